From an optimization exercise on the open Yosys and OpenROAD flow, aimed at small area, a short achievable clock period and few clock cycles per item; shortcuts taken in it are not production practice.
RTL that was checked went through simulation tests only; none was proved equivalent to the original.
The runs stand in the order in which they began. Some may have run side by side, so a run need not build on the results above it, and the first need not be the original design.
The series may have gaps, and a smaller design here may also do less where the tests do not look.
No functional check of the RTL was part of runs 3 and 4.

==> flow/run.sh <==
#!/bin/bash
# synth_recipe.tcl (not shown) runs the flow's synth.tcl, then flattens the netlist and writes it again
# the make line also repeats each setting of config.mk as NAME=value (left out here)
make -C /OpenROAD-flow-scripts/flow DESIGN_CONFIG=/design/flow/config.mk WORK_HOME=/design/flow/orfs CLKGATE_MAP_FILE= SYNTH_SCRIPT=/design/flow/synth_recipe.tcl finish
==> flow/config.mk <==
export PLATFORM = sky130hd
export DESIGN_NAME = binary_op_pipe
export DESIGN_NICKNAME = binary_op_pipe
export VERILOG_FILES = /design/flow/design.v
export SDC_FILE = /design/flow/constraint.sdc
export NUM_CORES = 4
export LEC_CHECK = 0
export CAP_MARGIN = 20
export CORE_MARGIN = 2
export CORE_UTILIZATION = 40
export SLEW_MARGIN = 20
==> flow/constraint.sdc <==
create_clock -name core_clock -period 12.0 [get_ports {clk}]
set_input_delay 2.4000 -clock core_clock [delete_from_list [all_inputs] [get_ports {clk}]]
set_output_delay 2.4000 -clock core_clock [all_outputs]
set_load 0.01 [all_outputs]
==> flow/design.v <==
package hdbe_op_pkg;
  typedef enum logic [3:0] {
    ADD  = 4'd0,
    SUB  = 4'd1,
    MUL  = 4'd2,
    SHL  = 4'd3,
    LSHR = 4'd4,
    ASHR = 4'd5,
    AND  = 4'd6,
    OR   = 4'd7,
    XOR  = 4'd8
  } op_e;
  localparam logic [3:0] OpLastLegal = 4'd8;
  typedef struct packed {
    logic ovf;
    logic zero;
    logic illegal;
  } op_flags_t;
  function automatic logic op_is_legal(input logic [3:0] op);
    op_is_legal = (op <= OpLastLegal);
  endfunction
endpackage
module binary_op_alu
#(
  parameter int ParamBitWidth = 32
) (
  input  logic [3:0]               op,
  input  logic [ParamBitWidth-1:0] lhs,
  input  logic [ParamBitWidth-1:0] rhs,
  output logic [ParamBitWidth-1:0] result,
  output hdbe_op_pkg::op_flags_t    flags
);
  localparam int W = ParamBitWidth;
  localparam int AmtW = (W > 32) ? W : 32;
  logic [W-1:0]        sum_s;
  logic [W-1:0]        diff_s;
  logic [2*W-1:0]      prod_s;
  logic [W-1:0]        shl_s;
  logic [W-1:0]        lshr_s;
  logic [W-1:0]        ashr_s;
  logic [AmtW-1:0]     amt_s;
  logic                amt_big_s;
  logic                sign_s;
  assign sum_s  = lhs + rhs;
  assign diff_s = lhs - rhs;
  assign prod_s = $signed({{W{lhs[W-1]}}, lhs}) * $signed({{W{rhs[W-1]}}, rhs});
  assign amt_s     = AmtW'(rhs);
  assign amt_big_s = (amt_s >= AmtW'(W));
  assign sign_s    = lhs[W-1];
  assign shl_s     = lhs << rhs;
  assign lshr_s    = lhs >> rhs;
  assign ashr_s    = $signed(lhs) >>> rhs;
  always_comb begin
    result        = '0;
    flags         = '0;
    case (op)
      hdbe_op_pkg::ADD: begin
        result    = sum_s;
        flags.ovf = (lhs[W-1] == rhs[W-1]) && (sum_s[W-1] != lhs[W-1]);
      end
      hdbe_op_pkg::SUB: begin
        result    = diff_s;
        flags.ovf = (lhs[W-1] != rhs[W-1]) && (diff_s[W-1] != lhs[W-1]);
      end
      hdbe_op_pkg::MUL: begin
        result    = prod_s[W-1:0];
        flags.ovf = (prod_s[2*W-1:W] != {W{prod_s[W-1]}});
      end
      hdbe_op_pkg::SHL:  result = amt_big_s ? '0 : shl_s;
      hdbe_op_pkg::LSHR: result = amt_big_s ? '0 : lshr_s;
      hdbe_op_pkg::ASHR: result = amt_big_s ? {W{sign_s}} : ashr_s;
      hdbe_op_pkg::AND:  result = lhs & rhs;
      hdbe_op_pkg::OR:   result = lhs | rhs;
      hdbe_op_pkg::XOR:  result = lhs ^ rhs;
      default: begin
        result    = '0;
        flags.ovf = 1'b0;
      end
    endcase
    flags.illegal = !hdbe_op_pkg::op_is_legal(op);
    flags.zero    = (result == '0);
  end
endmodule
module binary_op_pipe
#(
  parameter int ParamBitWidth = 32,
  parameter int ParamLatency  = 2,
  parameter int ParamTagWidth = 8
) (
  input  logic                     clk,
  input  logic                     reset,
  input  logic                     in_valid,
  output logic                     in_ready,
  input  logic [3:0]               in_op,
  input  logic [ParamBitWidth-1:0] in_lhs,
  input  logic [ParamBitWidth-1:0] in_rhs,
  input  logic [ParamTagWidth-1:0] in_tag,
  output logic                     out_valid,
  input  logic                     out_ready,
  output logic [ParamBitWidth-1:0] out_result,
  output logic [ParamTagWidth-1:0] out_tag,
  output logic                     out_ovf,
  output logic                     out_zero,
  output logic                     out_illegal
);
  localparam int W = ParamBitWidth;
  localparam int T = ParamTagWidth;
  logic [W-1:0] alu_result_s;
  hdbe_op_pkg::op_flags_t    alu_flags_s;
  logic [W-1:0] load_result_s;
  logic [T-1:0] load_tag_s;
  hdbe_op_pkg::op_flags_t    load_flags_s;
  binary_op_alu #(
    .ParamBitWidth(W)
  ) u_alu (
    .op     (in_op),
    .lhs    (in_lhs),
    .rhs    (in_rhs),
    .result (alu_result_s),
    .flags  (alu_flags_s)
  );
  always_comb begin
    if (in_valid) begin
      load_result_s = alu_result_s;
      load_tag_s    = in_tag;
      load_flags_s  = alu_flags_s;
    end else begin
      load_result_s = '0;
      load_tag_s    = '0;
      load_flags_s  = '0;
    end
  end
  generate
    if (ParamLatency == 0) begin : g_comb
      always_comb begin
        if (reset) begin
          out_valid   = 1'b0;
          out_result  = '0;
          out_tag     = '0;
          out_ovf     = 1'b0;
          out_zero    = 1'b0;
          out_illegal = 1'b0;
          in_ready    = 1'b1;
        end else begin
          out_valid   = in_valid;
          out_result  = load_result_s;
          out_tag     = load_tag_s;
          out_ovf     = load_flags_s.ovf;
          out_zero    = load_flags_s.zero;
          out_illegal = load_flags_s.illegal;
          in_ready    = out_ready;
        end
      end
    end else begin : g_pipe
      localparam int Depth = ParamLatency;
      logic [Depth-1:0] valid_r;
      logic [Depth*W-1:0] result_r;
      logic [Depth*T-1:0] tag_r;
      logic [Depth*3-1:0] flags_r;
      logic             advance_s;
      assign advance_s = !valid_r[Depth-1] || out_ready;
      assign in_ready  = advance_s;
      always_ff @(posedge clk or posedge reset) begin
        if (reset) begin
          valid_r <= '0;
          result_r <= '0;
          tag_r    <= '0;
          flags_r  <= '0;
        end else if (advance_s) begin
          valid_r[0]  <= in_valid;
          result_r[0 +: W] <= load_result_s;
          tag_r[0 +: T]    <= load_tag_s;
          flags_r[0 +: 3]  <= load_flags_s;
          for (int i = 1; i < Depth; i++) begin
            valid_r[i]  <= valid_r[i-1];
            result_r[i*W +: W] <= result_r[(i-1)*W +: W];
            tag_r[i*T +: T]    <= tag_r[(i-1)*T +: T];
            flags_r[i*3 +: 3]  <= flags_r[(i-1)*3 +: 3];
          end
        end
      end
      assign out_valid   = valid_r[Depth-1];
      assign out_result  = result_r[(Depth-1)*W +: W];
      assign out_tag     = tag_r[(Depth-1)*T +: T];
      hdbe_op_pkg::op_flags_t        flags_last_s;
      assign flags_last_s = flags_r[(Depth-1)*3 +: 3];
      assign out_ovf     = flags_last_s.ovf;
      assign out_zero    = flags_last_s.zero;
      assign out_illegal = flags_last_s.illegal;
    end
  endgenerate
endmodule
==> out/results.txt, run 1 <==
syn avg cell area - 8.79 um^2
CTS Buffer Depth - 2
die area - 126000 um^2
crit path time final - 11.53 ns
number of port buffers - 124
total congestion overflow - 0
slowest cell on the critical path - clkdlybuf4s50_1
clock sink count - 88
met3 Use GR - 0.0675
largest net degree at the start of global routing - 89
max-cap violations - 0
GR Layer Usage met1 - 0.465
WS Path Type - in -> reg
vias in the first global route - 45200
H-tree levels - 3
root buf cell - clkbuf_16
Crit path arrival time - 11.78 ns
Syn Nets - 7049
Seq cells post-synth - 88
Yosys Warn Count - 2
Initial Util - 0.404
DPL Wire Length - 172000 um
Startpoint Class - input port
CTS tree - done
Num CTS Buffers - 9
Tcrit/Tclk final - 0.961
Post-CTS Setup Repair Bufs - 0
GP Congestion - 1.04
dominant synthesized flop cell - dfrtp_1
clock transition at the registers of the reported paths - 0.11 ns
worst rel slew slack - 0.184
Yosys cell types - 99
hold slack - 0.466 ns
register area - 2200 um^2
setup violators final - 0
Least-Margin Pin Slew - 1.21 ns
I/O Pins - 125
Layout area overhead - 9.02%
Fmax - 86.8 MHz
worst endpoint required time - 12.25 ns
Final Slew Violations - 0
initial antenna violation count - 10
share of cells above drive strength 1 - 0.0905
final WL - 210000 um
sequential-to-total area share from yosys stat - 0.0447
fillers - 12100
Synth Instances - 5605
Cell Area, Synth - 49200 um^2
RSZ-0062 raised after global routing - false
Post-synth EDFFs - 0
CTS Hold Bufs - 0
residual DRC count - 0
critical path endpoint category - register
Iteration-0 DRC Markers - 5356
commonest cells after routing, fill and taps aside - fa_1 (1084), nand2_1 (899), inv_1 (787)
Hold Vio Cnt, Final - 0
first-pass GRT wire length - 310000 um
grt peak-use layer - met2
GRT Util Overall - 0.336
R2R setup slack - 8.97 ns
Routed WL per cell - 28.8 um
DIE HEIGHT - 355 um
clock skew - 0.0354 ns
later-pin clock latency in the skew report - 0.40 ns
Final #Nets - 7083
setup TNS - 0 ns
asr flop ratio synth - 1.00
ANT nets after route - 0
area of the multi-input gates - 42200 um^2
via count - 43800
commonest non-fill, non-tap cell in the layout - fa_1
GR Util met2 - 0.499
most used cell, CP - fa_1
Die Wd - 355 um
Core Region - 122000 um^2
CP max stage delay - 0.72 ns
via-per-instance ratio - 6.02
min-delay worst type - reg -> reg
CP Max Fanout - 11
Core Rows - 128
status - finished clean
drt pass-1 iters - 8
-- path summary, 6_finish.rpt --
path	startpoint	end	cells past startpoint
worst max-delay path	in_rhs[5]	g_pipe.flags_r[2]	28
worst min-delay path	g_pipe.tag_r[1]	g_pipe.tag_r[1]	2
worst max register to register	g_pipe.valid_r[1]	g_pipe.flags_r[1]	11
worst min register to register	g_pipe.tag_r[1]	g_pipe.tag_r[1]	2
max in group asynchronous	reset	g_pipe.flags_r[4]	3
min in group asynchronous	reset	g_pipe.result_r[32]	2
-- Yosys cell counts (all sizes together), types with 35 or more instances --
library cell  instances  area [um^2]
o21ai               163          820
xnor2                44          385
inv                 794         2980
nor2                594         2230
a21oi               177          901
buf                 155          845
mux2i                82          821
nor3                 64          330
clkbuf              273         1020
fa                 1084        21700
nand2               901         3380
o211ai               37          278
a21o                 42          315
a221oi               38          333
mux4                 83         1870
dfrtp                88         2200
nand4                46          288
a211oi               39          293
ha                  280         3500
nand3                43          220
o21a                 35          263
-- per-stage QoR --
step                      cells   util  worst slack [ns]  area [um^2]
final                      7270  0.440             0.473        53700
after global routing       7269  0.440            0.0693        53700
after CTS                  7269  0.440             0.528        53700
after detailed placement   7253  0.437             0.125        53400
after global placement     7253  0.437             0.109        53400
after floorplan            5605      -             0.158        49200
-- state kept, by name, summed over array words and instances, names as in the netlist --
signal,flops
g_pipe.valid_r,2
g_pipe.result_r,64
g_pipe.tag_r,16
g_pipe.flags_r,6
-- area by class of cell --
cell class	instances	area share
antenna	1	0.0000466
sequential	88	0.0410
clock buffer	9	0.00420
inverter	816	0.0572
multi-input combinational	4273	0.786
tap	1625	0.0379
timing repair buffer	451	0.0729
clock inverter	7	0.00131
-- routing by layer --
| layer | wire (um) | part of all wire |
|---|---|---|
| met5 | 50 | 0.00024 |
| met4 | 13800 | 0.066 |
| met3 | 21500 | 0.10 |
| met2 | 91200 | 0.44 |
| met1 | 83000 | 0.40 |
-- critical path: cells and delay by family --
kind,cells,cell delay (ns)
fa+ha+maj,9,4.37
buf+inv,7,1.89
simple gates,7,1.82
compound gates,4,1.14
xor+xnor,1,0.13
-- logic make-up (layout without fill, tap and decap cells) --
| logic type | Yosys count | count (layout) | synth area share |
|---|---|---|---|
| AOI/OAI and AO/OA | 819 | 819 | 0.115 |
| xor gates and xnor gates | 70 | 70 | 0.0124 |
| adders and majority gates | 1364 | 1364 | 0.512 |
| buffers and inverters | 1244 | 1283 | 0.100 |
| DFF | 88 | 88 | 0.0447 |
| muxes | 178 | 178 | 0.0576 |
| other | 0 | 1 | 0 |
| and+or+nand+nor | 1842 | 1842 | 0.159 |
-- timing repair --
item                       in CTS  in global routing
setup endpoints to repair       0                  1
hold endpoints to repair        0                  0
resized for setup               0                  2
Testbench counts, summed over its fixed seeds: cycles 16,016, items 16,000.
Power of run 1 is left out: the tool's default activity adds up to more than one toggle a clock period on the data nets, which glitch-free logic cannot reach.
==> run 2, diff against run 1 <==
==> flow/design.v (replaced) <==
package hdbe_op_pkg;
  typedef enum logic [3:0] {
    ADD  = 4'd0,
    SUB  = 4'd1,
    MUL  = 4'd2,
    SHL  = 4'd3,
    LSHR = 4'd4,
    ASHR = 4'd5,
    AND  = 4'd6,
    OR   = 4'd7,
    XOR  = 4'd8
  } op_e;
  localparam logic [3:0] OpLastLegal = 4'd8;
  typedef struct packed {
    logic ovf;
    logic zero;
    logic illegal;
  } op_flags_t;
  function automatic logic op_is_legal(input logic [3:0] op);
    op_is_legal = (op <= OpLastLegal);
  endfunction
endpackage
module binary_op_alu (
  input  logic [31:0] x,        
  input  logic [3:0]  bone,     
  input  logic [3:0]  btwo,     
  input  logic [3:0]  bneg,     
  input  logic [33:0] as_i,     
  input  logic [33:0] ac_i,     
  input  logic        notlast,  
  output logic [41:0] so,
  output logic [41:0] co
);
  logic [33:0] pp0, pp1, pp2, pp3;
  logic [3:0]  neg;
  function automatic logic [33:0] booth(input logic one, input logic two,
                                        input logic n, input logic [31:0] xx);
    logic [32:0] mag;
    mag   = ({33{one}} & {xx[31], xx}) | ({33{two}} & {xx, 1'b0});
    booth = {mag[32], mag} ^ {34{n}};
  endfunction
  assign pp0 = booth(bone[0], btwo[0], bneg[0], x);
  assign pp1 = booth(bone[1], btwo[1], bneg[1], x);
  assign pp2 = booth(bone[2], btwo[2], bneg[2], x);
  assign pp3 = booth(bone[3], btwo[3], bneg[3], x);
  assign neg = bneg;
  logic w1;
  logic w2;
  logic w3;
  logic w4;
  logic w5;
  logic w6;
  logic w7;
  logic w8;
  logic w9;
  logic w10;
  logic w11;
  logic w12;
  logic w13;
  logic w14;
  logic w15;
  logic w16;
  logic w17;
  logic w18;
  logic w19;
  logic w20;
  logic w21;
  logic w22;
  logic w23;
  logic w24;
  logic w25;
  logic w26;
  logic w27;
  logic w28;
  logic w29;
  logic w30;
  logic w31;
  logic w32;
  logic w33;
  logic w34;
  logic w35;
  logic w36;
  logic w37;
  logic w38;
  logic w39;
  logic w40;
  logic w41;
  logic w42;
  logic w43;
  logic w44;
  logic w45;
  logic w46;
  logic w47;
  logic w48;
  logic w49;
  logic w50;
  logic w51;
  logic w52;
  logic w53;
  logic w54;
  logic w55;
  logic w56;
  logic w57;
  logic w58;
  logic w59;
  logic w60;
  logic w61;
  logic w62;
  logic w63;
  logic w64;
  logic w65;
  logic w66;
  logic w67;
  logic w68;
  logic w69;
  logic w70;
  logic w71;
  logic w72;
  logic w73;
  logic w74;
  logic w75;
  logic w76;
  logic w77;
  logic w78;
  logic w79;
  logic w80;
  logic w81;
  logic w82;
  logic w83;
  logic w84;
  logic w85;
  logic w86;
  logic w87;
  logic w88;
  logic w89;
  logic w90;
  logic w91;
  logic w92;
  logic w93;
  logic w94;
  logic w95;
  logic w96;
  logic w97;
  logic w98;
  logic w99;
  logic w100;
  logic w101;
  logic w102;
  logic w103;
  logic w104;
  logic w105;
  logic w106;
  logic w107;
  logic w108;
  logic w109;
  logic w110;
  logic w111;
  logic w112;
  logic w113;
  logic w114;
  logic w115;
  logic w116;
  logic w117;
  logic w118;
  logic w119;
  logic w120;
  logic w121;
  logic w122;
  logic w123;
  logic w124;
  logic w125;
  logic w126;
  logic w127;
  logic w128;
  logic w129;
  logic w130;
  logic w131;
  logic w132;
  logic w133;
  logic w134;
  logic w135;
  logic w136;
  logic w137;
  logic w138;
  logic w139;
  logic w140;
  logic w141;
  logic w142;
  logic w143;
  logic w144;
  logic w145;
  logic w146;
  logic w147;
  logic w148;
  logic w149;
  logic w150;
  logic w151;
  logic w152;
  logic w153;
  logic w154;
  logic w155;
  logic w156;
  logic w157;
  logic w158;
  logic w159;
  logic w160;
  logic w161;
  logic w162;
  logic w163;
  logic w164;
  logic w165;
  logic w166;
  logic w167;
  logic w168;
  logic w169;
  logic w170;
  logic w171;
  logic w172;
  logic w173;
  logic w174;
  logic w175;
  logic w176;
  logic w177;
  logic w178;
  logic w179;
  logic w180;
  logic w181;
  logic w182;
  logic w183;
  logic w184;
  logic w185;
  logic w186;
  logic w187;
  logic w188;
  logic w189;
  logic w190;
  logic w191;
  logic w192;
  logic w193;
  logic w194;
  logic w195;
  logic w196;
  logic w197;
  logic w198;
  logic w199;
  logic w200;
  logic w201;
  logic w202;
  logic w203;
  logic w204;
  logic w205;
  logic w206;
  logic w207;
  logic w208;
  logic w209;
  logic w210;
  logic w211;
  logic w212;
  logic w213;
  logic w214;
  logic w215;
  logic w216;
  logic w217;
  logic w218;
  logic w219;
  logic w220;
  logic w221;
  logic w222;
  logic w223;
  logic w224;
  logic w225;
  logic w226;
  logic w227;
  logic w228;
  logic w229;
  logic w230;
  logic w231;
  logic w232;
  logic w233;
  logic w234;
  logic w235;
  logic w236;
  logic w237;
  logic w238;
  logic w239;
  logic w240;
  logic w241;
  logic w242;
  logic w243;
  logic w244;
  logic w245;
  logic w246;
  logic w247;
  logic w248;
  logic w249;
  logic w250;
  logic w251;
  logic w252;
  logic w253;
  logic w254;
  logic w255;
  logic w256;
  logic w257;
  logic w258;
  logic w259;
  logic w260;
  logic w261;
  logic w262;
  logic w263;
  logic w264;
  logic w265;
  logic w266;
  logic w267;
  logic w268;
  logic w269;
  logic w270;
  logic w271;
  logic w272;
  logic w273;
  logic w274;
  logic w275;
  logic w276;
  logic w277;
  logic w278;
  logic w279;
  logic w280;
  logic w281;
  logic w282;
  logic w283;
  logic w284;
  logic w285;
  logic w286;
  logic w287;
  logic w288;
  logic w289;
  logic w290;
  logic w291;
  logic w292;
  logic w293;
  logic w294;
  logic w295;
  logic w296;
  logic w297;
  logic w298;
  logic w299;
  logic w300;
  logic w301;
  logic w302;
  logic w303;
  logic w304;
  logic w305;
  logic w306;
  logic w307;
  logic w308;
  logic w309;
  logic w310;
  logic w311;
  logic w312;
  logic w313;
  logic w314;
  logic w315;
  logic w316;
  logic w317;
  logic w318;
  logic w319;
  logic w320;
  logic w321;
  logic w322;
  logic w323;
  logic w324;
  logic w325;
  logic w326;
  logic w327;
  logic w328;
  logic w329;
  logic w330;
  logic w331;
  logic w332;
  logic w333;
  logic w334;
  logic w335;
  logic w336;
  logic w337;
  logic w338;
  assign w1 = as_i[6] ^ ac_i[6];
  assign w2 = as_i[6] & ac_i[6];
  assign w3 = as_i[7] ^ ac_i[7];
  assign w4 = as_i[7] & ac_i[7];
  assign w5 = as_i[8] ^ ac_i[8];
  assign w6 = as_i[8] & ac_i[8];
  assign w7 = as_i[9] ^ ac_i[9];
  assign w8 = as_i[9] & ac_i[9];
  assign w9 = as_i[10] ^ ac_i[10];
  assign w10 = as_i[10] & ac_i[10];
  assign w11 = as_i[11] ^ ac_i[11];
  assign w12 = as_i[11] & ac_i[11];
  assign w13 = as_i[12] ^ ac_i[12];
  assign w14 = as_i[12] & ac_i[12];
  assign w15 = as_i[13] ^ ac_i[13];
  assign w16 = as_i[13] & ac_i[13];
  assign w17 = as_i[14] ^ ac_i[14];
  assign w18 = as_i[14] & ac_i[14];
  assign w19 = as_i[15] ^ ac_i[15];
  assign w20 = as_i[15] & ac_i[15];
  assign w21 = as_i[16] ^ ac_i[16];
  assign w22 = as_i[16] & ac_i[16];
  assign w23 = as_i[17] ^ ac_i[17];
  assign w24 = as_i[17] & ac_i[17];
  assign w25 = as_i[18] ^ ac_i[18];
  assign w26 = as_i[18] & ac_i[18];
  assign w27 = as_i[19] ^ ac_i[19];
  assign w28 = as_i[19] & ac_i[19];
  assign w29 = as_i[20] ^ ac_i[20];
  assign w30 = as_i[20] & ac_i[20];
  assign w31 = as_i[21] ^ ac_i[21];
  assign w32 = as_i[21] & ac_i[21];
  assign w33 = as_i[22] ^ ac_i[22];
  assign w34 = as_i[22] & ac_i[22];
  assign w35 = as_i[23] ^ ac_i[23];
  assign w36 = as_i[23] & ac_i[23];
  assign w37 = as_i[24] ^ ac_i[24];
  assign w38 = as_i[24] & ac_i[24];
  assign w39 = as_i[25] ^ ac_i[25];
  assign w40 = as_i[25] & ac_i[25];
  assign w41 = as_i[26] ^ ac_i[26];
  assign w42 = as_i[26] & ac_i[26];
  assign w43 = as_i[27] ^ ac_i[27];
  assign w44 = as_i[27] & ac_i[27];
  assign w45 = as_i[28] ^ ac_i[28];
  assign w46 = as_i[28] & ac_i[28];
  assign w47 = as_i[29] ^ ac_i[29];
  assign w48 = as_i[29] & ac_i[29];
  assign w49 = as_i[30] ^ ac_i[30];
  assign w50 = as_i[30] & ac_i[30];
  assign w51 = as_i[31] ^ ac_i[31];
  assign w52 = as_i[31] & ac_i[31];
  assign w53 = as_i[32] ^ ac_i[32];
  assign w54 = as_i[32] & ac_i[32];
  assign w55 = as_i[33] ^ ac_i[33];
  assign w56 = as_i[33] & ac_i[33];
  assign w57 = as_i[2] ^ ac_i[2];
  assign w58 = as_i[2] & ac_i[2];
  assign w59 = as_i[3] ^ ac_i[3];
  assign w60 = as_i[3] & ac_i[3];
  assign w61 = as_i[4] ^ ac_i[4] ^ pp0[4];
  assign w62 = (as_i[4] & ac_i[4]) | (as_i[4] & pp0[4]) | (ac_i[4] & pp0[4]);
  assign w63 = pp1[2] ^ pp2[0];
  assign w64 = pp1[2] & pp2[0];
  assign w65 = as_i[5] ^ ac_i[5] ^ pp0[5];
  assign w66 = (as_i[5] & ac_i[5]) | (as_i[5] & pp0[5]) | (ac_i[5] & pp0[5]);
  assign w67 = pp1[3] ^ pp2[1];
  assign w68 = pp1[3] & pp2[1];
  assign w69 = pp0[6] ^ pp1[4] ^ pp2[2];
  assign w70 = (pp0[6] & pp1[4]) | (pp0[6] & pp2[2]) | (pp1[4] & pp2[2]);
  assign w71 = pp3[0] ^ neg[3] ^ w1;
  assign w72 = (pp3[0] & neg[3]) | (pp3[0] & w1) | (neg[3] & w1);
  assign w73 = pp0[7] ^ pp1[5] ^ pp2[3];
  assign w74 = (pp0[7] & pp1[5]) | (pp0[7] & pp2[3]) | (pp1[5] & pp2[3]);
  assign w75 = pp3[1] ^ w2 ^ w3;
  assign w76 = (pp3[1] & w2) | (pp3[1] & w3) | (w2 & w3);
  assign w77 = pp0[8] ^ pp1[6] ^ pp2[4];
  assign w78 = (pp0[8] & pp1[6]) | (pp0[8] & pp2[4]) | (pp1[6] & pp2[4]);
  assign w79 = pp3[2] ^ w4 ^ w5;
  assign w80 = (pp3[2] & w4) | (pp3[2] & w5) | (w4 & w5);
  assign w81 = pp0[9] ^ pp1[7] ^ pp2[5];
  assign w82 = (pp0[9] & pp1[7]) | (pp0[9] & pp2[5]) | (pp1[7] & pp2[5]);
  assign w83 = pp3[3] ^ w6 ^ w7;
  assign w84 = (pp3[3] & w6) | (pp3[3] & w7) | (w6 & w7);
  assign w85 = pp0[10] ^ pp1[8] ^ pp2[6];
  assign w86 = (pp0[10] & pp1[8]) | (pp0[10] & pp2[6]) | (pp1[8] & pp2[6]);
  assign w87 = pp3[4] ^ w8 ^ w9;
  assign w88 = (pp3[4] & w8) | (pp3[4] & w9) | (w8 & w9);
  assign w89 = pp0[11] ^ pp1[9] ^ pp2[7];
  assign w90 = (pp0[11] & pp1[9]) | (pp0[11] & pp2[7]) | (pp1[9] & pp2[7]);
  assign w91 = pp3[5] ^ w10 ^ w11;
  assign w92 = (pp3[5] & w10) | (pp3[5] & w11) | (w10 & w11);
  assign w93 = pp0[12] ^ pp1[10] ^ pp2[8];
  assign w94 = (pp0[12] & pp1[10]) | (pp0[12] & pp2[8]) | (pp1[10] & pp2[8]);
  assign w95 = pp3[6] ^ w12 ^ w13;
  assign w96 = (pp3[6] & w12) | (pp3[6] & w13) | (w12 & w13);
  assign w97 = pp0[13] ^ pp1[11] ^ pp2[9];
  assign w98 = (pp0[13] & pp1[11]) | (pp0[13] & pp2[9]) | (pp1[11] & pp2[9]);
  assign w99 = pp3[7] ^ w14 ^ w15;
  assign w100 = (pp3[7] & w14) | (pp3[7] & w15) | (w14 & w15);
  assign w101 = pp0[14] ^ pp1[12] ^ pp2[10];
  assign w102 = (pp0[14] & pp1[12]) | (pp0[14] & pp2[10]) | (pp1[12] & pp2[10]);
  assign w103 = pp3[8] ^ w16 ^ w17;
  assign w104 = (pp3[8] & w16) | (pp3[8] & w17) | (w16 & w17);
  assign w105 = pp0[15] ^ pp1[13] ^ pp2[11];
  assign w106 = (pp0[15] & pp1[13]) | (pp0[15] & pp2[11]) | (pp1[13] & pp2[11]);
  assign w107 = pp3[9] ^ w18 ^ w19;
  assign w108 = (pp3[9] & w18) | (pp3[9] & w19) | (w18 & w19);
  assign w109 = pp0[16] ^ pp1[14] ^ pp2[12];
  assign w110 = (pp0[16] & pp1[14]) | (pp0[16] & pp2[12]) | (pp1[14] & pp2[12]);
  assign w111 = pp3[10] ^ w20 ^ w21;
  assign w112 = (pp3[10] & w20) | (pp3[10] & w21) | (w20 & w21);
  assign w113 = pp0[17] ^ pp1[15] ^ pp2[13];
  assign w114 = (pp0[17] & pp1[15]) | (pp0[17] & pp2[13]) | (pp1[15] & pp2[13]);
  assign w115 = pp3[11] ^ w22 ^ w23;
  assign w116 = (pp3[11] & w22) | (pp3[11] & w23) | (w22 & w23);
  assign w117 = pp0[18] ^ pp1[16] ^ pp2[14];
  assign w118 = (pp0[18] & pp1[16]) | (pp0[18] & pp2[14]) | (pp1[16] & pp2[14]);
  assign w119 = pp3[12] ^ w24 ^ w25;
  assign w120 = (pp3[12] & w24) | (pp3[12] & w25) | (w24 & w25);
  assign w121 = pp0[19] ^ pp1[17] ^ pp2[15];
  assign w122 = (pp0[19] & pp1[17]) | (pp0[19] & pp2[15]) | (pp1[17] & pp2[15]);
  assign w123 = pp3[13] ^ w26 ^ w27;
  assign w124 = (pp3[13] & w26) | (pp3[13] & w27) | (w26 & w27);
  assign w125 = pp0[20] ^ pp1[18] ^ pp2[16];
  assign w126 = (pp0[20] & pp1[18]) | (pp0[20] & pp2[16]) | (pp1[18] & pp2[16]);
  assign w127 = pp3[14] ^ w28 ^ w29;
  assign w128 = (pp3[14] & w28) | (pp3[14] & w29) | (w28 & w29);
  assign w129 = pp0[21] ^ pp1[19] ^ pp2[17];
  assign w130 = (pp0[21] & pp1[19]) | (pp0[21] & pp2[17]) | (pp1[19] & pp2[17]);
  assign w131 = pp3[15] ^ w30 ^ w31;
  assign w132 = (pp3[15] & w30) | (pp3[15] & w31) | (w30 & w31);
  assign w133 = pp0[22] ^ pp1[20] ^ pp2[18];
  assign w134 = (pp0[22] & pp1[20]) | (pp0[22] & pp2[18]) | (pp1[20] & pp2[18]);
  assign w135 = pp3[16] ^ w32 ^ w33;
  assign w136 = (pp3[16] & w32) | (pp3[16] & w33) | (w32 & w33);
  assign w137 = pp0[23] ^ pp1[21] ^ pp2[19];
  assign w138 = (pp0[23] & pp1[21]) | (pp0[23] & pp2[19]) | (pp1[21] & pp2[19]);
  assign w139 = pp3[17] ^ w34 ^ w35;
  assign w140 = (pp3[17] & w34) | (pp3[17] & w35) | (w34 & w35);
  assign w141 = pp0[24] ^ pp1[22] ^ pp2[20];
  assign w142 = (pp0[24] & pp1[22]) | (pp0[24] & pp2[20]) | (pp1[22] & pp2[20]);
  assign w143 = pp3[18] ^ w36 ^ w37;
  assign w144 = (pp3[18] & w36) | (pp3[18] & w37) | (w36 & w37);
  assign w145 = pp0[25] ^ pp1[23] ^ pp2[21];
  assign w146 = (pp0[25] & pp1[23]) | (pp0[25] & pp2[21]) | (pp1[23] & pp2[21]);
  assign w147 = pp3[19] ^ w38 ^ w39;
  assign w148 = (pp3[19] & w38) | (pp3[19] & w39) | (w38 & w39);
  assign w149 = pp0[26] ^ pp1[24] ^ pp2[22];
  assign w150 = (pp0[26] & pp1[24]) | (pp0[26] & pp2[22]) | (pp1[24] & pp2[22]);
  assign w151 = pp3[20] ^ w40 ^ w41;
  assign w152 = (pp3[20] & w40) | (pp3[20] & w41) | (w40 & w41);
  assign w153 = pp0[27] ^ pp1[25] ^ pp2[23];
  assign w154 = (pp0[27] & pp1[25]) | (pp0[27] & pp2[23]) | (pp1[25] & pp2[23]);
  assign w155 = pp3[21] ^ w42 ^ w43;
  assign w156 = (pp3[21] & w42) | (pp3[21] & w43) | (w42 & w43);
  assign w157 = pp0[28] ^ pp1[26] ^ pp2[24];
  assign w158 = (pp0[28] & pp1[26]) | (pp0[28] & pp2[24]) | (pp1[26] & pp2[24]);
  assign w159 = pp3[22] ^ w44 ^ w45;
  assign w160 = (pp3[22] & w44) | (pp3[22] & w45) | (w44 & w45);
  assign w161 = pp0[29] ^ pp1[27] ^ pp2[25];
  assign w162 = (pp0[29] & pp1[27]) | (pp0[29] & pp2[25]) | (pp1[27] & pp2[25]);
  assign w163 = pp3[23] ^ w46 ^ w47;
  assign w164 = (pp3[23] & w46) | (pp3[23] & w47) | (w46 & w47);
  assign w165 = pp0[30] ^ pp1[28] ^ pp2[26];
  assign w166 = (pp0[30] & pp1[28]) | (pp0[30] & pp2[26]) | (pp1[28] & pp2[26]);
  assign w167 = pp3[24] ^ w48 ^ w49;
  assign w168 = (pp3[24] & w48) | (pp3[24] & w49) | (w48 & w49);
  assign w169 = pp0[31] ^ pp1[29] ^ pp2[27];
  assign w170 = (pp0[31] & pp1[29]) | (pp0[31] & pp2[27]) | (pp1[29] & pp2[27]);
  assign w171 = pp3[25] ^ w50 ^ w51;
  assign w172 = (pp3[25] & w50) | (pp3[25] & w51) | (w50 & w51);
  assign w173 = pp0[32] ^ pp1[30] ^ pp2[28];
  assign w174 = (pp0[32] & pp1[30]) | (pp0[32] & pp2[28]) | (pp1[30] & pp2[28]);
  assign w175 = pp3[26] ^ w52 ^ w53;
  assign w176 = (pp3[26] & w52) | (pp3[26] & w53) | (w52 & w53);
  assign w177 = ~pp0[33] ^ pp1[31] ^ pp2[29];
  assign w178 = (~pp0[33] & pp1[31]) | (~pp0[33] & pp2[29]) | (pp1[31] & pp2[29]);
  assign w179 = pp3[27] ^ w54 ^ w55;
  assign w180 = (pp3[27] & w54) | (pp3[27] & w55) | (w54 & w55);
  assign w181 = 1'b1 ^ pp1[32] ^ pp2[30];
  assign w182 = (1'b1 & pp1[32]) | (1'b1 & pp2[30]) | (pp1[32] & pp2[30]);
  assign w183 = pp3[28] ^ w56;
  assign w184 = pp3[28] & w56;
  assign w185 = ~pp1[33] ^ pp2[31];
  assign w186 = ~pp1[33] & pp2[31];
  assign w187 = as_i[0] ^ ac_i[0];
  assign w188 = as_i[0] & ac_i[0];
  assign w189 = as_i[1] ^ ac_i[1];
  assign w190 = as_i[1] & ac_i[1];
  assign w191 = pp0[2] ^ pp1[0] ^ neg[1];
  assign w192 = (pp0[2] & pp1[0]) | (pp0[2] & neg[1]) | (pp1[0] & neg[1]);
  assign w193 = pp0[3] ^ pp1[1] ^ w58;
  assign w194 = (pp0[3] & pp1[1]) | (pp0[3] & w58) | (pp1[1] & w58);
  assign w195 = neg[2] ^ w60 ^ w61;
  assign w196 = (neg[2] & w60) | (neg[2] & w61) | (w60 & w61);
  assign w197 = w62 ^ w64 ^ w65;
  assign w198 = (w62 & w64) | (w62 & w65) | (w64 & w65);
  assign w199 = w66 ^ w68 ^ w69;
  assign w200 = (w66 & w68) | (w66 & w69) | (w68 & w69);
  assign w201 = w70 ^ w72 ^ w73;
  assign w202 = (w70 & w72) | (w70 & w73) | (w72 & w73);
  assign w203 = w74 ^ w76 ^ w77;
  assign w204 = (w74 & w76) | (w74 & w77) | (w76 & w77);
  assign w205 = w78 ^ w80 ^ w81;
  assign w206 = (w78 & w80) | (w78 & w81) | (w80 & w81);
  assign w207 = w82 ^ w84 ^ w85;
  assign w208 = (w82 & w84) | (w82 & w85) | (w84 & w85);
  assign w209 = w86 ^ w88 ^ w89;
  assign w210 = (w86 & w88) | (w86 & w89) | (w88 & w89);
  assign w211 = w90 ^ w92 ^ w93;
  assign w212 = (w90 & w92) | (w90 & w93) | (w92 & w93);
  assign w213 = w94 ^ w96 ^ w97;
  assign w214 = (w94 & w96) | (w94 & w97) | (w96 & w97);
  assign w215 = w98 ^ w100 ^ w101;
  assign w216 = (w98 & w100) | (w98 & w101) | (w100 & w101);
  assign w217 = w102 ^ w104 ^ w105;
  assign w218 = (w102 & w104) | (w102 & w105) | (w104 & w105);
  assign w219 = w106 ^ w108 ^ w109;
  assign w220 = (w106 & w108) | (w106 & w109) | (w108 & w109);
  assign w221 = w110 ^ w112 ^ w113;
  assign w222 = (w110 & w112) | (w110 & w113) | (w112 & w113);
  assign w223 = w114 ^ w116 ^ w117;
  assign w224 = (w114 & w116) | (w114 & w117) | (w116 & w117);
  assign w225 = w118 ^ w120 ^ w121;
  assign w226 = (w118 & w120) | (w118 & w121) | (w120 & w121);
  assign w227 = w122 ^ w124 ^ w125;
  assign w228 = (w122 & w124) | (w122 & w125) | (w124 & w125);
  assign w229 = w126 ^ w128 ^ w129;
  assign w230 = (w126 & w128) | (w126 & w129) | (w128 & w129);
  assign w231 = w130 ^ w132 ^ w133;
  assign w232 = (w130 & w132) | (w130 & w133) | (w132 & w133);
  assign w233 = w134 ^ w136 ^ w137;
  assign w234 = (w134 & w136) | (w134 & w137) | (w136 & w137);
  assign w235 = w138 ^ w140 ^ w141;
  assign w236 = (w138 & w140) | (w138 & w141) | (w140 & w141);
  assign w237 = w142 ^ w144 ^ w145;
  assign w238 = (w142 & w144) | (w142 & w145) | (w144 & w145);
  assign w239 = w146 ^ w148 ^ w149;
  assign w240 = (w146 & w148) | (w146 & w149) | (w148 & w149);
  assign w241 = w150 ^ w152 ^ w153;
  assign w242 = (w150 & w152) | (w150 & w153) | (w152 & w153);
  assign w243 = w154 ^ w156 ^ w157;
  assign w244 = (w154 & w156) | (w154 & w157) | (w156 & w157);
  assign w245 = w158 ^ w160 ^ w161;
  assign w246 = (w158 & w160) | (w158 & w161) | (w160 & w161);
  assign w247 = w162 ^ w164 ^ w165;
  assign w248 = (w162 & w164) | (w162 & w165) | (w164 & w165);
  assign w249 = w166 ^ w168 ^ w169;
  assign w250 = (w166 & w168) | (w166 & w169) | (w168 & w169);
  assign w251 = w170 ^ w172 ^ w173;
  assign w252 = (w170 & w172) | (w170 & w173) | (w172 & w173);
  assign w253 = w174 ^ w176 ^ w177;
  assign w254 = (w174 & w176) | (w174 & w177) | (w176 & w177);
  assign w255 = w178 ^ w180 ^ w181;
  assign w256 = (w178 & w180) | (w178 & w181) | (w180 & w181);
  assign w257 = pp3[29] ^ w182 ^ w184;
  assign w258 = (pp3[29] & w182) | (pp3[29] & w184) | (w182 & w184);
  assign w259 = 1'b1 ^ pp2[32] ^ pp3[30];
  assign w260 = (1'b1 & pp2[32]) | (1'b1 & pp3[30]) | (pp2[32] & pp3[30]);
  assign w261 = pp0[0] ^ neg[0];
  assign w262 = pp0[0] & neg[0];
  assign w263 = pp0[1] ^ w188 ^ w189;
  assign w264 = (pp0[1] & w188) | (pp0[1] & w189) | (w188 & w189);
  assign w265 = w57 ^ w190 ^ w191;
  assign w266 = (w57 & w190) | (w57 & w191) | (w190 & w191);
  assign w267 = w59 ^ w192 ^ w193;
  assign w268 = (w59 & w192) | (w59 & w193) | (w192 & w193);
  assign w269 = w63 ^ w194 ^ w195;
  assign w270 = (w63 & w194) | (w63 & w195) | (w194 & w195);
  assign w271 = w67 ^ w196 ^ w197;
  assign w272 = (w67 & w196) | (w67 & w197) | (w196 & w197);
  assign w273 = w71 ^ w198 ^ w199;
  assign w274 = (w71 & w198) | (w71 & w199) | (w198 & w199);
  assign w275 = w75 ^ w200 ^ w201;
  assign w276 = (w75 & w200) | (w75 & w201) | (w200 & w201);
  assign w277 = w79 ^ w202 ^ w203;
  assign w278 = (w79 & w202) | (w79 & w203) | (w202 & w203);
  assign w279 = w83 ^ w204 ^ w205;
  assign w280 = (w83 & w204) | (w83 & w205) | (w204 & w205);
  assign w281 = w87 ^ w206 ^ w207;
  assign w282 = (w87 & w206) | (w87 & w207) | (w206 & w207);
  assign w283 = w91 ^ w208 ^ w209;
  assign w284 = (w91 & w208) | (w91 & w209) | (w208 & w209);
  assign w285 = w95 ^ w210 ^ w211;
  assign w286 = (w95 & w210) | (w95 & w211) | (w210 & w211);
  assign w287 = w99 ^ w212 ^ w213;
  assign w288 = (w99 & w212) | (w99 & w213) | (w212 & w213);
  assign w289 = w103 ^ w214 ^ w215;
  assign w290 = (w103 & w214) | (w103 & w215) | (w214 & w215);
  assign w291 = w107 ^ w216 ^ w217;
  assign w292 = (w107 & w216) | (w107 & w217) | (w216 & w217);
  assign w293 = w111 ^ w218 ^ w219;
  assign w294 = (w111 & w218) | (w111 & w219) | (w218 & w219);
  assign w295 = w115 ^ w220 ^ w221;
  assign w296 = (w115 & w220) | (w115 & w221) | (w220 & w221);
  assign w297 = w119 ^ w222 ^ w223;
  assign w298 = (w119 & w222) | (w119 & w223) | (w222 & w223);
  assign w299 = w123 ^ w224 ^ w225;
  assign w300 = (w123 & w224) | (w123 & w225) | (w224 & w225);
  assign w301 = w127 ^ w226 ^ w227;
  assign w302 = (w127 & w226) | (w127 & w227) | (w226 & w227);
  assign w303 = w131 ^ w228 ^ w229;
  assign w304 = (w131 & w228) | (w131 & w229) | (w228 & w229);
  assign w305 = w135 ^ w230 ^ w231;
  assign w306 = (w135 & w230) | (w135 & w231) | (w230 & w231);
  assign w307 = w139 ^ w232 ^ w233;
  assign w308 = (w139 & w232) | (w139 & w233) | (w232 & w233);
  assign w309 = w143 ^ w234 ^ w235;
  assign w310 = (w143 & w234) | (w143 & w235) | (w234 & w235);
  assign w311 = w147 ^ w236 ^ w237;
  assign w312 = (w147 & w236) | (w147 & w237) | (w236 & w237);
  assign w313 = w151 ^ w238 ^ w239;
  assign w314 = (w151 & w238) | (w151 & w239) | (w238 & w239);
  assign w315 = w155 ^ w240 ^ w241;
  assign w316 = (w155 & w240) | (w155 & w241) | (w240 & w241);
  assign w317 = w159 ^ w242 ^ w243;
  assign w318 = (w159 & w242) | (w159 & w243) | (w242 & w243);
  assign w319 = w163 ^ w244 ^ w245;
  assign w320 = (w163 & w244) | (w163 & w245) | (w244 & w245);
  assign w321 = w167 ^ w246 ^ w247;
  assign w322 = (w167 & w246) | (w167 & w247) | (w246 & w247);
  assign w323 = w171 ^ w248 ^ w249;
  assign w324 = (w171 & w248) | (w171 & w249) | (w248 & w249);
  assign w325 = w175 ^ w250 ^ w251;
  assign w326 = (w175 & w250) | (w175 & w251) | (w250 & w251);
  assign w327 = w179 ^ w252 ^ w253;
  assign w328 = (w179 & w252) | (w179 & w253) | (w252 & w253);
  assign w329 = w183 ^ w254 ^ w255;
  assign w330 = (w183 & w254) | (w183 & w255) | (w254 & w255);
  assign w331 = w185 ^ w256 ^ w257;
  assign w332 = (w185 & w256) | (w185 & w257) | (w256 & w257);
  assign w333 = w186 ^ w258 ^ w259;
  assign w334 = (w186 & w258) | (w186 & w259) | (w258 & w259);
  assign w335 = ~pp2[33] ^ pp3[31] ^ w260;
  assign w336 = (~pp2[33] & pp3[31]) | (~pp2[33] & w260) | (pp3[31] & w260);
  assign w337 = 1'b1 ^ pp3[32];
  assign w338 = 1'b1 & pp3[32];
  assign so = {1'b0, notlast, ~pp3[33], w336, w334, w332, w330, w328, w326, w324, w322, w320, w318, w316, w314, w312, w310, w308, w306, w304, w302, w300, w298, w296, w294, w292, w290, w288, w286, w284, w282, w280, w278, w276, w274, w272, w270, w268, w266, w264, w262, w187};
  assign co = {1'b0, 1'b0, w338, w337, w335, w333, w331, w329, w327, w325, w323, w321, w319, w317, w315, w313, w311, w309, w307, w305, w303, w301, w299, w297, w295, w293, w291, w289, w287, w285, w283, w281, w279, w277, w275, w273, w271, w269, w267, w265, w263, w261};
endmodule
module binary_op_pipe
#(
  parameter int ParamBitWidth = 32,
  parameter int ParamLatency  = 2,
  parameter int ParamTagWidth = 8
) (
  input  logic                     clk,
  input  logic                     reset,
  input  logic                     in_valid,
  output logic                     in_ready,
  input  logic [3:0]               in_op,
  input  logic [ParamBitWidth-1:0] in_lhs,
  input  logic [ParamBitWidth-1:0] in_rhs,
  input  logic [ParamTagWidth-1:0] in_tag,
  output logic                     out_valid,
  input  logic                     out_ready,
  output logic [ParamBitWidth-1:0] out_result,
  output logic [ParamTagWidth-1:0] out_tag,
  output logic                     out_ovf,
  output logic                     out_zero,
  output logic                     out_illegal
);
  logic        iv;           
  logic [3:0]  iop;
  logic [31:0] ia;           
  logic [31:0] ib;           
  logic [7:0]  itag;
  logic [2:0]  cnt;          
  logic [3:0]  bone, btwo, bneg;   
  logic        cy;           
  logic [33:0] acs;          
  logic [33:0] acc;          
  logic        sv;           
  logic        ov;
  logic [31:0] ores;
  logic [7:0]  otag;
  logic        oovf, ozero, oill;
  logic is_addsub, is_sub, is_mul, is_shl, is_shr, is_ashr;
  logic is_and, is_or, is_xor, is_ill, is_logic;
  assign is_addsub = (iop[3:1] == 3'd0);
  assign is_sub    = (iop == 4'd1);
  assign is_mul    = (iop == 4'd2);
  assign is_shl    = (iop == 4'd3);
  assign is_shr    = (iop == 4'd4) || (iop == 4'd5);
  assign is_ashr   = (iop == 4'd5);
  assign is_and    = (iop == 4'd6);
  assign is_or     = (iop == 4'd7);
  assign is_xor    = (iop == 4'd8);
  assign is_ill    = (iop > 4'd8);
  assign is_logic  = is_and || is_or || is_xor;
  logic mul_fin, mul_pass, mul_last;
  assign mul_fin  = is_mul && cnt[2];
  assign mul_pass = iv && is_mul && !cnt[2] && !sv;
  assign mul_last = (cnt[1:0] == 2'd3);
  logic [31:0] sum_s, p_s, g_s, t_s, logic_s;
  logic [32:0] sum33_s;
  logic        cin, ovf_as, zero_as, eq0_s, eq1_s;
  assign cin     = is_sub | (is_mul & cy);
  assign sum33_s = {ia, 1'b1} + {ib, cin};
  assign sum_s   = sum33_s[32:1];
  assign p_s     = ia ^ ib;
  assign g_s     = ia & ib;
  assign t_s     = ia | ib;
  assign ovf_as  = (ia[31] == ib[31]) && (sum_s[31] != ia[31]);
  assign eq0_s   = (p_s == {t_s[30:0], cin});
  assign eq1_s   = (~p_s == {g_s[30:0], cin});
  assign zero_as = eq0_s;
  assign logic_s = ({32{is_xor | is_or}} & p_s) | ({32{is_and | is_or}} & g_s);
  logic [31:0] sy, sy_rev;
  logic        fill, big;
  assign fill = is_ashr & ia[31];
  assign big  = |ib[31:5];
  always_comb begin
    logic [32:0] r;
    r  = $signed({fill, ia}) >>> ib[4:0];
    sy = big ? {32{fill}} : r[31:0];
  end
  always_comb begin
    for (int i = 0; i < 32; i++) sy_rev[i] = sy[31-i];
  end
  logic [41:0] mso, mco;
  logic [8:0]  mlo;           
  logic        first;
  assign first = (cnt[1:0] == 2'd0);
  binary_op_alu u_mpass (
    .x       (ia),
    .bone    (bone),
    .btwo    (btwo),
    .bneg    (bneg),
    .as_i    (first ? 34'h200000000 : acs),
    .ac_i    (first ? 34'd0 : acc),
    .notlast (!mul_last),
    .so      (mso),
    .co      (mco)
  );
  assign mlo = {1'b0, mso[7:0]} + {1'b0, mco[7:0]} + {8'd0, cy};
  logic [31:0] eres, eres_nz;
  logic [7:0]  etag;
  logic        eovf, ezero, eill, edone, ego;
  logic        s_sum, s_shl, s_shr, s_log, s_acc;
  assign s_sum = is_addsub & !sv;
  assign s_shl = is_shl & !sv;
  assign s_shr = is_shr & !sv;
  assign s_log = is_logic & !sv;
  assign s_acc = is_mul | sv;
  assign eres_nz = ({32{s_shl}} & sy_rev) | ({32{s_shr}} & sy)
                 | ({32{s_log}} & logic_s) | ({32{s_acc}} & acs[31:0]);
  assign eres  = ({32{s_sum}} & sum_s) | eres_nz;
  assign ezero = sv ? acc[10] : (is_addsub ? zero_as : (eres_nz == 32'd0));
  assign eovf  = sv ? acc[8] : ((is_addsub & ovf_as) | (is_mul & (acs[31] ? !eq1_s : !eq0_s)));
  assign eill  = sv ? acc[9] : is_ill;
  assign etag  = sv ? acc[7:0] : itag;
  assign edone = !is_mul || cnt[2];
  assign ego   = iv && edone && !sv;
  function automatic logic [11:0] booth_dec(input logic [8:0] y);
    logic [3:0] one, two, neg;
    for (int t = 0; t < 4; t++) begin
      neg[t] = y[2*t+2];
      one[t] = y[2*t+1] ^ y[2*t];
      two[t] = (y[2*t+2] & ~y[2*t+1] & ~y[2*t]) | (~y[2*t+2] & y[2*t+1] & y[2*t]);
    end
    booth_dec = {one, two, neg};
  endfunction
  logic out_take;
  logic [31:0] in_lhs_rev;
  always_comb begin
    for (int i = 0; i < 32; i++) in_lhs_rev[i] = in_lhs[31-i];
  end
  logic       rdy;
  logic       iv_n, sv_n, ov_n, rdy_n, mul_n;
  logic [2:0] cnt_n;
  assign in_ready = rdy;
  assign out_take = !ov || out_ready;
  assign iv_n  = rdy ? in_valid : iv;
  assign mul_n = rdy ? (in_op == 4'd2) : is_mul;
  assign cnt_n = ego ? 3'd0 : (mul_pass ? cnt + 3'd1 : cnt);
  assign sv_n  = sv ? !out_take : (ego && !out_take);
  assign ov_n  = out_take ? (sv || ego) : ov;
  assign rdy_n = !iv_n || ((!mul_n || cnt_n[2]) && !sv_n);
  always_ff @(posedge clk or posedge reset) begin
    if (reset) begin
      iv  <= 1'b0;
      cnt <= 3'd0;
      sv  <= 1'b0;
      ov  <= 1'b0;
      rdy <= 1'b1;
    end else begin
      iv  <= iv_n;
      cnt <= cnt_n;
      sv  <= sv_n;
      ov  <= ov_n;
      rdy <= rdy_n;
    end
  end
  always_ff @(posedge clk) begin
    if (rdy) begin
      iop  <= in_op;
      ia   <= (in_op == 4'd3) ? in_lhs_rev : in_lhs;
      ib   <= in_rhs ^ {32{in_op == 4'd1}};
      itag <= in_tag;
      cy   <= 1'b0;
      {bone, btwo, bneg} <= booth_dec({in_rhs[7:0], 1'b0});
    end else if (mul_pass) begin
      {bone, btwo, bneg} <= booth_dec(ib[15:7]);
      cy    <= mlo[8];
      if (mul_last) begin
        ia <= mso[39:8];
        ib <= mco[39:8];
      end else begin
        ib <= {mlo[7:0], ib[31:8]};
      end
    end
    if (mul_pass) begin
      if (mul_last) begin
        acs <= {2'b00, mlo[7:0], ib[31:8]};
      end else begin
        acs <= mso[41:8];
        acc <= mco[41:8];
      end
    end else if (!sv) begin
      acs[31:0] <= eres;
      acc[10:0] <= {ezero, eill, eovf, etag};
    end
    if (out_take) begin
      ores <= eres;
      otag <= etag;
      oovf <= eovf;
      ozero <= ezero;
      oill <= eill;
    end
  end
  assign out_valid   = ov;
  assign out_result  = ores;
  assign out_tag     = otag;
  assign out_ovf     = oovf;
  assign out_zero    = ozero;
  assign out_illegal = oill;
endmodule
--- a/flow/config.mk
+++ b/flow/config.mk
@@ -8,4 +8,4 @@
 export CAP_MARGIN = 20
 export CORE_MARGIN = 2
-export CORE_UTILIZATION = 40
+export CORE_UTILIZATION = 65
 export SLEW_MARGIN = 20
==> out/results.txt, run 2 <==
DPL Wire Length - 75100 um
Die Wd - 191 um
Num CTS Buffers - 24
Seq cells post-synth - 204
top cells by count, synth - inv_1 (271), edfxtp_1 (196), xor2_1 (174), clkbuf_1 (163), fa_1 (157)
min-delay worst type - reg -> reg
Post-CTS Setup Repair Bufs - 0
met2 WL - 40600 um
final WL - 101000 um
CTS Hold Bufs - 0
Core Rows - 68
ANT nets after route - 0
Syn Nets - 2709
share of cells above drive strength 1 - 0.0890
residual DRC count - 0
Post-synth EDFFs - 196
commonest non-fill, non-tap cell in the layout - inv_1
total congestion overflow - 0
Initial Util - 0.659
GRT Util Overall - 0.563
syn avg cell area - 9.63 um^2
initial antenna violation count - 13
largest net degree at the start of global routing - 103
Hold Vio Cnt, Final - 0
worst endpoint required time - 12.29 ns
Yosys Warn Count - 2
asr flop ratio synth - 0.0343
Final #Nets - 2726
WS Path Type - reg -> reg
crit path time final - 5.39 ns
worst rel slew slack - 0.130
CP Max Fanout - 15
R2R setup slack - 6.61 ns
Fmax - 185 MHz
status - finished clean
Final Slew Violations - 0
CP cell instances - a22oi_1 > xor2_1 > fa_1 > inv_1 > fa_1 > inv_1 > fa_1 > inv_1 > ha_1 > o21ai_0 > nand2b_1 > a21o_1 > a21oi_1 > xnor2_1 > a21oi_1 > a21oi_1
Synth Instances - 2357
met3 WL post-DR - 18300 um
Yosys top cell area share - 0.259
sequential-to-total area share from yosys stat - 0.268
reg2reg path depth - 16
Crit path arrival time - 5.69 ns
cell count after placement - 2802
max reg flops - 33
hold worst-path end - otag[4]
vias in the first global route - 21200
Biggest register - acs
later-pin clock latency in the skew report - 0.57 ns
WHS Path Cells - 1
RR Endpoint - acs[31]
Post-CTS Resized - 0
Layout area overhead - 10.7%
most frequent cell after synthesis - inv_1
dominant synthesized flop cell - edfxtp_1
clock skew - 0.0167 ns
setup TNS - 0 ns
number of port buffers - 124
DIE HEIGHT - 191 um
Non-Filler Instances - 2853
GP Congestion - 1.09
Tcrit/Tclk final - 0.450
CTS Buffer Depth - 3
Max Used Layer - met5
post-layout util - 0.729
drt pass-1 iters - 12
CP max stage delay - 1.16 ns
setup violators final - 0
max-cap violations - 0
I/O Pins - 125
Least-Margin Pin Slew - 1.30 ns
via-per-instance ratio - 7.54
Routed WL per cell - 35.5 um
commonest cells after routing, fill and taps aside - inv_1 (271), edfxtp_1 (196), xor2_1 (174)
RSZ-0062 raised after global routing - false
Core Region - 34500 um^2
fillers - 2386
slowest cell on the critical path - edfxtp_1
clock sink count - 204
first-pass GRT wire length - 145000 um
hold_sp - itag[4]
Iteration-0 DRC Markers - 3873
top cells by area, synth - edfxtp_1 (26%), fa_1 (14%), xor2_1 (6.7%)
r2r startpoint - ia[3]
Yosys cell types - 82
CP delay by family, top - adder cells
clock transition at the registers of the reported paths - 0.07 ns
H-tree levels - 1
met1 wire length - 32500 um
via count - 21500
CTS tree - done
cell taking the most area after synthesis - edfxtp_1
Cell Area, Synth - 22700 um^2
die area - 36400 um^2
root buf cell - clkbuf_16
Startpoint Class - register
combined buffer and inverter count along the critical path - 3
critical path endpoint category - register
## run 2: cell types whose count changed in the layout (fill, tap and decap cells not counted), sizes merged, moves of 131 or more
| cell | change |
|---|---|
| fa | -927 |
| nand2 | -761 |
| inv | -525 |
| nor2 | -473 |
| buf | -268 |
| edfxtp | +196 |
| ha | -165 |
| xor2 | +148 |
| a22oi | +131 |
## run 2: layer usage
layer	up-vias	track usage
met5	-	0
met4	18	0.412
met3	699	0.281
met2	2399	0.778
met1	10100	0.674
li1	8296	-
## run 2: worst max path at each step
stage	from	end	slack [ns]	cells past startpoint
3_3_place_gp	ia[3]	acs[31]	6.96	16
6_report	ia[3]	acs[31]	6.61	16
4_1_cts	ib[4]	acc[8]	6.86	12
3_5_place_dp	ib[4]	acc[8]	6.86	12
2_1_floorplan	bneg[0]	ib[30]	7.81	16
5_1_grt	ia[3]	acs[31]	6.54	16
## run 2: cell families (layout without fill, tap and decap cells)
logic type	after synthesis	count (layout)	share of synthesized area
buffers and inverters	474	509	0.0802
XOR/XNOR	230	230	0.0888
adder cells (fa/ha/maj)	272	272	0.202
multiplexers	175	175	0.0996
AO/OA/AOI/OAI	531	531	0.158
flip-flops	204	204	0.268
other	0	6	0
AND/OR/NAND/NOR	471	471	0.103
## run 2: cell type report
cell class | instances | area [um^2] | area share
inverter | 273 | 1020 | 0.0408
tap | 455 | 569 | 0.0227
clock buffer | 27 | 612 | 0.0243
timing repair buffer | 192 | 1770 | 0.0705
multi-input combinational | 1679 | 14900 | 0.591
antenna | 6 | 15.0 | 0.000597
clock inverter | 17 | 201 | 0.00802
sequential | 204 | 6090 | 0.242
## run 2: stage by stage
step	worst slack, ns	instance area, um^2	hold slack [ns]
floorplan	7.81	22700	0.489
global placement	6.96	24300	0.526
detailed placement	6.86	24300	0.551
CTS	6.86	25100	0.566
global route	6.54	25100	0.578
finish	6.61	25100	0.564
Testbench counts for the RTL of run 2, summed over its fixed seeds: cycles 22,384, items 16,000.
Power of run 2 is not shown: the default activity estimate is doubtful for this run.
==> run 3, diff against run 2 <==
--- a/flow/design.v
+++ b/flow/design.v
@@ -751,5 +751,9 @@
   logic [31:0] ib;           
   logic [7:0]  itag;
+  logic [4:0]  shamt;        
+  logic        big;          
+  logic        fill;         
   logic [2:0]  cnt;          
+  logic        plast;        
   logic [3:0]  bone, btwo, bneg;   
   logic        cy;           
@@ -760,5 +764,5 @@
   logic [31:0] ores;
   logic [7:0]  otag;
-  logic        oovf, ozero, oill;
+  logic        oovf, oill;
   logic is_addsub, is_sub, is_mul, is_shl, is_shr, is_ashr;
   logic is_and, is_or, is_xor, is_ill, is_logic;
@@ -777,8 +781,8 @@
   assign mul_fin  = is_mul && cnt[2];
   assign mul_pass = iv && is_mul && !cnt[2] && !sv;
-  assign mul_last = (cnt[1:0] == 2'd3);
+  assign mul_last = plast;
   logic [31:0] sum_s, p_s, g_s, t_s, logic_s;
   logic [32:0] sum33_s;
-  logic        cin, ovf_as, zero_as, eq0_s, eq1_s;
+  logic        cin, ovf_as, eq0_s, eq1_s;
   assign cin     = is_sub | (is_mul & cy);
   assign sum33_s = {ia, 1'b1} + {ib, cin};
@@ -790,13 +794,9 @@
   assign eq0_s   = (p_s == {t_s[30:0], cin});
   assign eq1_s   = (~p_s == {g_s[30:0], cin});
-  assign zero_as = eq0_s;
   assign logic_s = ({32{is_xor | is_or}} & p_s) | ({32{is_and | is_or}} & g_s);
   logic [31:0] sy, sy_rev;
-  logic        fill, big;
-  assign fill = is_ashr & ia[31];
-  assign big  = |ib[31:5];
   always_comb begin
     logic [32:0] r;
-    r  = $signed({fill, ia}) >>> ib[4:0];
+    r  = $signed({fill, ia}) >>> shamt;
     sy = big ? {32{fill}} : r[31:0];
   end
@@ -806,6 +806,4 @@
   logic [41:0] mso, mco;
   logic [8:0]  mlo;           
-  logic        first;
-  assign first = (cnt[1:0] == 2'd0);
   binary_op_alu u_mpass (
     .x       (ia),
@@ -813,6 +811,6 @@
     .btwo    (btwo),
     .bneg    (bneg),
-    .as_i    (first ? 34'h200000000 : acs),
-    .ac_i    (first ? 34'd0 : acc),
+    .as_i    (acs),
+    .ac_i    (acc),
     .notlast (!mul_last),
     .so      (mso),
@@ -820,7 +818,7 @@
   );
   assign mlo = {1'b0, mso[7:0]} + {1'b0, mco[7:0]} + {8'd0, cy};
-  logic [31:0] eres, eres_nz;
+  logic [31:0] eres;
   logic [7:0]  etag;
-  logic        eovf, ezero, eill, edone, ego;
+  logic        eovf, eill, edone, ego;
   logic        s_sum, s_shl, s_shr, s_log, s_acc;
   assign s_sum = is_addsub & !sv;
@@ -829,8 +827,6 @@
   assign s_log = is_logic & !sv;
   assign s_acc = is_mul | sv;
-  assign eres_nz = ({32{s_shl}} & sy_rev) | ({32{s_shr}} & sy)
-                 | ({32{s_log}} & logic_s) | ({32{s_acc}} & acs[31:0]);
-  assign eres  = ({32{s_sum}} & sum_s) | eres_nz;
-  assign ezero = sv ? acc[10] : (is_addsub ? zero_as : (eres_nz == 32'd0));
+  assign eres = ({32{s_sum}} & sum_s) | ({32{s_shl}} & sy_rev) | ({32{s_shr}} & sy)
+              | ({32{s_log}} & logic_s) | ({32{s_acc}} & acs[31:0]);
   assign eovf  = sv ? acc[8] : ((is_addsub & ovf_as) | (is_mul & (acs[31] ? !eq1_s : !eq0_s)));
   assign eill  = sv ? acc[9] : is_ill;
@@ -870,4 +866,5 @@
       ov  <= 1'b0;
       rdy <= 1'b1;
+      plast <= 1'b0;
     end else begin
       iv  <= iv_n;
@@ -876,4 +873,5 @@
       ov  <= ov_n;
       rdy <= rdy_n;
+      plast <= (cnt_n == 3'd3);
     end
   end
@@ -884,4 +882,7 @@
       ib   <= in_rhs ^ {32{in_op == 4'd1}};
       itag <= in_tag;
+      shamt <= in_rhs[4:0];
+      big  <= |in_rhs[31:5];
+      fill <= (in_op == 4'd5) & in_lhs[31];
       cy   <= 1'b0;
       {bone, btwo, bneg} <= booth_dec({in_rhs[7:0], 1'b0});
@@ -903,7 +904,12 @@
         acc <= mco[41:8];
       end
-    end else if (!sv) begin
-      acs[31:0] <= eres;
-      acc[10:0] <= {ezero, eill, eovf, etag};
+    end else if (!(sv && !out_take)) begin
+      if (!sv && ego && !out_take) begin
+        acs <= {2'b00, eres};
+        acc <= {24'd0, eill, eovf, etag};
+      end else begin
+        acs <= 34'h200000000;
+        acc <= 34'd0;
+      end
     end
     if (out_take) begin
@@ -911,5 +917,4 @@
       otag <= etag;
       oovf <= eovf;
-      ozero <= ezero;
       oill <= eill;
     end
@@ -919,5 +924,5 @@
   assign out_tag     = otag;
   assign out_ovf     = oovf;
-  assign out_zero    = ozero;
+  assign out_zero    = (ores == 32'd0);
   assign out_illegal = oill;
 endmodule
--- a/flow/config.mk
+++ b/flow/config.mk
@@ -6,6 +6,7 @@
 export NUM_CORES = 4
 export LEC_CHECK = 0
-export CAP_MARGIN = 20
+export CAP_MARGIN = 50
 export CORE_MARGIN = 2
-export CORE_UTILIZATION = 65
-export SLEW_MARGIN = 20
+export CORE_UTILIZATION = 75
+export CTS_BUF_LIST = sky130_fd_sc_hd__clkbuf_8
+export SLEW_MARGIN = 65
==> out/results.txt, run 3 <==
Post-CTS Setup Repair Bufs - 0
top cells by count, synth - inv_1 (288), edfxtp_1 (203), nand2_1 (158), fa_1 (157), a22oi_1 (147)
dominant synthesized flop cell - edfxtp_1
Setup WS pre-CTS - 7.23 ns
largest net degree at the start of global routing - 78
Failed at - global routing
clock sink count - 212
root buf cell - clkbuf_8
sequential-to-total area share from yosys stat - 0.274
total congestion overflow - 4
Cell Area, Synth - 23100 um^2
GP Congestion - 1.11
syn avg cell area - 9.56 um^2
Synth Instances - 2413
number of port buffers - 124
dpl cell area - 25100 um^2
Num CTS Buffers - 38
most frequent cell after synthesis - inv_1
Yosys Warn Count - 2
First Error - [ERROR GRT-0232] Routing congestion too high. Check the congestion heatmap in the GUI.
Syn Nets - 2761
H-tree levels - 2
Post-synth EDFFs - 203
Yosys top cell area share - 0.264
Core Rows - 64
status - did not finish
Die Wd - 179 um
CTS Hold Bufs - 0
CTS Buffer Depth - 3
cell taking the most area after synthesis - edfxtp_1
top cells by area, synth - edfxtp_1 (26%), fa_1 (14%), ha_1 (6.0%)
asr flop ratio synth - 0.0377
DPL Wire Length - 71700 um
GRT Util Overall - 0.743
Post-CTS Resized - 0
I/O Pins - 125
DIE HEIGHT - 179 um
Yosys cell types - 90
Seq cells post-synth - 212
Initial Util - 0.758
[run 3: through the flow]
step | util | instances
CTS | 0.850 | 2910
floorplan | - | 2413
global placement | 0.800 | 2775
detailed placement | 0.826 | 2840
[run 3: layer usage]
layer  GRT overflow  GRT usage
met5              0      0.372
met4              1      0.715
met3              0      0.609
met2              3      0.897
met1              0      0.743
[run 3: logic make-up after synthesis]
group | after synthesis | synth area share
compound gates | 550 | 0.164
buf+inv | 493 | 0.0839
simple gates | 476 | 0.0983
fa+ha+maj | 268 | 0.196
xor+xnor | 235 | 0.0892
flops | 212 | 0.274
mux | 179 | 0.0942
[run 3: worst max-delay path by stage]
stage,start,endpoint,slack [ns],cells after the start
floorplan,bneg[2],acs[31],7.47,17
global placement,out_ready,acc[23],6.89,5
detailed placement,bneg[2],acs[31],7.23,15
CTS,bneg[2],acs[31],7.18,15
==> run 4, diff against run 3 <==
--- a/flow/design.v
+++ b/flow/design.v
@@ -757,13 +757,15 @@
   logic        plast;        
   logic [3:0]  bone, btwo, bneg;   
+  logic [7:0]  slo, clo;     
   logic        cy;           
   logic [33:0] acs;          
   logic [33:0] acc;          
+  logic        rdy, rdy_o;   
   logic        sv;           
   logic        ov;
   logic [31:0] ores;
   logic [7:0]  otag;
-  logic        oovf, oill;
-  logic is_addsub, is_sub, is_mul, is_shl, is_shr, is_ashr;
+  logic        oovf, ozero, oill;
+  logic is_addsub, is_sub, is_mul, is_shl, is_shr, is_sh;
   logic is_and, is_or, is_xor, is_ill, is_logic;
   assign is_addsub = (iop[3:1] == 3'd0);
@@ -772,5 +774,5 @@
   assign is_shl    = (iop == 4'd3);
   assign is_shr    = (iop == 4'd4) || (iop == 4'd5);
-  assign is_ashr   = (iop == 4'd5);
+  assign is_sh     = is_shl || is_shr;
   assign is_and    = (iop == 4'd6);
   assign is_or     = (iop == 4'd7);
@@ -778,13 +780,28 @@
   assign is_ill    = (iop > 4'd8);
   assign is_logic  = is_and || is_or || is_xor;
-  logic mul_fin, mul_pass, mul_last;
-  assign mul_fin  = is_mul && cnt[2];
+  logic mul_pass, mul_last;
   assign mul_pass = iv && is_mul && !cnt[2] && !sv;
   assign mul_last = plast;
+  logic [41:0] mso, mco;
+  logic [8:0]  mlo;           
+  binary_op_alu u_mpass (
+    .x       (ia),
+    .bone    (bone),
+    .btwo    (btwo),
+    .bneg    (bneg),
+    .as_i    (acs),
+    .ac_i    (acc),
+    .notlast (!mul_last),
+    .so      (mso),
+    .co      (mco)
+  );
+  logic [9:0] mlo10;
+  assign mlo10 = {1'b0, slo, 1'b1} + {1'b0, clo, cy};
+  assign mlo   = mlo10[9:1];
   logic [31:0] sum_s, p_s, g_s, t_s, logic_s;
   logic [32:0] sum33_s;
   logic        cin, ovf_as, eq0_s, eq1_s;
-  assign cin     = is_sub | (is_mul & cy);
-  assign sum33_s = {ia, 1'b1} + {ib, cin};
+  assign cin     = is_sub | (is_mul & mlo[8]);
+  assign sum33_s = {ia, 1'b1} + {ib, is_sub};
   assign sum_s   = sum33_s[32:1];
   assign p_s     = ia ^ ib;
@@ -795,5 +812,6 @@
   assign eq1_s   = (~p_s == {g_s[30:0], cin});
   assign logic_s = ({32{is_xor | is_or}} & p_s) | ({32{is_and | is_or}} & g_s);
-  logic [31:0] sy, sy_rev;
+  logic [31:0] sy, sy_rev, shmask;
+  logic        zero_sh;
   always_comb begin
     logic [32:0] r;
@@ -802,32 +820,30 @@
   end
   always_comb begin
-    for (int i = 0; i < 32; i++) sy_rev[i] = sy[31-i];
+    for (int i = 0; i < 32; i++) begin
+      sy_rev[i] = sy[31-i];
+      shmask[i] = (i >= shamt);
+    end
   end
-  logic [41:0] mso, mco;
-  logic [8:0]  mlo;           
-  binary_op_alu u_mpass (
-    .x       (ia),
-    .bone    (bone),
-    .btwo    (btwo),
-    .bneg    (bneg),
-    .as_i    (acs),
-    .ac_i    (acc),
-    .notlast (!mul_last),
-    .so      (mso),
-    .co      (mco)
-  );
-  assign mlo = {1'b0, mso[7:0]} + {1'b0, mco[7:0]} + {8'd0, cy};
+  assign zero_sh = !fill && (big || ((ia & shmask) == 32'd0));
   logic [31:0] eres;
   logic [7:0]  etag;
-  logic        eovf, eill, edone, ego;
-  logic        s_sum, s_shl, s_shr, s_log, s_acc;
+  logic        eovf, ezero, eill, edone, ego;
+  logic        s_sum, s_shl, s_shr, s_log, s_mul;
   assign s_sum = is_addsub & !sv;
   assign s_shl = is_shl & !sv;
   assign s_shr = is_shr & !sv;
   assign s_log = is_logic & !sv;
-  assign s_acc = is_mul | sv;
-  assign eres = ({32{s_sum}} & sum_s) | ({32{s_shl}} & sy_rev) | ({32{s_shr}} & sy)
-              | ({32{s_log}} & logic_s) | ({32{s_acc}} & acs[31:0]);
-  assign eovf  = sv ? acc[8] : ((is_addsub & ovf_as) | (is_mul & (acs[31] ? !eq1_s : !eq0_s)));
+  assign s_mul = is_mul & !sv;
+  assign eres[31:24] = ({8{s_sum}} & sum_s[31:24]) | ({8{s_shl}} & sy_rev[31:24])
+                     | ({8{s_shr}} & sy[31:24]) | ({8{s_log}} & logic_s[31:24])
+                     | ({8{s_mul}} & mlo[7:0]) | ({8{sv}} & acs[31:24]);
+  assign eres[23:0]  = ({24{s_sum}} & sum_s[23:0]) | ({24{s_shl}} & sy_rev[23:0])
+                     | ({24{s_shr}} & sy[23:0]) | ({24{s_log}} & logic_s[23:0])
+                     | ({24{s_mul | sv}} & acs[23:0]);
+  assign ezero = sv ? acc[10]
+               : ((is_addsub & eq0_s) | (is_sh & zero_sh) | (is_logic & (logic_s == 32'd0))
+                  | (is_mul & (mlo[7:0] == 8'd0) & (acs[23:0] == 24'd0)) | is_ill);
+  assign eovf  = sv ? acc[8]
+               : ((is_addsub & ovf_as) | (is_mul & (mlo[7] ? !eq1_s : !eq0_s)));
   assign eill  = sv ? acc[9] : is_ill;
   assign etag  = sv ? acc[7:0] : itag;
@@ -843,14 +859,14 @@
     booth_dec = {one, two, neg};
   endfunction
-  logic out_take;
+  logic out_take, skid_ld;
   logic [31:0] in_lhs_rev;
   always_comb begin
     for (int i = 0; i < 32; i++) in_lhs_rev[i] = in_lhs[31-i];
   end
-  logic       rdy;
   logic       iv_n, sv_n, ov_n, rdy_n, mul_n;
   logic [2:0] cnt_n;
-  assign in_ready = rdy;
+  assign in_ready = rdy_o;
   assign out_take = !ov || out_ready;
+  assign skid_ld  = !sv && ego && !out_take;
   assign iv_n  = rdy ? in_valid : iv;
   assign mul_n = rdy ? (in_op == 4'd2) : is_mul;
@@ -861,33 +877,40 @@
   always_ff @(posedge clk or posedge reset) begin
     if (reset) begin
-      iv  <= 1'b0;
-      cnt <= 3'd0;
-      sv  <= 1'b0;
-      ov  <= 1'b0;
-      rdy <= 1'b1;
+      iv    <= 1'b0;
+      cnt   <= 3'd0;
+      sv    <= 1'b0;
+      ov    <= 1'b0;
+      rdy   <= 1'b1;
       plast <= 1'b0;
     end else begin
-      iv  <= iv_n;
-      cnt <= cnt_n;
-      sv  <= sv_n;
-      ov  <= ov_n;
-      rdy <= rdy_n;
+      iv    <= iv_n;
+      cnt   <= cnt_n;
+      sv    <= sv_n;
+      ov    <= ov_n;
+      rdy   <= rdy_n;
       plast <= (cnt_n == 3'd3);
     end
   end
   always_ff @(posedge clk) begin
+    rdy_o <= rdy_n;
+  end
+  always_ff @(posedge clk) begin
     if (rdy) begin
-      iop  <= in_op;
-      ia   <= (in_op == 4'd3) ? in_lhs_rev : in_lhs;
-      ib   <= in_rhs ^ {32{in_op == 4'd1}};
-      itag <= in_tag;
+      iop   <= in_op;
+      ia    <= (in_op == 4'd3) ? in_lhs_rev : in_lhs;
+      ib    <= in_rhs ^ {32{in_op == 4'd1}};
+      itag  <= in_tag;
       shamt <= in_rhs[4:0];
-      big  <= |in_rhs[31:5];
-      fill <= (in_op == 4'd5) & in_lhs[31];
-      cy   <= 1'b0;
+      big   <= |in_rhs[31:5];
+      fill  <= (in_op == 4'd5) & in_lhs[31];
+      slo   <= 8'd0;
+      clo   <= 8'd0;
+      cy    <= 1'b0;
       {bone, btwo, bneg} <= booth_dec({in_rhs[7:0], 1'b0});
     end else if (mul_pass) begin
       {bone, btwo, bneg} <= booth_dec(ib[15:7]);
-      cy    <= mlo[8];
+      slo <= mso[7:0];
+      clo <= mco[7:0];
+      cy  <= mlo[8];
       if (mul_last) begin
         ia <= mso[39:8];
@@ -897,25 +920,18 @@
       end
     end
-    if (mul_pass) begin
-      if (mul_last) begin
-        acs <= {2'b00, mlo[7:0], ib[31:8]};
-      end else begin
-        acs <= mso[41:8];
-        acc <= mco[41:8];
-      end
-    end else if (!(sv && !out_take)) begin
-      if (!sv && ego && !out_take) begin
-        acs <= {2'b00, eres};
-        acc <= {24'd0, eill, eovf, etag};
-      end else begin
-        acs <= 34'h200000000;
-        acc <= 34'd0;
-      end
+    if (mul_pass || !(sv && !out_take)) begin
+      acs <= ({34{mul_pass & !mul_last}} & mso[41:8])
+           | ({34{mul_pass & mul_last}} & {10'd0, mlo[7:0], ib[31:16]})
+           | ({34{skid_ld}} & {2'b00, eres})
+           | {!mul_pass & !skid_ld, 33'd0};
+      acc <= ({34{mul_pass}} & mco[41:8])
+           | ({34{skid_ld}} & {23'd0, ezero, eill, eovf, etag});
     end
     if (out_take) begin
-      ores <= eres;
-      otag <= etag;
-      oovf <= eovf;
-      oill <= eill;
+      ores  <= eres;
+      otag  <= etag;
+      oovf  <= eovf;
+      ozero <= ezero;
+      oill  <= eill;
     end
   end
@@ -924,5 +940,5 @@
   assign out_tag     = otag;
   assign out_ovf     = oovf;
-  assign out_zero    = (ores == 32'd0);
+  assign out_zero    = ozero;
   assign out_illegal = oill;
 endmodule
--- a/flow/config.mk
+++ b/flow/config.mk
@@ -9,4 +9,3 @@
 export CORE_MARGIN = 2
 export CORE_UTILIZATION = 75
-export CTS_BUF_LIST = sky130_fd_sc_hd__clkbuf_8
 export SLEW_MARGIN = 65
==> out/results.txt, run 4 <==
post-synthesis adder-cell area fraction - 0.189
dominant synthesized flop cell - edfxtp_1
root buf cell - clkbuf_16
Initial Util - 0.760
post-synthesis xor/xnor area fraction - 0.0853
Die Wd - 183 um
largest net degree at the start of global routing - 82
Cell Area, Synth - 23900 um^2
cell taking the most area after synthesis - edfxtp_1
top cells by count, synth - inv_1 (253), edfxtp_1 (204), nand2_1 (185), clkbuf_1 (163), a22oi_1 (157)
First Error - [ERROR GRT-0232] Routing congestion too high. Check the congestion heatmap in the GUI.
Post-CTS Setup Repair Bufs - 0
largest family of logic cells by synthesized area - adder cells
GRT Util Overall - 0.756
DPL Wire Length - 77100 um
Yosys Warn Count - 2
I/O Pins - 125
sequential-to-total area share from yosys stat - 0.280
Core Rows - 65
Synth Instances - 2479
asr flop ratio synth - 0.0348
Seq cells post-synth - 230
Post-synth EDFFs - 204
complex-gate fraction of the synthesized area - 0.170
Yosys top cell area share - 0.256
CTS Hold Bufs - 0
Yosys cell types - 83
Post-CTS Resized - 0
post-synthesis mux area share - 0.0955
DIE HEIGHT - 183 um
CTS Buffer Depth - 3
top cells by area, synth - edfxtp_1 (26%), fa_1 (13%), ha_1 (5.9%)
most frequent cell after synthesis - inv_1
status - did not finish
clock sink count - 230
GP Congestion - 1.25
syn avg cell area - 9.65 um^2
simple-gate share of the synthesized area - 0.102
total congestion overflow - 61
Failed at - global routing
number of port buffers - 124
Syn Nets - 2827
H-tree levels - 1
Num CTS Buffers - 27
==> run 4: cell count changes after synthesis, sizes merged, moves of 17 or more <==
cell,delta
inv,-34
mux2i,-22
nand2,+27
a21oi,+18
dfxtp,+17
==> run 4: worst max-delay path by stage <==
stage,startpoint,endpoint,slack [ns],cells after the start
global placement,out_ready,acc[15],7.00,4
CTS,bneg[2],acs[23],7.70,10
detailed placement,out_ready,acc[8],7.62,7
floorplan,out_ready,acc[0],7.00,2
==> run 4: stage by stage <==
stage                     cell area (um^2)  setup WS [ns]  std cells  utilization  hold slack [ns]
after CTS                            27000           7.70       2948        0.859            0.473
after detailed placement             26000           7.62       2899        0.825            0.460
after global placement               25200           7.00       2834        0.799            0.448
after floorplan                      23900           7.00       2479            -            0.436
==> run 4: cell families after synthesis <==
family | Yosys count
mux | 168
buf+inv | 474
simple gates | 516
xor+xnor | 233
flops | 230
fa+ha+maj | 268
compound gates | 590
==> run 4: per-layer routing <==
| layer | track usage | GRT overflow |
|---|---|---|
| met1 | 0.766 | 0 |
| met2 | 0.921 | 28 |
| met5 | 0.353 | 1 |
| met3 | 0.602 | 1 |
| met4 | 0.719 | 31 |
==> run 5, diff against run 4 <==
--- a/flow/design.v
+++ b/flow/design.v
@@ -751,7 +751,4 @@
   logic [31:0] ib;           
   logic [7:0]  itag;
-  logic [4:0]  shamt;        
-  logic        big;          
-  logic        fill;         
   logic [2:0]  cnt;          
   logic        plast;        
@@ -767,5 +764,5 @@
   logic [7:0]  otag;
   logic        oovf, ozero, oill;
-  logic is_addsub, is_sub, is_mul, is_shl, is_shr, is_sh;
+  logic is_addsub, is_sub, is_mul, is_shl, is_shr, is_ashr, is_sh;
   logic is_and, is_or, is_xor, is_ill, is_logic;
   assign is_addsub = (iop[3:1] == 3'd0);
@@ -774,4 +771,5 @@
   assign is_shl    = (iop == 4'd3);
   assign is_shr    = (iop == 4'd4) || (iop == 4'd5);
+  assign is_ashr   = (iop == 4'd5);
   assign is_sh     = is_shl || is_shr;
   assign is_and    = (iop == 4'd6);
@@ -813,5 +811,9 @@
   assign logic_s = ({32{is_xor | is_or}} & p_s) | ({32{is_and | is_or}} & g_s);
   logic [31:0] sy, sy_rev, shmask;
-  logic        zero_sh;
+  logic [4:0]  shamt;
+  logic        zero_sh, big, fill;
+  assign shamt = ib[4:0];
+  assign big   = |ib[31:5];
+  assign fill  = is_ashr & ia[31];
   always_comb begin
     logic [32:0] r;
@@ -896,4 +898,9 @@
   end
   always_ff @(posedge clk) begin
+    slo <= {8{mul_pass}} & mso[7:0];
+    clo <= {8{mul_pass}} & mco[7:0];
+    cy  <= mul_pass & mlo[8];
+  end
+  always_ff @(posedge clk) begin
     if (rdy) begin
       iop   <= in_op;
@@ -901,16 +908,7 @@
       ib    <= in_rhs ^ {32{in_op == 4'd1}};
       itag  <= in_tag;
-      shamt <= in_rhs[4:0];
-      big   <= |in_rhs[31:5];
-      fill  <= (in_op == 4'd5) & in_lhs[31];
-      slo   <= 8'd0;
-      clo   <= 8'd0;
-      cy    <= 1'b0;
       {bone, btwo, bneg} <= booth_dec({in_rhs[7:0], 1'b0});
     end else if (mul_pass) begin
       {bone, btwo, bneg} <= booth_dec(ib[15:7]);
-      slo <= mso[7:0];
-      clo <= mco[7:0];
-      cy  <= mlo[8];
       if (mul_last) begin
         ia <= mso[39:8];
--- a/flow/config.mk
+++ b/flow/config.mk
@@ -6,6 +6,8 @@
 export NUM_CORES = 4
 export LEC_CHECK = 0
+export ABC_AREA = 1
 export CAP_MARGIN = 50
 export CORE_MARGIN = 2
-export CORE_UTILIZATION = 75
+export CORE_UTILIZATION = 58
+export PLACE_DENSITY = 0.7
 export SLEW_MARGIN = 65
==> out/results.txt, run 5 <==
Seq cells post-synth - 223
CTS Hold Bufs - 0
H-tree levels - 1
max-cap violations - 0
CP max stage delay - 0.55 ns
Cell Area, Synth - 23600 um^2
GRT Util Overall - 0.530
clock skew - 0.0181 ns
fillers - 3162
Least-Margin Pin Slew - 0.600 ns
reg2reg path depth - 12
Num CTS Buffers - 26
r2r startpoint - ia[10]
GP Congestion - 1.10
slowest cell on the critical path - o22ai_1
setup TNS - 0 ns
Hold Vio Cnt, Final - 0
Yosys cell types - 60
Biggest register - acs
Core Region - 39900 um^2
vias in the first global route - 24100
sequential-to-total area share from yosys stat - 0.275
crit path time final - 4.37 ns
CTS tree - done
worst rel slew slack - 0.597
initial antenna violation count - 8
Max Used Layer - met5
Syn Nets - 3434
clock transition at the registers of the reported paths - 0.07 ns
hold slack - 0.521 ns
met3 WL post-DR - 18800 um
min-delay worst type - reg -> reg
Fmax - 229 MHz
Post-CTS Setup Repair Bufs - 0
DPL Wire Length - 86200 um
Die Wd - 206 um
RR Endpoint - acs[6]
clock sink count - 223
CP Max Fanout - 9
CTS Buffer Depth - 3
CP cell instances - buf_4 > clkinv_1 > o22ai_1 > xor2_1 > fa_1 > inv_1 > fa_1 > fa_1 > inv_1 > o22ai_1 > inv_1 > nand2_1
critical path endpoint category - register
most frequent cell after synthesis - nand2_1
Crit path arrival time - 4.71 ns
Routed WL per cell - 30.8 um
dominant synthesized flop cell - edfxtp_1
Layout area overhead - 10.9%
worst endpoint required time - 12.34 ns
largest net degree at the start of global routing - 94
Post-synth EDFFs - 197
top cells by area, synth - edfxtp_1 (25%), fa_1 (13%), nand2_1 (10%)
via count - 25400
Final Slew Violations - 0
status - finished clean
later-pin clock latency in the skew report - 0.59 ns
setup violators final - 0
asr flop ratio synth - 0.0359
Post-CTS Resized - 0
I/O Pins - 125
Initial Util - 0.590
die area - 42200 um^2
Synth Instances - 3083
top cells by count, synth - nand2_1 (625), inv_1 (426), nor2_1 (250), o21ai_0 (229), edfxtp_1 (197)
hold_sp - cnt[0]
WHS Path Cells - 1
Iteration-0 DRC Markers - 4928
cell taking the most area after synthesis - edfxtp_1
max reg flops - 34
WS Path Type - reg -> reg
via-per-instance ratio - 6.94
Tcrit/Tclk final - 0.364
root buf cell - clkbuf_16
commonest cells after routing, fill and taps aside - nand2_1 (621), inv_1 (398), nor2_1 (245)
first-pass GRT wire length - 159000 um
final WL - 113000 um
syn avg cell area - 7.64 um^2
R2R setup slack - 7.63 ns
ANT nets after route - 0
Core Rows - 73
residual DRC count - 0
DIE HEIGHT - 206 um
total congestion overflow - 0
Yosys Warn Count - 2
Final #Nets - 3466
Yosys top cell area share - 0.251
met2 WL - 45400 um
met1 wire length - 36500 um
commonest non-fill, non-tap cell in the layout - nand2_1
share of cells above drive strength 1 - 0.0575
hold worst-path end - cnt[0]
drt pass-1 iters - 12
number of port buffers - 124
RSZ-0062 raised after global routing - false
Startpoint Class - register
## run 5: cell type report
cell class	count	area [um^2]	share of cell area
diodes	3	7.51	0.000287
clock buffers	33	677	0.0259
clock inverters	13	148	0.00565
inverters	457	1780	0.0680
multi-input cells	2240	14800	0.565
flip-flops and latches	223	6480	0.248
well taps	525	657	0.0251
repair buffers	167	1610	0.0618
## run 5: worst max-delay path, delay by kind of cell, from the launching register on
| family | cells | cell delay [ns] |
|---|---|---|
| adders and majority gates | 3 | 1.43 |
| and+or+nand+nor | 1 | 0.05 |
| xor gates and xnor gates | 1 | 0.32 |
| buffers and inverters | 5 | 1.07 |
| AOI/OAI and AO/OA | 2 | 0.76 |
| DFF | 1 | 0.47 |
## run 5: cells by family (layout without fill, tap and decap cells)
| kind of cell | after synthesis | in the layout | synth area share |
|---|---|---|---|
| AND/OR/NAND/NOR | 1137 | 1137 | 0.205 |
| AO/OA/AOI/OAI | 661 | 661 | 0.160 |
| buffers and inverters | 620 | 670 | 0.103 |
| adder cells (fa/ha/maj) | 271 | 271 | 0.194 |
| flip-flops | 223 | 223 | 0.275 |
| XOR/XNOR | 167 | 167 | 0.0621 |
| multiplexers | 4 | 4 | 0.00170 |
| other | 0 | 3 | 0 |
## run 5: worst max path at each step
stage,startpoint,end,slack [ns]
global route,in_op[0],ib[27],7.77
floorplan,out_ready,rdy_o,7.50
detailed placement,in_op[0],ib[27],7.12
global placement,in_op[0],ib[10],6.73
CTS,in_op[0],ib[11],7.61
finish,ia[10],acs[6],7.63
## run 5: per-stage QoR
| step | worst slack [ns] | cell area [um^2] | util | instances |
|---|---|---|---|---|
| after CTS | 7.61 | 26000 | 0.652 | 3652 |
| after global routing | 7.77 | 26100 | 0.654 | 3658 |
| final | 7.63 | 26100 | 0.655 | 3661 |
| after floorplan | 7.50 | 23600 | - | 3083 |
| after global placement | 6.73 | 25000 | 0.626 | 3597 |
| after detailed placement | 7.12 | 25200 | 0.631 | 3606 |
## run 5: metal layers
layer | GRT usage | up-vias
met3 | 0.171 | 757
li1 | - | 10300
met5 | 0 | -
met2 | 0.766 | 2678
met1 | 0.651 | 11700
met4 | 0.419 | 10
Testbench counts for the RTL of run 5, summed over its fixed seeds: cycles 22,384, items 16,000.
Power of run 5 is not shown: default switching activity piles up to over one toggle a cycle in this logic, so the estimate is an artifact.
==> run 6, diff against run 5 <==
--- a/flow/config.mk
+++ b/flow/config.mk
@@ -9,5 +9,5 @@
 export CAP_MARGIN = 50
 export CORE_MARGIN = 2
-export CORE_UTILIZATION = 58
-export PLACE_DENSITY = 0.7
+export CORE_UTILIZATION = 50
+export PLACE_DENSITY = 0.65
 export SLEW_MARGIN = 65
==> out/results.txt, run 6 <==
status - finished clean
CTS tree - done
largest net degree at the start of global routing - 64
worst endpoint required time - 12.32 ns
Layout area overhead - 12.0%
Synth Instances - 3083
Post-synth EDFFs - 197
clock skew - 0.0411 ns
most used cell, CP - nand2_1
total congestion overflow - 0
GRT Util Overall - 0.443
min-delay worst type - reg -> reg
number of port buffers - 124
DPL Wire Length - 89300 um
GP Congestion - 1.06
Yosys top cell area share - 0.251
CP startpoint - ia[2]
setup violators final - 0
Routed WL per cell - 29.7 um
die area - 48900 um^2
clock sink count - 223
CP cell instances - clkbuf_4 > clkinv_1 > ha_1 > nand2_1 > o21bai_1 > nand2_1 > nand2_1 > nand2_1 > nand2_1 > nand2_1 > nand2_1 > nand3_1 > nand2_1 > nand2_1 > nand3_1 > nand4_1 > nand2_1 > nand2_1
ANT nets after route - 0
later-pin clock latency in the skew report - 0.61 ns
crit path time final - 4.12 ns
DIE HEIGHT - 221 um
Core Region - 46600 um^2
dpl cell area - 25400 um^2
vias in the first global route - 22600
clock transition at the registers of the reported paths - 0.06 ns
top cells by count, synth - nand2_1 (625), inv_1 (426), nor2_1 (250), o21ai_0 (229), edfxtp_1 (197)
most frequent cell after synthesis - nand2_1
commonest non-fill, non-tap cell in the layout - nand2_1
Fmax - 243 MHz
worst rel slew slack - 0.633
Final Slew Violations - 0
Post-CTS Resized - 0
H-tree levels - 1
asr flop ratio synth - 0.0359
Initial Util - 0.506
residual DRC count - 0
Post-CTS Setup Repair Bufs - 0
Cell Area, Synth - 23600 um^2
RSZ-0062 raised after global routing - false
Least-Margin Pin Slew - 0.548 ns
CTS Buffer Depth - 3
final WL - 111000 um
cell taking the most area after synthesis - edfxtp_1
critical path endpoint category - register
Core Rows - 79
sequential-to-total area share from yosys stat - 0.275
Iteration-0 DRC Markers - 3637
Hold Vio Cnt, Final - 0
r2r startpoint - ia[2]
WS Path Type - reg -> reg
root buf cell - clkbuf_16
hold slack - 0.497 ns
Syn Nets - 3434
max reg flops - 34
initial antenna violation count - 1
share of cells above drive strength 1 - 0.0625
Die Wd - 221 um
Num CTS Buffers - 27
CP Max Fanout - 10
Inserted Diodes - 0
via count - 23900
Tcrit/Tclk final - 0.344
syn avg cell area - 7.64 um^2
CP max stage delay - 0.63 ns
drt pass-1 iters - 6
Seq cells post-synth - 223
first-pass GRT wire length - 157000 um
Yosys cell types - 60
Yosys Warn Count - 2
Biggest register - acs
setup TNS - 0 ns
I/O Pins - 125
top cells by area, synth - edfxtp_1 (25%), fa_1 (13%), nand2_1 (10%)
dominant synthesized flop cell - edfxtp_1
Crit path arrival time - 4.45 ns
CTS Hold Bufs - 0
max-cap violations - 0
CP delay by family, top - simple AND/OR/NAND/NOR gates
cell area after layout - 26400 um^2
commonest cells after routing, fill and taps aside - nand2_1 (622), inv_1 (395), nor2_1 (244)
via-per-instance ratio - 6.39
Startpoint Class - register
hold_sp - cnt[0]
Final #Nets - 3468
combined buffer and inverter count along the critical path - 2
slowest cell on the critical path - ha_1
## run 6: cell counts after synthesis
Identical to the previous run, type by type.
## run 6: area by class of cell
| type | count | area, um^2 |
|---|---|---|
| Clock buffer | 28 | 679 |
| Timing Repair Buffer | 168 | 1630 |
| Multi-Input combinational cell | 2240 | 14800 |
| Tap cell | 607 | 759 |
| Fill cell | 4245 | 20200 |
| Sequential cell | 223 | 6480 |
| Inverter | 457 | 1780 |
| Clock inverter | 20 | 284 |
## run 6: stage by stage
stage / util / instances / setup slack (ns)
finish: 0.567 / 3743 / 7.88
detailed placement: 0.545 / 3690 / 7.21
global route: 0.567 / 3743 / 7.75
floorplan: - / 3083 / 7.50
global placement: 0.538 / 3674 / 6.73
CTS: 0.566 / 3738 / 7.81
## run 6: final timing paths
kind	cells after the start	endpoint	slack [ns]
max	18	acs[17]	7.88
min	1	cnt[0]	0.50
max reg2reg	18	acs[17]	7.88
min reg2reg	1	cnt[0]	0.50
max in group asynchronous	2	rdy	9.67
min in group asynchronous	2	ov	2.04
## run 6: cells by family after synthesis
logic type	synth area share
fa+ha+maj	0.194
xor+xnor	0.0621
compound gates	0.160
simple gates	0.205
flops	0.275
mux	0.00170
buf+inv	0.103
## run 6: metal layers
layer	up-vias	track usage	share of wire
li1	10300	-	-
met1	11400	0.577	0.37
met2	1860	0.646	0.42
met3	371	0.110	0.13
met4	0	0.310	0.085
met5	-	0	0
Power of run 6 is left out for the same reason.
==> run 7, diff against run 6 <==
--- a/flow/design.v
+++ b/flow/design.v
@@ -751,4 +751,7 @@
   logic [31:0] ib;           
   logic [7:0]  itag;
+  logic [4:0]  shamt;        
+  logic        big;          
+  logic        fill;         
   logic [2:0]  cnt;          
   logic        plast;        
@@ -764,5 +767,5 @@
   logic [7:0]  otag;
   logic        oovf, ozero, oill;
-  logic is_addsub, is_sub, is_mul, is_shl, is_shr, is_ashr, is_sh;
+  logic is_addsub, is_sub, is_mul, is_shl, is_shr, is_sh;
   logic is_and, is_or, is_xor, is_ill, is_logic;
   assign is_addsub = (iop[3:1] == 3'd0);
@@ -771,5 +774,4 @@
   assign is_shl    = (iop == 4'd3);
   assign is_shr    = (iop == 4'd4) || (iop == 4'd5);
-  assign is_ashr   = (iop == 4'd5);
   assign is_sh     = is_shl || is_shr;
   assign is_and    = (iop == 4'd6);
@@ -811,9 +813,5 @@
   assign logic_s = ({32{is_xor | is_or}} & p_s) | ({32{is_and | is_or}} & g_s);
   logic [31:0] sy, sy_rev, shmask;
-  logic [4:0]  shamt;
-  logic        zero_sh, big, fill;
-  assign shamt = ib[4:0];
-  assign big   = |ib[31:5];
-  assign fill  = is_ashr & ia[31];
+  logic        zero_sh;
   always_comb begin
     logic [32:0] r;
@@ -908,4 +906,7 @@
       ib    <= in_rhs ^ {32{in_op == 4'd1}};
       itag  <= in_tag;
+      shamt <= in_rhs[4:0];
+      big   <= |in_rhs[31:5];
+      fill  <= (in_op == 4'd5) & in_lhs[31];
       {bone, btwo, bneg} <= booth_dec({in_rhs[7:0], 1'b0});
     end else if (mul_pass) begin
==> out/results.txt, run 7 <==
status - finished clean
Post-CTS Resized - 0
initial antenna violation count - 8
GRT Util Overall - 0.455
hold_sp - cnt[0]
register area - 6690 um^2
Least-Margin Pin Slew - 0.600 ns
clock skew - 0.0251 ns
die area - 49200 um^2
Syn Nets - 3418
Cell Area, Synth - 23700 um^2
critical path endpoint category - register
Tcrit/Tclk final - 0.360
combined buffer and inverter count along the critical path - 2
first-pass GRT wire length - 160000 um
Startpoint Class - register
CP startpoint - ia[10]
most frequent cell after synthesis - nand2_1
r2r startpoint - ia[10]
max reg flops - 34
Fmax - 231 MHz
Routed WL per cell - 30.5 um
later-pin clock latency in the skew report - 0.59 ns
Hold Vio Cnt, Final - 0
setup violators final - 0
CTS tree - done
sequential-to-total area share from yosys stat - 0.282
worst rel slew slack - 0.596
I/O Pins - 125
min-delay worst type - reg -> reg
clock sink count - 230
DIE HEIGHT - 222 um
vias in the first global route - 22600
Yosys top cell area share - 0.258
CTS Hold Bufs - 0
CTS Buffer Depth - 3
CP cell instances - clkinv_1 > o22ai_1 > xor2_1 > fa_1 > inv_1 > fa_1 > fa_1 > a21oi_1 > a21boi_0
Die Wd - 222 um
WS Path Type - reg -> reg
Yosys cell types - 62
slowest cell on the critical path - fa_1
via count - 24000
commonest non-fill, non-tap cell in the layout - nand2_1
dominant synthesized flop cell - edfxtp_1
root buf cell - clkbuf_16
top cells by area, synth - edfxtp_1 (26%), fa_1 (13%), nand2_1 (10%)
asr flop ratio synth - 0.0348
top cells by count, synth - nand2_1 (629), inv_1 (436), nor2_1 (234), o21ai_0 (233), edfxtp_1 (204)
final WL - 114000 um
CP Max Fanout - 9
Num CTS Buffers - 28
setup TNS - 0 ns
CP Depth - 9
most used cell, CP - fa_1
WHS Path Cells - 1
Core Rows - 79
largest net degree at the start of global routing - 80
Yosys Warn Count - 2
crit path time final - 4.32 ns
residual DRC count - 0
worst endpoint required time - 12.31 ns
total congestion overflow - 0
cell taking the most area after synthesis - edfxtp_1
share of cells above drive strength 1 - 0.0660
syn avg cell area - 7.72 um^2
clock transition at the registers of the reported paths - 0.06 ns
commonest cells after routing, fill and taps aside - nand2_1 (626), inv_1 (406), nor2_1 (230)
Crit path arrival time - 4.64 ns
number of port buffers - 124
cell count after placement - 3670
DPL Wire Length - 91800 um
Post-synth EDFFs - 204
H-tree levels - 1
Seq cells post-synth - 230
via-per-instance ratio - 6.42
Layout area overhead - 11.7%
CP delay by family, top - adder cells
Initial Util - 0.508
GP Congestion - 1.08
Synth Instances - 3070
Iteration-0 DRC Markers - 3743
reg2reg path depth - 9
Core Region - 46700 um^2
max-cap violations - 0
Biggest register - acs
Final Slew Violations - 0
Final #Nets - 3446
drt pass-1 iters - 24
Non-Filler Instances - 3734
fillers - 4287
CP max stage delay - 0.68 ns
RSZ-0062 raised after global routing - false
area of the multi-input gates - 14700 um^2
ANT nets after route - 0
Post-CTS Setup Repair Bufs - 0
-- run 7: worst reg2reg max path, delay by kind of cell (launching register included) --
family          cells  cell delay (ns)
fa+ha+maj           3             1.74
flops               1             0.60
xor+xnor            1             0.13
buf+inv             2             0.59
compound gates      3             1.00
-- run 7: cells by family after synthesis --
kind of cell	Yosys count	synth area share
XOR/XNOR	167	0.0617
multiplexers	5	0.00211
adder cells (fa/ha/maj)	268	0.191
buffers and inverters	627	0.106
flip-flops	230	0.282
AND/OR/NAND/NOR	1096	0.194
AO/OA/AOI/OAI	677	0.164
-- run 7: worst paths after layout --
check,endpoint,slack [ns]
worst max-delay path,ib[7],7.68
worst min-delay path,cnt[0],0.53
worst max register to register,ib[7],7.68
worst min register to register,cnt[0],0.53
max in group asynchronous,rdy,9.63
min in group asynchronous,cnt[1],2.08
-- run 7: routing by layer --
layer,GRT usage,share of wire
met3,0.150,0.16
met4,0.296,0.083
met5,0,0.00061
met1,0.604,0.36
met2,0.634,0.40
-- run 7: through the flow --
| step | setup slack (ns) | instance area, um^2 | utilization | hold WS (ns) |
|---|---|---|---|---|
| 2_1_floorplan | 7.50 | 23700 | - | 0.462 |
| 5_1_grt | 7.61 | 26500 | 0.567 | 0.551 |
| 3_3_place_gp | 7.09 | 25200 | 0.539 | 0.476 |
| 6_report | 7.68 | 26500 | 0.568 | 0.526 |
| 4_1_cts | 7.84 | 26400 | 0.566 | 0.528 |
| 3_5_place_dp | 7.48 | 25500 | 0.546 | 0.500 |
-- run 7: cell type report --
type                       count  share of cell area
multi-input combinational   2213               0.557
sequential                   230               0.253
inverter                     463              0.0674
timing repair buffer         162              0.0595
clock buffer                  41              0.0311
tap                          607              0.0287
clock inverter                11             0.00331
antenna                        7            0.000661
Testbench counts for the RTL of run 7, summed over its fixed seeds: cycles 22,384, items 16,000.
Power of run 7 is left out for the same reason.
==> run 8, diff against run 7 <==
--- a/flow/design.v
+++ b/flow/design.v
@@ -751,7 +751,4 @@
   logic [31:0] ib;           
   logic [7:0]  itag;
-  logic [4:0]  shamt;        
-  logic        big;          
-  logic        fill;         
   logic [2:0]  cnt;          
   logic        plast;        
@@ -767,5 +764,5 @@
   logic [7:0]  otag;
   logic        oovf, ozero, oill;
-  logic is_addsub, is_sub, is_mul, is_shl, is_shr, is_sh;
+  logic is_addsub, is_sub, is_mul, is_shl, is_shr, is_ashr, is_sh;
   logic is_and, is_or, is_xor, is_ill, is_logic;
   assign is_addsub = (iop[3:1] == 3'd0);
@@ -774,4 +771,5 @@
   assign is_shl    = (iop == 4'd3);
   assign is_shr    = (iop == 4'd4) || (iop == 4'd5);
+  assign is_ashr   = (iop == 4'd5);
   assign is_sh     = is_shl || is_shr;
   assign is_and    = (iop == 4'd6);
@@ -813,5 +811,9 @@
   assign logic_s = ({32{is_xor | is_or}} & p_s) | ({32{is_and | is_or}} & g_s);
   logic [31:0] sy, sy_rev, shmask;
-  logic        zero_sh;
+  logic [4:0]  shamt;
+  logic        zero_sh, big, fill;
+  assign shamt = ib[4:0];
+  assign big   = |ib[31:5];
+  assign fill  = is_ashr & ia[31];
   always_comb begin
     logic [32:0] r;
@@ -906,7 +908,4 @@
       ib    <= in_rhs ^ {32{in_op == 4'd1}};
       itag  <= in_tag;
-      shamt <= in_rhs[4:0];
-      big   <= |in_rhs[31:5];
-      fill  <= (in_op == 4'd5) & in_lhs[31];
       {bone, btwo, bneg} <= booth_dec({in_rhs[7:0], 1'b0});
     end else if (mul_pass) begin
--- a/flow/config.mk
+++ b/flow/config.mk
@@ -9,5 +9,5 @@
 export CAP_MARGIN = 50
 export CORE_MARGIN = 2
-export CORE_UTILIZATION = 50
-export PLACE_DENSITY = 0.65
+export CORE_UTILIZATION = 45
+export PLACE_DENSITY = 0.6
 export SLEW_MARGIN = 65
==> out/results.txt, run 8 <==
status - finished clean
max-cap violations - 0
Final Slew Violations - 0
min-delay worst type - reg -> reg
CTS tree - done
Syn Nets - 3434
Post-synth EDFFs - 197
root buf cell - clkbuf_16
setup violators final - 0
share of cells above drive strength 1 - 0.0583
clock sink count - 223
later-pin clock latency in the skew report - 0.60 ns
via count - 23700
CTS Buffer Depth - 3
Post-CTS Setup Repair Bufs - 0
Routed WL per cell - 29.7 um
Die Wd - 233 um
CP Max Fanout - 10
syn avg cell area - 7.64 um^2
Core Rows - 83
Startpoint Class - register
largest net degree at the start of global routing - 64
Crit path arrival time - 4.50 ns
Yosys cell types - 60
drt pass-1 iters - 7
crit path time final - 4.15 ns
worst endpoint required time - 12.34 ns
Initial Util - 0.457
GRT Util Overall - 0.418
Hold Vio Cnt, Final - 0
CTS Hold Bufs - 0
vias in the first global route - 22600
worst rel slew slack - 0.625
setup TNS - 0 ns
clock skew - 0.0173 ns
Synth Instances - 3083
GP Congestion - 1.04
via-per-instance ratio - 6.21
Yosys top cell area share - 0.251
Iteration-0 DRC Markers - 3507
ANT nets after route - 0
Least-Margin Pin Slew - 0.560 ns
Core Region - 51500 um^2
Post-CTS Resized - 0
WS Path Type - reg -> reg
top cells by area, synth - edfxtp_1 (25%), fa_1 (13%), nand2_1 (10%)
Final #Nets - 3470
commonest non-fill, non-tap cell in the layout - nand2_1
dominant synthesized flop cell - edfxtp_1
DPL Wire Length - 91200 um
asr flop ratio synth - 0.0359
clock transition at the registers of the reported paths - 0.06 ns
Yosys Warn Count - 2
RSZ-0062 raised after global routing - false
top cells by count, synth - nand2_1 (625), inv_1 (426), nor2_1 (250), o21ai_0 (229), edfxtp_1 (197)
die area - 54200 um^2
Fmax - 241 MHz
DIE HEIGHT - 233 um
number of port buffers - 124
most frequent cell after synthesis - nand2_1
critical path endpoint category - register
commonest cells after routing, fill and taps aside - nand2_1 (622), inv_1 (400), nor2_1 (244)
total congestion overflow - 0
Layout area overhead - 11.8%
Seq cells post-synth - 223
first-pass GRT wire length - 160000 um
I/O Pins - 125
residual DRC count - 0
cell taking the most area after synthesis - edfxtp_1
sequential-to-total area share from yosys stat - 0.275
Cell Area, Synth - 23600 um^2
Tcrit/Tclk final - 0.346
H-tree levels - 1
Num CTS Buffers - 27
final WL - 113000 um
max reg flops - 34
Biggest register - acs
R2R setup slack - 7.85 ns
initial antenna violation count - 2
## run 8: cell count changes in the layout (fill, tap and decap cells not counted), sizes merged, moves of 7 or more
cell / delta
a21boi: -16
a21oi: +8
buf: +10
edfxtp: -7
nand3: +14
nand4: +14
nor2: +14
nor3: +9
o21ai: -23
o22ai: +12
## run 8: logic make-up after synthesis
family / synth area share
xor gates and xnor gates: 0.0621
DFF: 0.275
adders and majority gates: 0.194
and+or+nand+nor: 0.205
muxes: 0.00170
buffers and inverters: 0.103
AOI/OAI and AO/OA: 0.160
## run 8: final timing paths
path,startpoint,to,depth (start not counted)
hold / removal,cnt[0],cnt[0],1
hold reg to reg,cnt[0],cnt[0],1
setup / recovery,ia[2],acs[26],18
setup reg to reg,ia[2],acs[26],18
max in group asynchronous,reset,rdy,2
min in group asynchronous,reset,ov,2
## run 8: cell type report
cell class                      instances  area [um^2]
Inverter                              457         1770
Sequential cell                       223         6480
Tap cell                              680          851
Clock buffer                           39          751
Fill cell                            5149        25200
Timing Repair Buffer                  170         1650
Multi-Input combinational cell       2240        14800
Clock inverter                          9         66.3
Antenna cell                            2         5.00
## run 8: per-stage QoR
step / utilization / area (um^2) / std cells / setup WS (ns) / hold slack [ns]
CTS: 0.511 / 26300 / 3815 / 8.01 / 0.510
finish: 0.511 / 26300 / 3820 / 7.85 / 0.519
detailed placement: 0.495 / 25500 / 3767 / 7.42 / 0.502
global route: 0.511 / 26300 / 3818 / 7.73 / 0.555
floorplan: - / 23600 / 3083 / 7.50 / 0.462
global placement: 0.489 / 25200 / 3753 / 6.69 / 0.472
## run 8: per-layer routing
layer / global-route usage / up-vias / part of all wire
met1: 0.538 / 11300 / 0.37
met3: 0.0958 / 372 / 0.12
met4: 0.275 / 0 / 0.081
met2: 0.629 / 1757 / 0.43
li1: - / 10300 / -
met5: 0 / - / 0
## run 8: critical path: stages (launching register included)
cell,delay [ns]
edfxtp_1,0.43
buf_4,0.24
clkinv_1,0.44
ha_1,0.64
nand2_1,0.10
o21ai_0,0.36
inv_1,0.08
nand2_1,0.11
nand3_1,0.09
nand2_1,0.17
nand2_1,0.07
nand2_1,0.20
nand3_1,0.14
nand2_1,0.09
nand2_1,0.05
nand3_1,0.13
nand3_1,0.32
nand2_1,0.20
nand2_1,0.07
Testbench counts for the RTL of run 8, summed over its fixed seeds: cycles 22,384, items 16,000.
Power of run 8 is left out for the same reason.
==> run 9, diff against run 8 <==
--- a/flow/config.mk
+++ b/flow/config.mk
@@ -9,5 +9,5 @@
 export CAP_MARGIN = 50
 export CORE_MARGIN = 2
-export CORE_UTILIZATION = 45
-export PLACE_DENSITY = 0.6
-export SLEW_MARGIN = 65
+export CORE_UTILIZATION = 50
+export PLACE_DENSITY = 0.65
+export SLEW_MARGIN = 75
==> out/results.txt, run 9 <==
later-pin clock latency in the skew report - 0.60 ns
area of the multi-input gates - 15000 um^2
CP Depth - 8
Biggest register - acs
H-tree levels - 1
DIE HEIGHT - 221 um
Post-CTS Setup Repair Bufs - 0
Yosys top cell area share - 0.251
residual DRC count - 0
CP Max Fanout - 45
WHS Path Cells - 1
fillers - 4234
GR Util met2 - 0.651
clock sink count - 223
Post-CTS Resized - 0
vias in the first global route - 23000
Post-synth EDFFs - 197
via count - 24200
CP delay by family, top - buffers and inverters
register area - 6480 um^2
Die Wd - 221 um
critical path endpoint category - register
top cells by area, synth - edfxtp_1 (25%), fa_1 (13%), nand2_1 (10%)
setup violators final - 0
die area - 48900 um^2
r2r startpoint - ia[31]
share of cells above drive strength 1 - 0.0934
via-per-instance ratio - 6.38
GRT Util Overall - 0.446
hold_sp - cnt[0]
WS Path Type - in -> reg
first-pass GRT wire length - 158000 um
Seq cells post-synth - 223
setup TNS - 0 ns
crit path time final - 4.01 ns
Num CTS Buffers - 27
worst rel slew slack - 0.717
CP max stage delay - 0.50 ns
most frequent cell after synthesis - nand2_1
I/O Pins - 125
Yosys Warn Count - 2
CP cell instances - clkdlybuf4s50_1 > inv_1 > nor4_4 > buf_4 > clkinv_4 > a21oi_1 > o21ai_0 > o21a_1
RSZ-0062 raised after global routing - false
Synth Instances - 3083
combined buffer and inverter count along the critical path - 4
Hold Vio Cnt, Final - 0
reg2reg path depth - 12
commonest cells after routing, fill and taps aside - nand2_1 (619), inv_1 (390), nor2_1 (237)
Routed WL per cell - 29.4 um
Yosys cell types - 60
ANT nets after route - 0
asr flop ratio synth - 0.0359
Syn Nets - 3434
Initial Util - 0.506
CTS Buffer Depth - 3
drt pass-1 iters - 6
Fmax - 249 MHz
max reg flops - 34
RR Endpoint - ib[24]
Final Slew Violations - 0
clock skew - 0.0363 ns
number of port buffers - 124
status - finished clean
final WL - 112000 um
hold worst-path end - cnt[0]
Cell Area, Synth - 23600 um^2
slowest cell on the critical path - clkdlybuf4s50_1
grt peak-use layer - met2
R2R setup slack - 8.14 ns
Final #Nets - 3520
largest net degree at the start of global routing - 64
Core Rows - 79
Layout area overhead - 15.0%
Crit path arrival time - 4.34 ns
worst endpoint required time - 12.33 ns
post-layout util - 0.582
CTS Hold Bufs - 0
Least-Margin Pin Slew - 0.420 ns
met3 Use GR - 0.109
max-cap violations - 0
min-delay worst type - reg -> reg
total congestion overflow - 0
commonest non-fill, non-tap cell in the layout - nand2_1
Iteration-0 DRC Markers - 3872
syn avg cell area - 7.64 um^2
cell taking the most area after synthesis - edfxtp_1
dominant synthesized flop cell - edfxtp_1
root buf cell - clkbuf_16
GR Layer Usage met1 - 0.579
sequential-to-total area share from yosys stat - 0.275
top cells by count, synth - nand2_1 (625), inv_1 (426), nor2_1 (250), o21ai_0 (229), edfxtp_1 (197)
initial antenna violation count - 0
Startpoint Class - input port
Core Region - 46600 um^2
DPL Wire Length - 90100 um
CTS tree - done
Tcrit/Tclk final - 0.334
GP Congestion - 1.06
clock transition at the registers of the reported paths - 0.06 ns
==> run 9: per-layer routing <==
metal | vias up | routed length (um)
met4 | 0 | 10000
met2 | 1946 | 46500
li1 | 10400 | -
met5 | - | 0
met1 | 11500 | 40500
met3 | 429 | 14600
==> run 9: cell families (layout without fill, tap and decap cells) <==
family	after synthesis	after routing	share of synthesized area
compound gates	661	661	0.160
simple gates	1137	1137	0.205
xor+xnor	167	167	0.0621
fa+ha+maj	271	271	0.194
buf+inv	620	726	0.103
mux	4	4	0.00170
other cells	0	1	0
flops	223	223	0.275
==> run 9: worst register-to-register path, cell delays in order, from the launching register on <==
cell and delay [ns]:
edfxtp_1 0.48, buf_2 0.28, buf_2 0.24, clkinv_4 0.22, a21oi_1 0.22, xor2_1 0.25, inv_1 0.09, fa_1 0.47
fa_1 0.52, fa_1 0.48, inv_1 0.10, o21ai_0 0.08, o21a_1 0.18
==> run 9: through the flow <==
stage / hold slack (ns) / setup WS (ns) / instances / cell area, um^2
2_1_floorplan: 0.462 / 7.50 / 3083 / 23600
3_3_place_gp: 0.474 / 6.73 / 3674 / 25100
3_5_place_dp: 0.500 / 7.44 / 3735 / 25900
4_1_cts: 0.508 / 8.04 / 3784 / 26800
5_1_grt: 0.522 / 7.87 / 3796 / 27100
6_report: 0.511 / 7.99 / 3797 / 27100
==> run 9: worst max path at each step <==
stage,start,to,slack (ns)
floorplan,out_ready,rdy_o,7.50
global placement,in_op[0],ib[9],6.73
detailed placement,in_op[0],ib[10],7.44
CTS,in_op[0],ib[21],8.04
global route,in_op[0],ib[9],7.87
finish,in_op[0],ib[21],7.99
==> run 9: final cells by class <==
cell class	count	area share
timing repair buffer	220	0.0751
antenna	1	0.0000924
multi-input combinational	2240	0.554
sequential	223	0.239
clock buffer	33	0.0261
inverter	457	0.0688
tap	607	0.0280
clock inverter	16	0.00845
Power of run 9 is left out for the same reason.
==> run 10, diff against run 9 <==
--- a/flow/config.mk
+++ b/flow/config.mk
@@ -9,5 +9,5 @@
 export CAP_MARGIN = 50
 export CORE_MARGIN = 2
-export CORE_UTILIZATION = 50
-export PLACE_DENSITY = 0.65
-export SLEW_MARGIN = 75
+export CORE_UTILIZATION = 40
+export PLACE_DENSITY = 0.6
+export SLEW_MARGIN = 65
==> out/results.txt, run 10 <==
status - finished clean
GRT Util Overall - 0.383
crit path time final - 4.25 ns
Initial Util - 0.407
clock skew - 0.0261 ns
Yosys Warn Count - 2
top cells by area, synth - edfxtp_1 (25%), fa_1 (13%), nand2_1 (10%)
DIE HEIGHT - 247 um
Post-synth EDFFs - 197
Final Slew Violations - 0
vias in the first global route - 22700
Post-CTS Setup Repair Bufs - 0
min-delay worst type - reg -> reg
max reg flops - 34
total congestion overflow - 0
DPL Wire Length - 93600 um
Startpoint Class - register
critical path endpoint category - register
CP delay by family, top - adder cells
post-synthesis xor/xnor area fraction - 0.0621
ANT nets after route - 0
combined buffer and inverter count along the critical path - 4
cell taking the most area after synthesis - edfxtp_1
Inserted Diodes - 0
drt pass-1 iters - 8
largest family of logic cells by synthesized area - simple AND/OR/NAND/NOR gates
die area - 60900 um^2
Syn Nets - 3434
Yosys cell types - 60
cell area after layout - 26700 um^2
Post-CTS Resized - 0
residual DRC count - 0
Final #Nets - 3479
clock transition at the registers of the reported paths - 0.06 ns
fillers - 6000
syn avg cell area - 7.64 um^2
Least-Margin Pin Slew - 0.582 ns
number of port buffers - 124
Iteration-0 DRC Markers - 3367
later-pin clock latency in the skew report - 0.60 ns
Fmax - 235 MHz
worst rel slew slack - 0.610
I/O Pins - 125
max-cap violations - 0
RSZ-0062 raised after global routing - false
Seq cells post-synth - 223
CP Max Fanout - 9
CTS Buffer Depth - 3
Core Region - 57900 um^2
via count - 23800
top cells by count, synth - nand2_1 (625), inv_1 (426), nor2_1 (250), o21ai_0 (229), edfxtp_1 (197)
share of cells above drive strength 1 - 0.0654
Crit path arrival time - 4.61 ns
root buf cell - clkbuf_16
Die Wd - 247 um
slowest cell on the critical path - edfxtp_1
dpl cell area - 25700 um^2
Biggest register - acs
complex-gate fraction of the synthesized area - 0.160
setup TNS - 0 ns
Cell Area, Synth - 23600 um^2
Hold Vio Cnt, Final - 0
final WL - 117000 um
Core Rows - 88
post-synthesis mux area share - 0.00170
CP cell instances - clkinv_1 > o22ai_1 > xor2_1 > fa_1 > inv_1 > fa_1 > fa_1 > inv_1 > o22ai_1 > inv_1 > nand2_1
Synth Instances - 3083
register area - 6480 um^2
Tcrit/Tclk final - 0.354
CTS tree - done
GP Congestion - 1.05
clock sink count - 223
worst endpoint required time - 12.36 ns
Layout area overhead - 13.1%
commonest non-fill, non-tap cell in the layout - nand2_1
sequential-to-total area share from yosys stat - 0.275
setup violators final - 0
Routed WL per cell - 30.0 um
WS Path Type - reg -> reg
area of the multi-input gates - 14800 um^2
initial antenna violation count - 1
asr flop ratio synth - 0.0359
most frequent cell after synthesis - nand2_1
CTS Hold Bufs - 0
first-pass GRT wire length - 164000 um
dominant synthesized flop cell - edfxtp_1
H-tree levels - 1
Yosys top cell area share - 0.251
via-per-instance ratio - 6.09
CP max stage delay - 0.65 ns
largest net degree at the start of global routing - 64
simple-gate share of the synthesized area - 0.205
Num CTS Buffers - 27
commonest cells after routing, fill and taps aside - nand2_1 (621), inv_1 (400), nor2_1 (244)
post-synthesis adder-cell area fraction - 0.194
==> run 10: path summary, 6_finish.rpt <==
| check | startpoint | cells after the start | end | slack (ns) |
|---|---|---|---|---|
| max | ia[6] | 11 | acs[3] | 7.75 |
| min | cnt[0] | 1 | cnt[0] | 0.51 |
| max reg2reg | ia[6] | 11 | acs[3] | 7.75 |
| min reg2reg | cnt[0] | 1 | cnt[0] | 0.51 |
| max in group asynchronous | reset | 2 | rdy | 9.64 |
| min in group asynchronous | reset | 2 | ov | 2.07 |
==> run 10: layout make-up <==
class | instances | area share
multi-input cells | 2240 | 0.555
flip-flops and latches | 223 | 0.243
clock inverters | 14 | 0.00695
inverters | 457 | 0.0667
well taps | 765 | 0.0359
repair buffers | 179 | 0.0640
clock buffers | 36 | 0.0281
==> run 10: logic make-up after synthesis <==
kind of cell             count (synthesis)
AO/OA/AOI/OAI                          661
XOR/XNOR                               167
adder cells (fa/ha/maj)                271
buffers and inverters                  620
flip-flops                             223
multiplexers                             4
AND/OR/NAND/NOR                       1137
==> run 10: per-layer routing <==
layer	GRT usage	vias up	routed length (um)
li1	-	10300	-
met1	0.512	11600	46400
met2	0.573	1633	49800
met3	0.0669	345	12100
met4	0.241	2	8880
met5	0	-	13
==> run 10: per-stage QoR <==
stage | cells | hold slack [ns] | util | worst slack [ns]
detailed placement | 3860 | 0.504 | 0.444 | 7.53
finish | 3914 | 0.512 | 0.460 | 7.75
CTS | 3910 | 0.512 | 0.460 | 7.93
floorplan | 3083 | 0.462 | - | 7.50
global route | 3914 | 0.519 | 0.460 | 7.73
global placement | 3836 | 0.474 | 0.437 | 6.74
Power of run 10 is left out for the same reason.
==> run 11, diff against run 10 <==
--- a/flow/config.mk
+++ b/flow/config.mk
@@ -7,7 +7,7 @@
 export LEC_CHECK = 0
 export ABC_AREA = 1
-export CAP_MARGIN = 50
+export CAP_MARGIN = 65
 export CORE_MARGIN = 2
-export CORE_UTILIZATION = 40
-export PLACE_DENSITY = 0.6
-export SLEW_MARGIN = 65
+export CORE_UTILIZATION = 50
+export PLACE_DENSITY = 0.65
+export SLEW_MARGIN = 75
==> out/results.txt, run 11 <==
commonest cells after routing, fill and taps aside - nand2_1 (618), inv_1 (390), nor2_1 (238)
hold slack - 0.511 ns
Seq cells post-synth - 223
Routed WL per cell - 29.3 um
top cells by count, synth - nand2_1 (625), inv_1 (426), nor2_1 (250), o21ai_0 (229), edfxtp_1 (197)
Die Wd - 221 um
Layout area overhead - 15.0%
WS Path Type - in -> reg
drt pass-1 iters - 6
dominant synthesized flop cell - edfxtp_1
I/O Pins - 125
Synth Instances - 3083
Least-Margin Pin Slew - 0.416 ns
Yosys top cell area share - 0.251
asr flop ratio synth - 0.0359
Post-synth EDFFs - 197
Fmax - 248 MHz
combined buffer and inverter count along the critical path - 4
Post-CTS Resized - 0
CP max stage delay - 0.51 ns
number of port buffers - 124
total congestion overflow - 0
most frequent cell after synthesis - nand2_1
later-pin clock latency in the skew report - 0.59 ns
setup violators final - 0
top cells by area, synth - edfxtp_1 (25%), fa_1 (13%), nand2_1 (10%)
share of cells above drive strength 1 - 0.0928
Final #Nets - 3520
critical path endpoint category - register
residual DRC count - 0
max-cap violations - 0
Syn Nets - 3434
Crit path arrival time - 4.37 ns
root buf cell - clkbuf_16
RSZ-0062 raised after global routing - false
CP delay by family, top - buffers and inverters
fillers - 4149
CP cell instances - clkdlybuf4s50_1 > inv_1 > nor4_4 > buf_4 > clkinv_4 > a21oi_1 > o21ai_0 > o21a_1
Post-CTS Setup Repair Bufs - 0
cell area after layout - 27100 um^2
commonest non-fill, non-tap cell in the layout - nand2_1
sequential-to-total area share from yosys stat - 0.275
Core Region - 46600 um^2
status - finished clean
largest net degree at the start of global routing - 64
Initial Util - 0.506
CP Max Fanout - 45
ANT nets after route - 0
DPL Wire Length - 90000 um
final WL - 111000 um
Biggest register - acs
max reg flops - 34
initial antenna violation count - 2
cell count after placement - 3735
Yosys cell types - 60
via count - 24300
CTS Hold Bufs - 0
Final Slew Violations - 0
CTS Buffer Depth - 3
clock transition at the registers of the reported paths - 0.06 ns
Iteration-0 DRC Markers - 4131
crit path time final - 4.04 ns
vias in the first global route - 23100
Cell Area, Synth - 23600 um^2
syn avg cell area - 7.64 um^2
Yosys Warn Count - 2
clock sink count - 223
CP Depth - 8
GP Congestion - 1.06
dpl cell area - 25900 um^2
cell taking the most area after synthesis - edfxtp_1
worst endpoint required time - 12.34 ns
reg2reg path depth - 12
via-per-instance ratio - 6.39
first-pass GRT wire length - 158000 um
H-tree levels - 1
Core Rows - 79
setup TNS - 0 ns
slowest cell on the critical path - clkdlybuf4s50_1
min-delay worst type - reg -> reg
Startpoint Class - input port
WHS Path Cells - 1
Num CTS Buffers - 27
CTS tree - done
Non-Filler Instances - 3798
worst rel slew slack - 0.721
Hold Vio Cnt, Final - 0
Tcrit/Tclk final - 0.336
DIE HEIGHT - 221 um
clock skew - 0.0172 ns
GRT Util Overall - 0.445
die area - 48900 um^2
==> run 11: cell counts after synthesis <==
Identical to the previous run, type by type.
==> run 11: per-layer routing <==
| metal | vias up | share of wire | GRT usage |
|---|---|---|---|
| li1 | 10400 | - | - |
| met1 | 11600 | 0.37 | 0.576 |
| met2 | 1916 | 0.42 | 0.655 |
| met3 | 406 | 0.13 | 0.108 |
| met4 | 2 | 0.087 | 0.311 |
| met5 | - | 0.00011 | 0 |
==> run 11: cells by family (layout without fill, tap and decap cells) <==
group / count (synthesis) / count (layout) / synth area share
buf+inv: 620 / 727 / 0.103
fa+ha+maj: 271 / 271 / 0.194
compound gates: 661 / 661 / 0.160
other cells: 0 / 1 / 0
simple gates: 1137 / 1137 / 0.205
mux: 4 / 4 / 0.00170
flops: 223 / 223 / 0.275
xor+xnor: 167 / 167 / 0.0621
==> run 11: worst register-to-register path, cell delays in order, from the launching register on <==
cell	delay (ns)
edfxtp_1	0.49
buf_2	0.27
buf_2	0.25
clkinv_4	0.22
a21oi_1	0.22
xor2_1	0.25
inv_1	0.09
fa_1	0.47
fa_1	0.52
fa_1	0.48
inv_1	0.10
o21ai_0	0.08
o21a_1	0.18
==> run 11: metrics by stage <==
step	util	worst slack [ns]
floorplan	-	7.50
global placement	0.538	6.73
detailed placement	0.556	7.44
CTS	0.576	8.03
global route	0.582	7.82
finish	0.582	7.96
==> run 11: worst paths after layout <==
kind                                from  endpoint  slack (ns)
worst max-delay path            in_op[0]    ib[27]        7.96
worst min-delay path              cnt[0]    cnt[0]        0.51
worst max register to register    ia[31]    ib[24]        8.16
worst min register to register    cnt[0]    cnt[0]        0.51
max in group asynchronous          reset       rdy        9.72
min in group asynchronous          reset        ov        2.03
==> run 11: layout make-up <==
type	count	area, um^2	share of cell area
multi-input cells	2240	15000	0.554
flip-flops and latches	223	6480	0.239
repair buffers	220	2050	0.0757
inverters	457	1870	0.0689
well taps	607	759	0.0280
clock buffers	33	718	0.0265
clock inverters	17	206	0.00762
diodes	1	2.50	0.0000924
Power of run 11 is left out for the same reason.

## separate check: timing with driven ports
The flow's constraints put no driver on any port. The routed layouts listed below were extracted and timed again, unchanged, in two steps.
Step 1: set_driving_cell puts a clkbuf_16 on clk and a buf_2 on each other input, an assumption about the parent block.
Step 2 adds t to the input delays and takes it off the output delays; t is the mean of the earliest and latest rising clock arrival at the registers after step 1. Input paths then give back, and output paths get back, about the clock's delay inside the block.
a / b / c = no drivers / after step 1 / after step 2; a / b = the first two.
run | t, ns | setup slack, ns | clock arrival spread, ns | worst slew at a driven data input, ns
run 1 | 0.445 | 0.473 / 0.508 / 0.063 | 0.040 / 0.040 | 0.12
run 2 | 0.617 | 6.606 / 6.606 / 6.606 | 0.017 / 0.017 | 0.12
run 5 | 0.643 | 7.626 / 7.626 / 7.297 | 0.018 / 0.018 | 0.06
run 6 | 0.653 | 7.877 / 7.877 / 7.510 | 0.041 / 0.042 | 0.05
run 7 | 0.637 | 7.677 / 7.677 / 7.191 | 0.025 / 0.025 | 0.06
run 8 | 0.644 | 7.846 / 7.846 / 7.325 | 0.017 / 0.018 | 0.05
run 9 | 0.645 | 7.989 / 8.024 / 7.379 | 0.036 / 0.037 | 0.05
run 10 | 0.653 | 7.747 / 7.747 / 7.211 | 0.028 / 0.027 | 0.05
run 11 | 0.643 | 7.962 / 7.997 / 7.355 | 0.018 / 0.017 | 0.05
After both steps every run listed still meets setup and hold. For run 9, which loses most, drivers alone change the setup slack by +0.035 ns; drivers and shift together by -0.610 ns.
